Context: an optimization exercise on an open-source flow, tuned for small area, a short achievable clock period and few clock cycles. The choices shown serve that exercise and are no tape-out recipe. The RTL was checked by simulation tests, not by an equivalence proof against the original design. Runs are listed by start time; runs that overlapped did not see each other's results, and the first one shown may already differ from the original design. Not every run is shown, and edits may drop behaviour that the tests do not exercise. No activity file was given, so power comes from the tool's default toggle rates.

<file path="flow/config.mk">
export PLATFORM = sky130hd
export DESIGN_NAME = core_top
export DESIGN_NICKNAME = core_top
export VERILOG_FILES = /design/flow/design.v
export SDC_FILE = /design/flow/constraint.sdc
export NUM_CORES = 4
export LEC_CHECK = 0
export CAP_MARGIN = 20
export CORE_MARGIN = 2
export CORE_UTILIZATION = 30
export SLEW_MARGIN = 20
</file>
<file path="flow/constraint.sdc">
create_clock -name core_clock -period 12.0 [get_ports {clk}]
set_input_delay 2.4000 -clock core_clock [delete_from_list [all_inputs] [get_ports {clk}]]
set_output_delay 2.4000 -clock core_clock [all_outputs]
set_load 0.01 [all_outputs]
</file>
<file path="flow/run.sh">
#!/bin/bash
# synth_recipe.tcl (not shown) runs the flow's synth.tcl, then flattens the netlist and writes it again
# the make line also repeats each setting of config.mk as NAME=value (left out here)
make -C /OpenROAD-flow-scripts/flow DESIGN_CONFIG=/design/flow/config.mk WORK_HOME=/design/flow/orfs CLKGATE_MAP_FILE= SYNTH_SCRIPT=/design/flow/synth_recipe.tcl finish
</file>
<file path="flow/design.v">
`timescale 1ns/1ps
`default_nettype none
package core_pkg;
	typedef logic [32-1:0]    word_t;      
	typedef logic [5-1:0] reg_idx_t;
	typedef enum logic [5:0]
	{
		OP_ADD  = 6'd0,
		OP_SUB  = 6'd1,
		OP_ADDI = 6'd4,
		OP_LW   = 6'd5,
		OP_SW   = 6'd6,
		OP_AND  = 6'd7,
		OP_OR   = 6'd8,
		OP_XOR  = 6'd9,
		OP_BEQ  = 6'd10,
		OP_BNE  = 6'd11,
		OP_SLT  = 6'd12,
		OP_EOF  = 6'd19
	} opcode_t;
	typedef enum logic [1:0]
	{
		ST_R_TYPE   = 2'd0,
		ST_I_TYPE   = 2'd1,
		ST_OVERFLOW = 2'd2,
		ST_EOF      = 2'd3
	} status_t;
	typedef enum logic [2:0]
	{
		S_IDLE,
		S_FETCH,
		S_DECODE,
		S_EXEC,
		S_WB,
		S_NEXT,
		S_HALT_OVF,
		S_HALT_EOF
	} fsm_state_t;
endpackage
`default_nettype wire
`timescale 1ns/1ps
`default_nettype none
module reg_file
(
	input  wire         clk,
	input  wire         i_rst_n,
	input  wire         i_we,
	input  wire  [4:0]  i_waddr,
	input  wire  [31:0] i_wdata,
	input  wire  [4:0]  i_raddr_a,
	input  wire  [4:0]  i_raddr_b,
	output logic [31:0] o_rdata_a,
	output logic [31:0] o_rdata_b
);
	logic [31:0] regs [32];
	logic [32-1:0] valid;
	assign o_rdata_a = valid[i_raddr_a] ? regs[i_raddr_a] : 32'd0;
	assign o_rdata_b = valid[i_raddr_b] ? regs[i_raddr_b] : 32'd0;
	always_ff @(posedge clk)
	begin
		if (i_we)
			regs[i_waddr] <= i_wdata;        
	end
	always_ff @(posedge clk or negedge i_rst_n)
	begin
		if (!i_rst_n)
			valid <= '0;
		else if (i_we)
			valid[i_waddr] <= 1'b1;
	end
endmodule
`default_nettype wire
`timescale 1ns/1ps
`default_nettype none
module core_top
(
	input  wire     clk,
	input  wire     i_rst_n,
	output core_pkg::word_t   o_i_addr,
	input  core_pkg::word_t   i_i_inst,
	output logic    o_d_we,
	output core_pkg::word_t   o_d_addr,
	output core_pkg::word_t   o_d_wdata,
	input  core_pkg::word_t   i_d_rdata,
	output core_pkg::status_t o_status,
	output logic    o_status_valid
);
	logic [31:0] pc_f;           
	logic        started;        
	logic        halted;
	logic        halt_eof;       
	logic        e_valid;
	logic [31:0] e_a;            
	logic [31:0] e_b;            
	logic [31:0] e_x;            
	logic        e_tgt_bad;      
	logic [4:0]  e_rd;
	logic        e_wr;
	logic        e_rtype;
	logic        e_add, e_sub, e_and, e_or, e_xor, e_slt;
	logic        e_addi, e_lw, e_sw, e_beq, e_bne;
	logic [31:0] sum, diff, result, wdata;
	logic        add_ovf, sub_ovf, mem_bad, lt, eq, br_cond, redirect, e_ovf;
	assign sum  = e_a + e_b;
	assign diff = e_a - e_b;
	assign add_ovf = (e_a[31] == e_b[31]) && (sum[31] != e_a[31]);
	assign sub_ovf = (e_a[31] != e_b[31]) && (diff[31] != e_a[31]);
	assign mem_bad = |sum[31:8];
	assign lt      = diff[31] ^ sub_ovf;
	assign eq      = (e_a == e_b);
	assign br_cond = e_beq ? eq : !eq;
	assign redirect = e_valid && (e_beq || e_bne) && br_cond && !e_tgt_bad;
	assign e_ovf = ((e_add || e_addi) && add_ovf) || (e_sub && sub_ovf) ||
		((e_lw || e_sw) && mem_bad) || ((e_beq || e_bne) && br_cond && e_tgt_bad);
	always_comb
	begin
		result = sum;
		if (e_sub) result = diff;
		if (e_and) result = e_a & e_b;
		if (e_or)  result = e_a | e_b;
		if (e_xor) result = e_a ^ e_b;
		if (e_slt) result = {31'd0, lt};
	end
	assign wdata = e_lw ? i_d_rdata : result;
	logic rf_we;
	assign rf_we = e_valid && e_wr && !e_ovf;
	assign o_d_addr       = sum;
	assign o_d_wdata      = e_x;
	assign o_d_we         = e_valid && e_sw && !mem_bad;
	assign o_i_addr       = redirect ? e_x : pc_f;
	assign o_status_valid = halted || (e_valid && !e_ovf);
	assign o_status       = core_pkg::status_t'(halted ? {1'b1, halt_eof} : {1'b0, !e_rtype});
	logic [5:0]  op;
	logic [4:0]  ra, rb;
	logic [31:0] imm;
	logic [31:0] rf_a, rf_b, fa, fb, tgt;
	logic        f_rtype, f_imm, f_wr, f_branch, f_eof, f_stall;
	logic [32:0] tgt_x;
	assign op  = i_i_inst[31:26];
	assign ra  = i_i_inst[25:21];
	assign rb  = i_i_inst[20:16];
	assign imm = {{16{i_i_inst[15]}}, i_i_inst[15:0]};
	assign f_rtype  = (op == 6'd0) || (op == 6'd1) || (op == 6'd7) ||
		(op == 6'd8) || (op == 6'd9) || (op == 6'd12);
	assign f_imm    = (op == 6'd4) || (op == 6'd5) || (op == 6'd6);
	assign f_wr     = f_rtype || (op == 6'd4) || (op == 6'd5);
	assign f_branch = (op == 6'd10) || (op == 6'd11);
	assign f_eof    = (op == 6'd19);
	assign f_stall  = !started && (i_i_inst == 32'd0);
	reg_file u_regs (
		.clk       (clk),
		.i_rst_n   (i_rst_n),
		.i_we      (rf_we),
		.i_waddr   (e_rd),
		.i_wdata   (wdata),
		.i_raddr_a (ra),
		.i_raddr_b (rb),
		.o_rdata_a (rf_a),
		.o_rdata_b (rf_b)
	);
	assign fa = (e_valid && e_wr && e_rd == ra) ? wdata : rf_a;
	assign fb = (e_valid && e_wr && e_rd == rb) ? wdata : rf_b;
	assign tgt   = o_i_addr + imm;
	assign tgt_x = {o_i_addr[31], o_i_addr} + {imm[31], imm};
	always_ff @(posedge clk or negedge i_rst_n)
	begin
		if (!i_rst_n)
		begin
			pc_f     <= 32'd0;
			started  <= 1'b0;
			halted   <= 1'b0;
			halt_eof <= 1'b0;
			e_valid  <= 1'b0;
		end
		else if (!halted)
		begin
			if (e_valid && e_ovf)
			begin
				halted   <= 1'b1;
				halt_eof <= 1'b0;
				pc_f     <= pc_f - 32'd4;        
				e_valid  <= 1'b0;
			end
			else if (f_eof)
			begin
				halted   <= 1'b1;
				halt_eof <= 1'b1;
				pc_f     <= o_i_addr;
				e_valid  <= 1'b0;
			end
			else if (f_stall)
				e_valid <= 1'b0;
			else
			begin
				started <= 1'b1;
				e_valid <= 1'b1;
				pc_f    <= o_i_addr + 4;
			end
		end
	end
	always_ff @(posedge clk)
	begin
		e_a       <= fa;
		e_b       <= f_imm ? imm : fb;
		e_x       <= f_branch ? tgt : fb;
		e_tgt_bad <= (tgt_x[32] != tgt_x[31]) || (tgt[31:12] != 20'd0);
		e_rd      <= f_rtype ? i_i_inst[15:11] : rb;
		e_wr      <= f_wr;
		e_rtype   <= f_rtype;
		e_add     <= (op == 6'd0);
		e_sub     <= (op == 6'd1);
		e_and     <= (op == 6'd7);
		e_or      <= (op == 6'd8);
		e_xor     <= (op == 6'd9);
		e_slt     <= (op == 6'd12);
		e_addi    <= (op == 6'd4);
		e_lw      <= (op == 6'd5);
		e_sw      <= (op == 6'd6);
		e_beq     <= (op == 6'd10);
		e_bne     <= (op == 6'd11);
	end
endmodule
`default_nettype wire
</file>
==> qor.txt, run 1 <==
======================================================================================
Worst Path Class, Setup                                                        reg2out
Synth cell count leaders                                                  sky130_fd_sc_hd__edfxtp_1, sky130_fd_sc_hd__mux4_2, sky130_fd_sc_hd__nand2_1
Number of ports placed on the die boundary                                         166
Leakage power summed over all cells                                           24.18 nW
Setup violators final                                                                0
Fin Clk Skew                                                                0.02768 ns
RSZ-0062 raised after global routing                                                no
Initial antenna violation count                                                      3
Floorplan die height                                                          466.8 µm
Type of origin of the critical path                                           register
Post-route antenna net violation count                                               0
Dominant cell type by count on the critical path                          sky130_fd_sc_hd__a31oi_1
Worst EP required                                                              9.60 ns
Total of flip-flops plus latches after synthesis                                  1207
Wire length of the first global-routing pass                                 315100 µm
Highest attainable clock frequency                                           112.4 MHz
Final wirelength                                                             221300 µm
Top cell type by total area after synthesis                               sky130_fd_sc_hd__edfxtp_1
Final GP Congestion                                                             0.9404
Commonest register cell after synthesis                                   sky130_fd_sc_hd__edfxtp_1
Depth of the CTS H-tree                                                              3
Final global-route overflow total                                                    0
Die footprint                                                               217900 µm²
Final net count                                                                   4591
Average wire length per cell after detail routing                             30.26 µm
Effective utilization at floorplan                                              0.3023
Share of layout cells above drive strength 1                                    0.2432
Cell count after synthesis                                                        4286
Hold Path Class                                                                reg2reg
Worst-case setup slack after placement                                        4.010 ns
Number of global-route vias before repair                                        42320
Result of the run                                                         complete, no violations
Worst IR drop on VDD                                                          120.3 µV
Drt initial violations                                                            5708
Clock slew at the register clock pins of the worst setup and hold paths        0.07 ns
PwrDens                                                                   159.8 nW/µm²
Largest fanout on the critical path                                                 12
Worst max-slew margin expressed relative to the limit                           0.2515
Total DRC errors in the routed layout                                                0
Fin Setup TNS                                                                     0 ns
Tightest Pin Transition                                                       1.123 ns
Share of the clock period used by the worst path                                0.7413
Average vias per placed instance                                                 5.838
Post-CTS Resized                                                                     0
TritonRoute pass-1 iters                                                             6
EDFF count, synth                                                                 1024
Cell with the most instances after synthesis                              sky130_fd_sc_hd__edfxtp_1
Hold Fails Final Rpt                                                                 0
# clock sinks                                                                     1207
Placed wire-length estimate                                                  138200 µm
Largest net degree at the start of global routing                                   91
Top cells by area, synth                                                  sky130_fd_sc_hd__edfxtp_1, sky130_fd_sc_hd__mux4_2, sky130_fd_sc_hd__dfxtp_1
Maximum capacitance violations                                                       0
YS warnings                                                                          2
CTS tree                                                                         built
Crit-path slowest cell                                                    sky130_fd_sc_hd__or4_4
Overall die width                                                             466.8 µm
Number of buffers on the longest clock path                                          3
Tmin final                                                                    8.896 ns
Setup WS post-layout                                                          3.104 ns
Fraction of the yosys area taken by sequential cells                            0.5409
Mean cell area of the mapped netlist                                         14.99 µm²
TritonCTS Buffers                                                                  120
Crit-path max cell delay                                                       0.59 ns
Worst-path cell chain                                                     inv_1, ha_1, or4_4, o21ai_0, a31oi_1, a21oi_1, o311ai_1, or2_2, a31oi_1, nor2_1, o21bai_1, fa_1, xor2_1, a31oi_1, o31ai_1, o21ba_2, a21o_1, clkdlybuf4s50_1
Clk latency of the worst-skew pair                                             0.78 ns
Cell area after synthesis                                                    64250 µm²
Hold-fix buffers, CTS                                                                0
Overall global routing resource usage                                           0.1989
Clock Root Buffer                                                         sky130_fd_sc_hd__clkbuf_16
Post-synthesis async set-or-reset flop share                                   0.05634
Placeable Area                                                              212500 µm²
Post-CTS repair timing setup buffer count                                            0
Total of buffers placed on input and output ports                                  165
Layout-stage area growth over the synthesis result                              14.47%
Arrival time at the worst endpoint                                             6.50 ns
Critical Path Sink Type                                                   primary output
Number of different library cells in the post-synthesis netlist                     99
Number of standard-cell rows in the floorplan                                      169
Via count                                                                        42700
Max-slew violations                                                                  0
Area share of the largest cell type after synthesis                             0.4786
======================================================================================
==> state kept, by name (all words and copies together), names as in the netlist, 5 cells and up <==
signal	count
u_regs.regs	1024
pc_f	32
u_regs.valid	32
e_x	32
e_b	32
e_rd	5
e_a	32
==> path summary, 6_finish.rpt <==
path                       slack, ns           startpoint                           end  cells past startpoint
setup / recovery                3.10       e_a[6]$_DFF_P_                o_status_valid                     18
hold / removal                  0.48  started$_DFFE_PN0P_           started$_DFFE_PN0P_                      1
setup reg to reg                4.44      e_a[24]$_DFF_P_             e_tgt_bad$_DFF_P_                     19
hold reg to reg                 0.48  started$_DFFE_PN0P_           started$_DFFE_PN0P_                      1
max in group asynchronous       9.48              i_rst_n  u_regs.valid[25]$_DFFE_PN0P_                      2
min in group asynchronous       1.88              i_rst_n          pc_f[14]$_DFFE_PN0P_                      2
==> layer usage <==
metal,up-vias,wire (µm),GRT usage
met5,-,45,0
met4,6,8353,0.07110
met3,359,20550,0.03779
met2,2339,104500,0.3216
met1,22420,87810,0.2664
li1,17580,-,-
==> per-stage QoR <==
stage | total power, mW | area (µm²) | utilization | hold slack (ns) | std cells
floorplan | 6.766 | 64250 | - | 0.4387 | 4286
detailed placement | 7.829 | 69420 | 0.3266 | 0.4643 | 7083
global route | 12.16 | 73540 | 0.3460 | 0.4905 | 7311
CTS | 11.76 | 73500 | 0.3459 | 0.4771 | 7309
global placement | 7.804 | 69410 | 0.3266 | 0.4543 | 7083
finish | 11.75 | 73540 | 0.3461 | 0.4788 | 7313
==> report_power, final <==
| part | internal (mW) | switching (mW) |
|---|---|---|
| registers | 4.96 | 0.149 |
| logic | 0.982 | 1.71 |
| clock network | 2.26 | 1.70 |
| total | 8.20 | 3.55 |
==> cell usage in the layout (no fill, tap or decap), types with 31 or more instances in the layout <==
master and n:
sky130_fd_sc_hd__nand3_1 88, sky130_fd_sc_hd__buf_4 117, sky130_fd_sc_hd__dfrtp_1 68, sky130_fd_sc_hd__clkdlybuf4s50_1 155
sky130_fd_sc_hd__xor2_1 31, sky130_fd_sc_hd__nand4_1 37, sky130_fd_sc_hd__edfxtp_1 1024, sky130_fd_sc_hd__nand2_1 244
sky130_fd_sc_hd__mux4_2 651, sky130_fd_sc_hd__dfxtp_1 114, sky130_fd_sc_hd__a21o_1 50, sky130_fd_sc_hd__ha_1 135
sky130_fd_sc_hd__nor2_1 206, sky130_fd_sc_hd__mux2i_1 93, sky130_fd_sc_hd__clkbuf_16 124, sky130_fd_sc_hd__a21oi_1 213
sky130_fd_sc_hd__nor3_1 57, sky130_fd_sc_hd__mux2_2 34, sky130_fd_sc_hd__inv_1 144, sky130_fd_sc_hd__o21ai_0 104
sky130_fd_sc_hd__o31ai_1 45, sky130_fd_sc_hd__and3_1 41, sky130_fd_sc_hd__xnor2_1 66, sky130_fd_sc_hd__o21bai_1 35
==> final cells by class <==
class | count | area, µm²
inverter | 147 | 554.3
antenna | 2 | 5.005
clock buffer | 147 | 3189
multi-input combinational | 2628 | 28030
fill | 20160 | 139000
tap | 2821 | 3530
timing repair buffer | 282 | 2576
sequential | 1207 | 34750
clock inverter | 79 | 899.6
==> critical path, delay by kind of cell, from the launching register on <==
family          cells  cell delay (ns)
fa+ha+maj           2             0.93
buf+inv             2             0.61
compound gates     10             2.61
xor+xnor            1             0.18
simple gates        3             1.02
flops               1             0.37
==> kinds of logic after synthesis <==
kind of cell | synth area share
multiplexers | 0.2492
buffers and inverters | 0.02760
AND/OR/NAND/NOR | 0.06666
adder cells (fa/ha/maj) | 0.02754
XOR/XNOR | 0.01322
flip-flops | 0.5409
AO/OA/AOI/OAI | 0.07484
Testbench counts, summed over its fixed seeds: cycles 18,547.
==> inputs of run 2 (changes only) <==
==> flow/design.v (replaced) <==
`timescale 1ns/1ps
`default_nettype none
package core_pkg;
	typedef logic [32-1:0]    word_t;      
	typedef logic [5-1:0] reg_idx_t;
	typedef enum logic [5:0]
	{
		OP_ADD  = 6'd0,
		OP_SUB  = 6'd1,
		OP_ADDI = 6'd4,
		OP_LW   = 6'd5,
		OP_SW   = 6'd6,
		OP_AND  = 6'd7,
		OP_OR   = 6'd8,
		OP_XOR  = 6'd9,
		OP_BEQ  = 6'd10,
		OP_BNE  = 6'd11,
		OP_SLT  = 6'd12,
		OP_EOF  = 6'd19
	} opcode_t;
	typedef enum logic [1:0]
	{
		ST_R_TYPE   = 2'd0,
		ST_I_TYPE   = 2'd1,
		ST_OVERFLOW = 2'd2,
		ST_EOF      = 2'd3
	} status_t;
	typedef enum logic [2:0]
	{
		S_IDLE,
		S_FETCH,
		S_DECODE,
		S_EXEC,
		S_WB,
		S_NEXT,
		S_HALT_OVF,
		S_HALT_EOF
	} fsm_state_t;
endpackage
`default_nettype wire
`timescale 1ns/1ps
`default_nettype none
module reg_file
(
	input  wire         clk,
	input  wire         i_rst_n,
	input  wire         i_we,
	input  wire  [4:0]  i_waddr,
	input  wire  [31:0] i_wdata,
	input  wire  [4:0]  i_raddr_a,
	input  wire  [4:0]  i_raddr_b,
	output logic [31:0] o_rdata_a,
	output logic [31:0] o_rdata_b
);
	logic [31:0] regs [32];
	logic [32-1:0] valid;
	logic [32-1:0] wsel, sel_a, sel_b;
	always_comb
	begin
		o_rdata_a = '0;
		o_rdata_b = '0;
		for (int i = 0; i < 32; i++)
		begin
			wsel[i]  = i_we && (i_waddr == 5'(i));
			sel_a[i] = valid[i] && (i_raddr_a == 5'(i));
			sel_b[i] = valid[i] && (i_raddr_b == 5'(i));
			o_rdata_a = o_rdata_a | ({32{sel_a[i]}} & regs[i]);
			o_rdata_b = o_rdata_b | ({32{sel_b[i]}} & regs[i]);
		end
	end
	always_ff @(posedge clk)
	begin
		for (int i = 0; i < 32; i++)
			regs[i] <= ({32{wsel[i]}} & i_wdata) | ({32{!wsel[i]}} & regs[i]);    
	end
	always_ff @(posedge clk or negedge i_rst_n)
	begin
		if (!i_rst_n)
			valid <= '0;
		else
			valid <= valid | wsel;
	end
endmodule
`default_nettype wire
`timescale 1ns/1ps
`default_nettype none
module add32_ks
(
	input  wire  [31:0] i_a,
	input  wire  [31:0] i_b,
	input  wire         i_ci,
	output logic [31:0] o_s,
	output logic [32:0] o_c         
);
	logic [31:0] p, g;
	logic [31:0] gl [6];
	logic [31:0] pl [6];
	assign p = i_a ^ i_b;
	assign g = i_a & i_b;
	always_comb
	begin
		gl[0] = g;
		pl[0] = p;
		gl[0][0] = g[0] | (p[0] & i_ci);
		for (int l = 0; l < 5; l++)
		begin
			for (int i = 0; i < 32; i++)
			begin
				if (i >= (1 << l))
				begin
					gl[l+1][i] = gl[l][i] | (pl[l][i] & gl[l][i - (1 << l)]);
					pl[l+1][i] = pl[l][i] & pl[l][i - (1 << l)];
				end
				else
				begin
					gl[l+1][i] = gl[l][i];
					pl[l+1][i] = pl[l][i];
				end
			end
		end
		o_c[0] = i_ci;
		for (int i = 0; i < 32; i++)
			o_c[i+1] = gl[5][i];
		o_s = p ^ o_c[31:0];
	end
endmodule
module br_target
(
	input  wire  [31:0] i_pc,
	input  wire  [31:0] i_imm,
	output logic [11:0] o_tgt,
	output logic        o_bad
);
	logic [12:0] lo;
	logic [31:0] p, t;
	assign lo    = {1'b0, i_pc[11:0]} + {1'b0, i_imm[11:0]};
	assign o_tgt = lo[11:0];
	assign p     = i_pc ^ i_imm;
	assign t     = i_pc | i_imm;
	assign o_bad = (p[12] != lo[12]) || (p[31:13] != t[30:12]);
endmodule
`default_nettype wire
`timescale 1ns/1ps
`default_nettype none
module core_top
(
	input  wire     clk,
	input  wire     i_rst_n,
	output core_pkg::word_t   o_i_addr,
	input  core_pkg::word_t   i_i_inst,
	output logic    o_d_we,
	output core_pkg::word_t   o_d_addr,
	output core_pkg::word_t   o_d_wdata,
	input  core_pkg::word_t   i_d_rdata,
	output core_pkg::status_t o_status,
	output logic    o_status_valid
);
	logic [31:0] pc_f;           
	logic        started;        
	logic        halted;
	logic        halt_eof;       
	logic        st_v;           
	logic [1:0]  st;
	logic        e_valid;
	logic [31:0] e_a;            
	logic [31:0] e_b;            
	logic        e_ci;           
	logic [31:0] e_x;            
	logic        e_tgt_bad;      
	logic [7:0]  e_eqg;          
	logic [4:0]  e_rd;
	logic        e_wr;
	logic        e_rtype;
	logic        e_ovf_chk;      
	logic        e_mem;          
	logic        e_sum, e_and, e_or, e_xor, e_slt, e_lw, e_sw, e_br, e_bne;
	logic [31:0] sum, result, wdata;
	logic [32:0] carry;
	logic        ovf, mem_bad, lt, eq, br_cond, redirect, e_ovf;
	logic [31:0] ab_p, ab_t;
	add32_ks u_add (
		.i_a  (e_a),
		.i_b  (e_b),
		.i_ci (e_ci),
		.o_s  (sum),
		.o_c  (carry)
	);
	assign ovf = (e_a[31] == e_b[31]) && (sum[31] != e_a[31]);
	assign lt  = sum[31] ^ ovf;
	logic x_zero, x_ones;
	assign ab_p   = e_a ^ e_b;
	assign ab_t   = e_a | e_b;
	assign x_zero = !ab_p[8] && (ab_p[31:9] == ab_t[30:8]);
	assign x_ones = &ab_p[31:8];
	assign mem_bad = !((x_zero && !carry[8]) || (x_ones && carry[8]));
	assign eq      = &e_eqg;
	assign br_cond = eq ^ e_bne;
	assign redirect = e_valid && e_br && br_cond && !e_tgt_bad;
	assign e_ovf = (e_ovf_chk && ovf) || (e_mem && mem_bad) || (e_br && br_cond && e_tgt_bad);
	assign result = ({32{e_sum}} & sum) | ({32{e_and}} & (e_a & e_b)) |
		({32{e_or}} & ab_t) | ({32{e_xor}} & ab_p) | {31'd0, e_slt && lt};
	assign wdata  = e_lw ? i_d_rdata : result;
	logic rf_we;
	assign rf_we = e_valid && e_wr;
	assign o_d_addr       = {24'd0, sum[7:0]};
	assign o_d_wdata      = e_x;
	assign o_d_we         = e_valid && e_sw && !mem_bad;
	assign o_i_addr       = redirect ? {20'd0, e_x[11:0]} : pc_f;
	assign o_status_valid = st_v;
	assign o_status       = core_pkg::status_t'(st);
	logic [5:0]  op;
	logic [4:0]  ra, rb;
	logic [31:0] imm;
	logic [31:0] rf_a, rf_b, fa, fb;
	logic        f_add, f_sub, f_and, f_or, f_xor, f_slt, f_addi, f_lw, f_sw, f_beq, f_bne;
	logic        f_rtype, f_imm, f_inv, f_wr, f_branch, f_eof, f_stall;
	assign op  = i_i_inst[31:26];
	assign ra  = i_i_inst[25:21];
	assign rb  = i_i_inst[20:16];
	assign imm = {{16{i_i_inst[15]}}, i_i_inst[15:0]};
	assign f_add  = (op == 6'd0);
	assign f_sub  = (op == 6'd1);
	assign f_and  = (op == 6'd7);
	assign f_or   = (op == 6'd8);
	assign f_xor  = (op == 6'd9);
	assign f_slt  = (op == 6'd12);
	assign f_addi = (op == 6'd4);
	assign f_lw   = (op == 6'd5);
	assign f_sw   = (op == 6'd6);
	assign f_beq  = (op == 6'd10);
	assign f_bne  = (op == 6'd11);
	assign f_eof  = (op == 6'd19);
	assign f_rtype  = f_add || f_sub || f_and || f_or || f_xor || f_slt;
	assign f_imm    = f_addi || f_lw || f_sw;
	assign f_inv    = f_sub || f_slt;
	assign f_wr     = f_rtype || f_addi || f_lw;
	assign f_branch = f_beq || f_bne;
	assign f_stall  = !started && (i_i_inst == 32'd0);
	reg_file u_regs (
		.clk       (clk),
		.i_rst_n   (i_rst_n),
		.i_we      (rf_we),
		.i_waddr   (e_rd),
		.i_wdata   (wdata),
		.i_raddr_a (ra),
		.i_raddr_b (rb),
		.o_rdata_a (rf_a),
		.o_rdata_b (rf_b)
	);
	assign fa = (e_valid && e_wr && e_rd == ra) ? wdata : rf_a;
	assign fb = (e_valid && e_wr && e_rd == rb) ? wdata : rf_b;
	logic [11:0] tgt_s, tgt_r, tgt;
	logic        bad_s, bad_r, tgt_bad;
	logic [31:0] inc_s, inc;
	logic [12:0] inc_r;
	br_target u_tgt_s (.i_pc(pc_f), .i_imm(imm), .o_tgt(tgt_s), .o_bad(bad_s));
	br_target u_tgt_r (.i_pc({20'd0, e_x[11:0]}), .i_imm(imm), .o_tgt(tgt_r), .o_bad(bad_r));
	assign inc_s   = pc_f + 4;
	assign inc_r   = {1'b0, e_x[11:0]} + 13'd4;
	assign tgt     = redirect ? tgt_r : tgt_s;
	assign tgt_bad = redirect ? bad_r : bad_s;
	assign inc     = redirect ? {19'd0, inc_r} : inc_s;
	always_ff @(posedge clk or negedge i_rst_n)
	begin
		if (!i_rst_n)
		begin
			pc_f     <= 32'd0;
			started  <= 1'b0;
			halted   <= 1'b0;
			halt_eof <= 1'b0;
			e_valid  <= 1'b0;
			st_v     <= 1'b0;
			st       <= 2'd0;
		end
		else
		begin
			st_v <= halted || (e_valid && !e_ovf);
			st   <= halted ? {1'b1, halt_eof} : {1'b0, !e_rtype};
			if (halted)
				;
			else if (e_valid && e_ovf)
			begin
				halted   <= 1'b1;
				halt_eof <= 1'b0;
				pc_f     <= pc_f - 32'd4;        
				e_valid  <= 1'b0;
			end
			else if (f_eof)
			begin
				halted   <= 1'b1;
				halt_eof <= 1'b1;
				pc_f     <= o_i_addr;
				e_valid  <= 1'b0;
			end
			else if (f_stall)
				e_valid <= 1'b0;
			else
			begin
				started <= 1'b1;
				e_valid <= 1'b1;
				pc_f    <= inc;
			end
		end
	end
	always_ff @(posedge clk)
	begin
		e_a       <= fa;
		e_b       <= f_imm ? imm : (f_inv ? ~fb : fb);
		e_ci      <= f_inv;
		e_x       <= f_branch ? {20'd0, tgt} : fb;
		e_tgt_bad <= tgt_bad;
		for (int k = 0; k < 8; k++)
			e_eqg[k] <= (fa[4*k +: 4] == fb[4*k +: 4]);
		e_rd      <= f_rtype ? i_i_inst[15:11] : rb;
		e_wr      <= f_wr;
		e_rtype   <= f_rtype;
		e_ovf_chk <= f_add || f_sub || f_addi;
		e_mem     <= f_lw || f_sw;
		e_sum     <= f_add || f_sub || f_addi;
		e_and     <= f_and;
		e_or      <= f_or;
		e_xor     <= f_xor;
		e_slt     <= f_slt;
		e_lw      <= f_lw;
		e_sw      <= f_sw;
		e_br      <= f_branch;
		e_bne     <= f_bne;
	end
endmodule
`default_nettype wire
==> flow/flow/run.sh (new file) <==
#!/bin/bash
# Own flow: the standard layout (standard.sh, unchanged synthesis) with a
# larger setup margin for the resizer's timing repair, so that repair works
# towards a shorter period than the design's clock, and ports buffered with
# a plain buffer cell. The clock, the SDC and every other setting are the standard flow's.
# make's output goes to standard.log here; ORFS keeps each step's log under
# orfs/logs.
set -euo pipefail
cd "$(dirname "$0")/.."
export SETUP_SLACK_MARGIN="$(cat flow/margin.txt)"
export BUFFER_PORTS_ARGS="-buffer_cell sky130_fd_sc_hd__buf_2"
bash standard.sh > standard.log 2>&1
==> flow/flow/margin.txt (new file) <==
7.5
==> flow/standard.sh (new file) <==
#!/bin/bash
# synth_recipe.tcl (not shown) runs the flow's synth.tcl, then flattens the netlist and writes it again
# the make line also repeats each setting of config.mk as NAME=value (left out here)
make -C /OpenROAD-flow-scripts/flow DESIGN_CONFIG=/design/flow/config.mk WORK_HOME=/design/flow/orfs CLKGATE_MAP_FILE= SYNTH_SCRIPT=/design/flow/synth_recipe.tcl "${@:-finish}"
--- a/flow/config.mk
+++ b/flow/config.mk
@@ -7,5 +7,9 @@
 export LEC_CHECK = 0
 export CAP_MARGIN = 20
+export CELL_PAD_IN_SITES_DETAIL_PLACEMENT = 1
+export CELL_PAD_IN_SITES_GLOBAL_PLACEMENT = 1
 export CORE_MARGIN = 2
 export CORE_UTILIZATION = 30
+export CTS_BUF_LIST = sky130_fd_sc_hd__clkbuf_8
+export PLACE_DENSITY = 0.5
 export SLEW_MARGIN = 20
removed: flow/run.sh
==> run 2 against run 1 <==
Still clean on timing, DRC and antenna. Global-route usage increased by 13 points. Utilization increased by 1.4 points. Combinational power decreased by 61%. Flip-flop and latch count increased by 11. Synthesized cell count increased by 8.7%. Clock-buffer cell count increased by 79. Critical path type unchanged.
==> qor.txt, run 2 <==
======================================================================================
Result of the run                                                         complete, no violations   unchanged
Sum of buffers and inverters on the critical path                                    2   unchanged
Number of global-route vias before repair                                        48390   was 42320
Share of the clock period used by the worst path                                0.4794   was 0.7413
Type of origin of the critical path                                           register   unchanged
Initial antenna violation count                                                     18   was 3
Depth of the CTS H-tree                                                              4   was 3
Depth of the worst register-to-register path                                        12   was 19
Largest fanout on the critical path                                                  4   was 12
EDFF count, synth                                                                 1024   unchanged
Clock slew at the register clock pins of the worst setup and hold paths        0.06 ns   was 0.07 ns
Die footprint                                                               194000 µm²   was 217900 µm²
Worst max-slew margin expressed relative to the limit                           0.1412   was 0.2515
Cell count after synthesis                                                        4661   was 4286
Final core area utilization                                                     0.3597   was 0.3461
Clock Root Buffer                                                         sky130_fd_sc_hd__clkbuf_8   was sky130_fd_sc_hd__clkbuf_16
Largest net degree at the start of global routing                                   48   was 91
YS warnings                                                                          6   was 2
CTS tree                                                                         built   unchanged
Arrival time at the worst endpoint                                             3.35 ns   was 6.50 ns
Total DRC errors in the routed layout                                                0   unchanged
Maximum capacitance violations                                                       0   unchanged
Hold Path Depth                                                                      1   unchanged
Total of flip-flops plus latches after synthesis                                  1218   was 1207
Hold Path Class                                                                reg2reg   unchanged
Fraction of the yosys area taken by sequential cells                            0.6123   was 0.5409
# clock sinks                                                                     1218   was 1207
Drt initial violations                                                            9149   was 5708
Commonest register cell after synthesis                                   sky130_fd_sc_hd__edfxtp_1   unchanged
Worst Setup SP                                                            e_a[9]$_DFF_P_   was e_a[6]$_DFF_P_
Placed wire-length estimate                                                  189700 µm   was 138200 µm
Cell with the most instances after synthesis                              sky130_fd_sc_hd__edfxtp_1   unchanged
Top cells by area, synth                                                  sky130_fd_sc_hd__edfxtp_1, sky130_fd_sc_hd__a22oi_1, sky130_fd_sc_hd__dfxtp_1   was sky130_fd_sc_hd__edfxtp_1, sky130_fd_sc_hd__mux4_2, sky130_fd_sc_hd__dfxtp_1
Worst-path cell chain                                                     inv_4, ha_4, xor2_4, nand4_1, nor4_4, nand4_1, a21oi_2, buf_2   was inv_1, ha_1, or4_4, o21ai_0, a31oi_1, a21oi_1, o311ai_1, or2_2, a31oi_1, nor2_1, o21bai_1, fa_1, xor2_1, a31oi_1, o31ai_1, o21ba_2, a21o_1, clkdlybuf4s50_1
Fin Setup TNS                                                                     0 ns   unchanged
Final wirelength                                                             331600 µm   was 221300 µm
Average wire length per cell after detail routing                             43.70 µm   was 30.26 µm
Post-synthesis async set-or-reset flop share                                   0.05829   was 0.05634
Top cell type by total area after synthesis                               sky130_fd_sc_hd__edfxtp_1   unchanged
Total of buffers placed on input and output ports                                  141   was 165
Synth cell count leaders                                                  sky130_fd_sc_hd__edfxtp_1, sky130_fd_sc_hd__a22oi_1, sky130_fd_sc_hd__clkbuf_1   was sky130_fd_sc_hd__edfxtp_1, sky130_fd_sc_hd__mux4_2, sky130_fd_sc_hd__nand2_1
Mean cell area of the mapped netlist                                         12.26 µm²   was 14.99 µm²
Overall global routing resource usage                                           0.3307   was 0.1989
Most frequent cells in the layout                                         sky130_fd_sc_hd__edfxtp_1, sky130_fd_sc_hd__a22oi_1, sky130_fd_sc_hd__clkbuf_8   was sky130_fd_sc_hd__edfxtp_1, sky130_fd_sc_hd__mux4_2, sky130_fd_sc_hd__nand2_1
Crit-path max cell delay                                                       0.41 ns   was 0.59 ns
Tmin final                                                                    5.753 ns   was 8.896 ns
RSZ-0062 raised after global routing                                               yes   was no
Crit-path slowest cell                                                    sky130_fd_sc_hd__dfxtp_4   was sky130_fd_sc_hd__or4_4
Critical Path Sink Type                                                   primary output   unchanged
Setup violators final                                                                0   unchanged
Effective utilization at floorplan                                              0.3011   was 0.3023
CP delay by family, top                                                   simple AND/OR/NAND/NOR gates   was compound AO/OA/AOI/OAI gates
Share of layout cells above drive strength 1                                    0.2111   was 0.2432
Via count                                                                        50530   was 42700
Area share of the largest cell type after synthesis                             0.5382   was 0.4786
Worst Path Class, Setup                                                        reg2out   unchanged
Worst IR drop on VDD                                                          119.1 µV   was 120.3 µV
Number of different library cells in the post-synthesis netlist                     91   was 99
Highest attainable clock frequency                                           173.8 MHz   was 112.4 MHz
End of the worst hold path                                                started$_DFFE_PN0P_   unchanged
Cell area after synthesis                                                    57140 µm²   was 64250 µm²
Layout-stage area growth over the synthesis result                              19.48%   was 14.47%
Tightest Pin Transition                                                       1.288 ns   was 1.123 ns
PwrDens                                                                   143.6 nW/µm²   was 159.8 nW/µm²
Dominant cell type by count on the critical path                          sky130_fd_sc_hd__nand4_1   was sky130_fd_sc_hd__a31oi_1
Fin Clk Skew                                                                0.07376 ns   was 0.02768 ns
FF-to-FF Start                                                            e_a[0]$_DFF_P_   was e_a[24]$_DFF_P_
Worst EP required                                                              9.60 ns   about the same
Number of buffers on the longest clock path                                          3   unchanged
Number of standard-cell rows in the floorplan                                      160   was 169
Leakage power summed over all cells                                           23.22 nW   was 24.18 nW
Final net count                                                                   5057   was 4591
Clk latency of the worst-skew pair                                             1.04 ns   was 0.78 ns
Wire length of the first global-routing pass                                 436600 µm   was 315100 µm
Post-route antenna net violation count                                               0   unchanged
Floorplan die height                                                          440.4 µm   was 466.8 µm
Final global-route overflow total                                                    0   unchanged
Final GP Congestion                                                             0.9272   was 0.9404
Overall die width                                                             440.4 µm   was 466.8 µm
TritonCTS Buffers                                                                  209   was 120
Average vias per placed instance                                                 6.659   was 5.838
Max-slew violations                                                                  0   unchanged
Most frequent standard cell in the layout excluding fill and tap cells    sky130_fd_sc_hd__edfxtp_1   unchanged
Number of ports placed on the die boundary                                         166   unchanged
Internal reg-to-reg setup slack                                                7.62 ns   was 4.44 ns
Hold Fails Final Rpt                                                                 0   unchanged
Placeable Area                                                              189800 µm²   was 212500 µm²
TritonRoute pass-1 iters                                                             9   was 6
Startpoint of the tightest hold check path                                started$_DFFE_PN0P_   unchanged
======================================================================================
[run 2: changes by cell type in the layout (fill, tap and decap cells not counted), moves of 76 or more]
cell / previous run / this run
sky130_fd_sc_hd__a22oi_1: 8 / 760
sky130_fd_sc_hd__mux4_2: 651 / 0
sky130_fd_sc_hd__clkbuf_8: 0 / 227
sky130_fd_sc_hd__nand4_1: 37 / 215
sky130_fd_sc_hd__clkdlybuf4s50_1: 155 / 0
sky130_fd_sc_hd__clkbuf_16: 124 / 1
sky130_fd_sc_hd__buf_2: 1 / 107
sky130_fd_sc_hd__buf_6: 1 / 88
sky130_fd_sc_hd__mux2i_1: 93 / 6
sky130_fd_sc_hd__a21oi_1: 213 / 129
sky130_fd_sc_hd__a22o_1: 4 / 83
sky130_fd_sc_hd__a221oi_1: 8 / 86
sky130_fd_sc_hd__nor2_1: 206 / 130
[run 2: how the worst max path moves through the flow]
stage	end	slack, ns	cells after the start
after global placement	e_eqg[1]$_DFF_P_	5.50	11
final	o_d_we	6.25	8
after floorplan	pc_f[31]$_DFFE_PN0P_	7.48	11
after global routing	o_d_we	6.23	8
after detailed placement	e_eqg[3]$_DFF_P_	5.88	12
after CTS	o_d_we	6.20	8
[run 2: power by group]
part           internal (mW)  switching (mW)  leakage [nW]
sequential              4.67           0.107          11.3
combinational          0.378           0.670          9.51
clock                   2.04            1.94          2.45
[run 2: kinds of logic (layout without fill, tap and decap cells)]
group                    after synthesis  in the layout  share of synthesized area
XOR/XNOR                             166            166                    0.02545
flip-flops                          1218           1218                     0.6123
other                                  1             46                 0.00006563
AND/OR/NAND/NOR                     1110           1111                     0.1027
multiplexers                           8              8                   0.001423
AO/OA/AOI/OAI                       1501           1501                     0.1934
adder cells (fa/ha/maj)              116            116                    0.02593
buffers and inverters                541            911                    0.03871
[run 2: worst reg2reg max path: stages, from the launching register on]
cell and delay, ns:
sky130_fd_sc_hd__dfxtp_2 0.35, sky130_fd_sc_hd__fa_2 0.23, sky130_fd_sc_hd__inv_2 0.04, sky130_fd_sc_hd__fa_2 0.38
sky130_fd_sc_hd__nand2b_4 0.18, sky130_fd_sc_hd__a211oi_4 0.34, sky130_fd_sc_hd__buf_4 0.19, sky130_fd_sc_hd__o211ai_1 0.13
sky130_fd_sc_hd__a21oi_1 0.44, sky130_fd_sc_hd__nor3_1 0.13, sky130_fd_sc_hd__o21a_1 0.26, sky130_fd_sc_hd__o32ai_4 0.78
sky130_fd_sc_hd__clkinvlp_4 0.59
[run 2: layer usage]
metal | GRT usage | vias up | share of wire
met4 | 0.1734 | 8 | 0.067
met1 | 0.4327 | 25890 | 0.38
li1 | - | 19100 | -
met5 | 0 | - | 0.00015
met2 | 0.4991 | 4376 | 0.43
met3 | 0.08936 | 1155 | 0.12
[run 2: final cells by class]
class / instances / area (µm²)
inverter: 137 / 528.0
clock buffer: 226 / 3110
clock inverter: 165 / 1167
timing repair buffer: 382 / 3372
fill: 20230 / 121500
antenna: 22 / 55.05
sequential: 1218 / 35040
tap: 2511 / 3142
timing repair inverter: 1 / 7.507
multi-input combinational: 2926 / 21840
[run 2: stage by stage]
stage | power (mW) | worst slack, ns | area [µm²] | cells | hold WS [ns]
final | 9.804 | 6.247 | 68270 | 7588 | 0.4728
after global routing | 10.07 | 6.230 | 68230 | 7574 | 0.5169
after CTS | 9.748 | 6.203 | 67030 | 7534 | 0.4744
after detailed placement | 5.718 | 5.876 | 61220 | 7105 | 0.4597
after global placement | 5.713 | 5.501 | 61160 | 7104 | 0.4591
after floorplan | 5.297 | 7.480 | 57390 | 4684 | 0.3995
[run 2: repair_timing]
action	CTS	global route
setup endpoints to repair	157	83
gates cloned	9	2
setup buffers	29	30
resized for setup	277	207
hold buffers	0	0
pin swaps	33	36
Testbench counts for the RTL of run 2, summed over its fixed seeds: cycles 18,611.
==> inputs of run 3 (changes only) <==
==> flow/flow/margin.txt (replaced) <==
6.8
--- a/flow/config.mk
+++ b/flow/config.mk
@@ -10,6 +10,5 @@
 export CELL_PAD_IN_SITES_GLOBAL_PLACEMENT = 1
 export CORE_MARGIN = 2
-export CORE_UTILIZATION = 30
-export CTS_BUF_LIST = sky130_fd_sc_hd__clkbuf_8
-export PLACE_DENSITY = 0.5
+export CORE_UTILIZATION = 45
+export PLACE_DENSITY = 0.55
 export SLEW_MARGIN = 20
==> run 3 against run 2 <==
Still clean. Non-clock buffer count down 44. Critical path depth did not move. Sequential share of layout area rose by 2.1 points. Sequential power barely moved. Fmax up 6.9%. Critical endpoint unchanged. Largest power group unchanged.
==> qor.txt, run 3 <==
======================================================================================
Final-layout fill cell count                                                     12580   was 20230
Number of ports placed on the die boundary                                         166   unchanged
Via count                                                                        50380   was 50530
Worst-case setup slack after placement                                        5.768 ns   was 5.876 ns
Placeable Area                                                              125700 µm²   was 189800 µm²
CTS tree                                                                         built   unchanged
# placed instances                                                                6232   was 7105
Worst max-slew margin expressed relative to the limit                           0.1724   was 0.1412
Floorplan die height                                                          360.3 µm   was 440.4 µm
Leakage power summed over all cells                                           22.28 nW   was 23.22 nW
Maximum capacitance violations                                                       0   unchanged
Worst Path Class, Setup                                                        reg2out   unchanged
Final wirelength                                                             303600 µm   was 331600 µm
Largest net degree at the start of global routing                                   49   was 48
Switching share of power                                                        0.2578   was 0.2771
Number of global-route vias before repair                                        48020   was 48390
Depth of the worst register-to-register path                                        15   was 12
Hold Path Depth                                                                      1   unchanged
Wire length of the first global-routing pass                                 408200 µm   was 436600 µm
Highest attainable clock frequency                                           185.8 MHz   was 173.8 MHz
Average vias per placed instance                                                 7.719   was 6.659
Worst-path cell chain                                                     inv_2, ha_4, xor2_4, nand4_1, nor4_4, nand4_1, a21oi_2, buf_2   was inv_4, ha_4, xor2_4, nand4_1, nor4_4, nand4_1, a21oi_2, buf_2
Initial antenna violation count                                                     17   was 18
Hold Fails Final Rpt                                                                 0   unchanged
Total of buffers placed on input and output ports                                  141   unchanged
Cell area after placement                                                    59960 µm²   was 61220 µm²
Power share of the clock group                                                   0.422   was 0.406
Final worst hold slack                                                       0.4803 ns   was 0.4728 ns
Clk latency of the worst-skew pair                                             0.79 ns   was 1.04 ns
TritonRoute pass-1 iters                                                            13   was 9
Tightest Pin Transition                                                       1.241 ns   was 1.288 ns
Part of the power in registers                                                   0.478   was 0.487
Fraction of the yosys area taken by sequential cells                            0.6123   unchanged
Max-slew violations                                                                  0   unchanged
Post-synthesis async set-or-reset flop share                                   0.05829   unchanged
Overall die width                                                             360.3 µm   was 440.4 µm
Final net count                                                                   4938   was 5057
Number of buffers on the longest clock path                                          3   unchanged
Final GP Congestion                                                             0.9318   was 0.9272
YS warnings                                                                          6   unchanged
Cell with the most instances after synthesis                              sky130_fd_sc_hd__edfxtp_1   unchanged
Setup WS post-layout                                                          6.617 ns   was 6.247 ns
Most frequent standard cell in the layout excluding fill and tap cells    sky130_fd_sc_hd__edfxtp_1   unchanged
Average wire length per cell after detail routing                             46.51 µm   was 43.70 µm
Final global-route overflow total                                                    0   unchanged
Area of all placed cells without fillers                                     65530 µm²   was 68270 µm²
FF-to-FF Start                                                            e_b[21]$_DFF_P_   was e_a[0]$_DFF_P_
Total of flip-flops plus latches after synthesis                                  1218   unchanged
Critical Path Sink Type                                                   primary output   unchanged
Worst IR drop on VDD                                                          152.5 µV   was 119.1 µV
Fin Clk Skew                                                                0.03223 ns   was 0.07376 ns
Effective utilization at floorplan                                              0.4544   was 0.3011
Placed wire-length estimate                                                  170100 µm   was 189700 µm
Type of origin of the critical path                                           register   unchanged
Number of different library cells in the post-synthesis netlist                     91   unchanged
Cell area after synthesis                                                    57140 µm²   unchanged
End of the worst hold path                                                started$_DFFE_PN0P_   unchanged
Hold Path Class                                                                reg2reg   unchanged
Top cell type by total area after synthesis                               sky130_fd_sc_hd__edfxtp_1   unchanged
Mean cell area of the mapped netlist                                         12.26 µm²   unchanged
Clock slew at the register clock pins of the worst setup and hold paths        0.06 ns   about the same
Switching pwr                                                                 2.562 mW   was 2.716 mW
Total DRC errors in the routed layout                                                0   unchanged
Setup violators final                                                                0   unchanged
Synth cell count leaders                                                  sky130_fd_sc_hd__edfxtp_1, sky130_fd_sc_hd__a22oi_1, sky130_fd_sc_hd__clkbuf_1   unchanged
Area share of the largest cell type after synthesis                             0.5382   unchanged
Result of the run                                                         complete, no violations   unchanged
Crit-path slowest cell                                                    sky130_fd_sc_hd__nor4_4   was sky130_fd_sc_hd__dfxtp_4
Tmin final                                                                    5.383 ns   was 5.753 ns
EDFF count, synth                                                                 1024   unchanged
# clock sinks                                                                     1218   unchanged
Internal Power                                                                7.377 mW   was 7.087 mW
Top cells by area, synth                                                  sky130_fd_sc_hd__edfxtp_1, sky130_fd_sc_hd__a22oi_1, sky130_fd_sc_hd__dfxtp_1   unchanged
Fin Setup TNS                                                                     0 ns   unchanged
RSZ-0062 raised after global routing                                               yes   unchanged
Number of standard-cell rows in the floorplan                                      130   was 160
Clock Root Buffer                                                         sky130_fd_sc_hd__clkbuf_16   was sky130_fd_sc_hd__clkbuf_8
Largest fanout on the critical path                                                  6   was 4
Share of the clock period used by the worst path                                0.4486   was 0.4794
Worst EP required                                                              9.60 ns   about the same
Combinational share of power                                                     0.100   was 0.107
Die footprint                                                               129800 µm²   was 194000 µm²
Internal reg-to-reg setup slack                                                7.35 ns   was 7.62 ns
Post-route antenna net violation count                                               0   unchanged
TritonCTS Buffers                                                                  135   was 209
Drt initial violations                                                           10450   was 9149
Post-Layout Cell Count                                                            6527   was 7588
PwrDens                                                                   151.7 nW/µm²   was 143.6 nW/µm²
End of the worst register-to-register path                                pc_f[28]$_DFFE_PN0P_
Crit-path max cell delay                                                       0.38 ns   was 0.41 ns
Cell count after synthesis                                                        4661   unchanged
Most frequent cells in the layout                                         sky130_fd_sc_hd__edfxtp_1, sky130_fd_sc_hd__a22oi_1, sky130_fd_sc_hd__nand4_1   was sky130_fd_sc_hd__edfxtp_1, sky130_fd_sc_hd__a22oi_1, sky130_fd_sc_hd__clkbuf_8
Overall global routing resource usage                                           0.4559   was 0.3307
Commonest register cell after synthesis                                   sky130_fd_sc_hd__edfxtp_1   unchanged
Startpoint of the tightest hold check path                                started$_DFFE_PN0P_   unchanged
Arrival time at the worst endpoint                                             2.98 ns   was 3.35 ns
Share of layout cells above drive strength 1                                    0.1725   was 0.2111
Dominant cell type by count on the critical path                          sky130_fd_sc_hd__nand4_1   unchanged
Layout-stage area growth over the synthesis result                              14.69%   was 19.48%
Depth of the CTS H-tree                                                              4   unchanged
======================================================================================
==> run 3: changes by cell type in the layout (fill, tap and decap cells not counted), sizes merged <==
cell / change
a31oi: +1
buf: -40
bufbuf: -2
bufinv: -5
clkbuf: -55
clkinv: -16
clkinvlp: +4
diode: -14
inv: -72
or3: -1
==> run 3: cell families (layout without fill, tap and decap cells) <==
family / Yosys count / after routing / synth area share
and+or+nand+nor: 1110 / 1110 / 0.1027
buffers and inverters: 541 / 725 / 0.03871
DFF: 1218 / 1218 / 0.6123
xor gates and xnor gates: 166 / 166 / 0.02545
adders and majority gates: 116 / 116 / 0.02593
AOI/OAI and AO/OA: 1501 / 1502 / 0.1934
other: 1 / 32 / 0.00006563
muxes: 8 / 8 / 0.001423
==> run 3: worst max-delay path: cells and delay by family, from the launching register on <==
kind,cells,cell delay [ns]
compound gates,1,0.24
fa+ha+maj,1,0.33
simple gates,3,0.85
flops,1,0.37
buf+inv,2,0.20
xor+xnor,1,0.20
==> run 3: per-layer routing <==
| layer | track usage | vias to the layer above | share of wire | routed length [µm] |
|---|---|---|---|---|
| met1 | 0.5878 | 25190 | 0.36 | 109100 |
| met5 | 0.002590 | - | 0.0011 | 346 |
| li1 | - | 18780 | - | - |
| met4 | 0.2534 | 14 | 0.070 | 21230 |
| met3 | 0.1825 | 1405 | 0.16 | 47360 |
| met2 | 0.6523 | 5000 | 0.41 | 125600 |
==> run 3: power groups by stage <==
stage	Clock, mW	Combinational (mW)	Sequential (mW)
after floorplan	0	0.501	4.79
after global placement	0	0.835	4.84
after detailed placement	0	0.844	4.83
after CTS	4.18	0.925	4.75
after global routing	4.35	1.04	4.76
final	4.19	0.993	4.75
==> run 3: final cells by class <==
class                           instances  area, µm²  area share
Antenna cell                            8      20.02   0.0003055
Tap cell                             1650       2064     0.03150
Multi-Input combinational cell       2926      21230      0.3239
Clock buffer                          173       3689     0.05629
Clock inverter                         77      684.4     0.01044
Timing Repair Buffer                  338       2302     0.03513
Sequential cell                      1218      35030      0.5345
Inverter                              137      514.2    0.007847
==> run 3: how the worst max path moves through the flow <==
stage / start / endpoint / slack [ns] / depth (start not counted)
floorplan: i_i_inst[26] / pc_f[31]$_DFFE_PN0P_ / 7.17 / 11
global placement: i_i_inst[22] / e_eqg[0]$_DFF_P_ / 5.40 / 11
detailed placement: i_i_inst[22] / e_eqg[0]$_DFF_P_ / 5.77 / 11
CTS: e_a[9]$_DFF_P_ / o_d_we / 6.62 / 8
global route: e_a[3]$_DFF_P_ / o_d_we / 6.57 / 8
finish: e_a[23]$_DFF_P_ / o_d_we / 6.62 / 8
==> run 3: what timing repair did <==
item                                    in CTS  in global routing
pin swaps                                   20                 17
hold buffers                                 0                  0
gates cloned                                 2                  1
gates resized for setup                    115                 83
endpoints found under the setup margin      48                 56
setup buffers                               21                 13
==> run 3: metrics by stage <==
stage | util | total power [mW]
final | 0.5212 | 9.939
after global routing | 0.5211 | 10.15
after CTS | 0.5172 | 9.856
after detailed placement | 0.4768 | 5.677
after global placement | 0.4766 | 5.670
after floorplan | - | 5.295
==> inputs of run 4 (changes only) <==
==> flow/flow/margin.txt (replaced) <==
6.6
--- a/flow/config.mk
+++ b/flow/config.mk
@@ -11,4 +11,6 @@
 export CORE_MARGIN = 2
 export CORE_UTILIZATION = 45
+export CTS_CLUSTER_DIAMETER = 80
+export CTS_CLUSTER_SIZE = 20
 export PLACE_DENSITY = 0.55
 export SLEW_MARGIN = 20
==> run 4 against run 3 <==
Via count fell by 1.4%. Non-clock buffer count shrank 22. Clock-buffer cell count shrank 69. First-iteration DRC count decreased by 0.85%. Clock power fell by 28%. Cell area shrank 3.6%. Critical endpoint unchanged. Worst hold slack better by 0.0057 ns. Global-route usage is 0.59 points lower. Clock skew grew 0.036 ns. Critical path depth is the same. Largest power group unchanged.
==> qor.txt, run 4 <==
======================================================================================
Leakage power summed over all cells                                           21.22 nW   was 22.28 nW
Effective utilization at floorplan                                              0.4544   unchanged
Fin Clk Skew                                                                0.06838 ns   was 0.03223 ns
Clk latency of the worst-skew pair                                             0.75 ns   was 0.79 ns
Overall die width                                                             360.3 µm   unchanged
Hold Fails Final Rpt                                                                 0   unchanged
Largest fanout on the critical path                                                  9   was 6
Worst EP required                                                              9.60 ns   about the same
Post-route antenna net violation count                                               0   unchanged
Final net count                                                                   4860   was 4938
Initial antenna violation count                                                     12   was 17
Share of the clock period used by the worst path                                0.4614   was 0.4486
Synth cell count leaders                                                  sky130_fd_sc_hd__edfxtp_1, sky130_fd_sc_hd__a22oi_1, sky130_fd_sc_hd__clkbuf_1   unchanged
Crit-path max cell delay                                                       0.50 ns   was 0.38 ns
Crit-path slowest cell                                                    sky130_fd_sc_hd__nor4_1   was sky130_fd_sc_hd__nor4_4
Mean cell area of the mapped netlist                                         12.26 µm²   unchanged
Depth of the CTS H-tree                                                              3   was 4
Most frequent standard cell in the layout excluding fill and tap cells    sky130_fd_sc_hd__edfxtp_1   unchanged
Fin Setup TNS                                                                     0 ns   unchanged
Cell area after synthesis                                                    57140 µm²   unchanged
Hold Path Class                                                                reg2reg   unchanged
Fraction of the yosys area taken by sequential cells                            0.6123   unchanged
Total of buffers placed on input and output ports                                  141   unchanged
Average vias per placed instance                                                 7.786   was 7.719
CTS tree                                                                         built   unchanged
CP delay by family, top                                                   simple AND/OR/NAND/NOR gates   unchanged
EDFF count, synth                                                                 1024   unchanged
Startpoint of the tightest hold check path                                started$_DFFE_PN0P_   unchanged
Number of different library cells in the post-synthesis netlist                     91   unchanged
Number of buffers on the longest clock path                                          3   unchanged
# clock sinks                                                                     1218   unchanged
Most frequent cells in the layout                                         sky130_fd_sc_hd__edfxtp_1, sky130_fd_sc_hd__a22oi_1, sky130_fd_sc_hd__nand4_1   unchanged
Sum of buffers and inverters on the critical path                                    2   unchanged
Max-slew violations                                                                  0   unchanged
Setup violators final                                                                0   unchanged
End of the worst register-to-register path                                e_eqg[5]$_DFF_P_   was pc_f[28]$_DFFE_PN0P_
Share of layout cells above drive strength 1                                    0.1445   was 0.1725
FF-to-FF Start                                                            e_a[0]$_DFF_P_   was e_b[21]$_DFF_P_
Layout-stage area growth over the synthesis result                              10.61%   was 14.69%
PwrDens                                                                   137.7 nW/µm²   was 151.7 nW/µm²
Number of ports placed on the die boundary                                         166   unchanged
Worst Setup SP                                                            e_a[26]$_DFF_P_   was e_a[23]$_DFF_P_
Internal reg-to-reg setup slack                                                7.45 ns   was 7.35 ns
Clock Root Buffer                                                         sky130_fd_sc_hd__clkbuf_16   unchanged
Largest net degree at the start of global routing                                   52   was 49
Drt initial violations                                                           10360   was 10450
Wire length of the first global-routing pass                                 403600 µm   was 408200 µm
Clock slew at the register clock pins of the worst setup and hold paths        0.09 ns   was 0.06 ns
Final wirelength                                                             300300 µm   was 303600 µm
Hold Path Depth                                                                      1   unchanged
Number of standard-cell rows in the floorplan                                      130   unchanged
Worst-path cell chain                                                     inv_1, ha_4, xor2_1, nand2_1, nor4_1, nand4_1, a21oi_2, buf_2   was inv_2, ha_4, xor2_4, nand4_1, nor4_4, nand4_1, a21oi_2, buf_2
Placeable Area                                                              125700 µm²   unchanged
Worst IR drop on VDD                                                          144.0 µV   was 152.5 µV
Floorplan die height                                                          360.3 µm   unchanged
Maximum capacitance violations                                                       0   unchanged
Total DRC errors in the routed layout                                                0   unchanged
Area share of the largest cell type after synthesis                             0.5382   unchanged
Highest attainable clock frequency                                           180.6 MHz   was 185.8 MHz
Type of origin of the critical path                                           register   unchanged
Worst Path Class, Setup                                                        reg2out   unchanged
Die footprint                                                               129800 µm²   unchanged
TritonRoute pass-1 iters                                                            14   was 13
Top cells by area, synth                                                  sky130_fd_sc_hd__edfxtp_1, sky130_fd_sc_hd__a22oi_1, sky130_fd_sc_hd__dfxtp_1   unchanged
Final GP Congestion                                                             0.9318   unchanged
Cell count after synthesis                                                        4661   unchanged
Total of flip-flops plus latches after synthesis                                  1218   unchanged
Placed wire-length estimate                                                  170100 µm   unchanged
Cell with the most instances after synthesis                              sky130_fd_sc_hd__edfxtp_1   unchanged
Worst max-slew margin expressed relative to the limit                           0.1729   was 0.1724
Final global-route overflow total                                                    0   unchanged
Via count                                                                        49690   was 50380
Tightest Pin Transition                                                       1.241 ns   about the same
Result of the run                                                         complete, no violations   unchanged
YS warnings                                                                          6   unchanged
Commonest register cell after synthesis                                   sky130_fd_sc_hd__edfxtp_1   unchanged
Post-synthesis async set-or-reset flop share                                   0.05829   unchanged
Hold-fix buffers, CTS                                                                0   unchanged
RSZ-0062 raised after global routing                                               yes   unchanged
Overall global routing resource usage                                           0.4500   was 0.4559
End of the worst hold path                                                started$_DFFE_PN0P_   unchanged
TritonCTS Buffers                                                                   80   was 135
Depth of the worst register-to-register path                                        15   unchanged
Average wire length per cell after detail routing                             47.05 µm   was 46.51 µm
Arrival time at the worst endpoint                                             3.14 ns   was 2.98 ns
Tmin final                                                                    5.537 ns   was 5.383 ns
Total power after layout                                                      8.704 mW   was 9.939 mW
Number of global-route vias before repair                                        47030   was 48020
Top cell type by total area after synthesis                               sky130_fd_sc_hd__edfxtp_1   unchanged
Critical Path Sink Type                                                   primary output   unchanged
======================================================================================
[run 4: final cells by class]
cell class	count	area (µm²)
sequential	1218	35020
fill	12670	62540
antenna	5	12.51
multi-input combinational	2925	20930
clock buffer	104	2187
inverter	137	514.2
timing repair buffer	316	2081
tap	1650	2064
clock inverter	27	389.1
[run 4: timing repair]
| item | CTS | global route |
|---|---|---|
| setup buffers | 2 | 11 |
| pin swaps | 2 | 12 |
| setup endpoints to repair | 26 | 20 |
| gates resized for setup | 48 | 75 |
| gates cloned | 0 | 0 |
[run 4: worst max-delay path by stage]
stage          depth (start not counted)                   end  slack, ns
2_1_floorplan                         11  pc_f[31]$_DFFE_PN0P_       7.17
3_3_place_gp                          11      e_eqg[0]$_DFF_P_       5.40
3_5_place_dp                          11      e_eqg[0]$_DFF_P_       5.77
4_1_cts                                8                o_d_we       6.50
5_1_grt                                8                o_d_we       6.45
6_report                               8                o_d_we       6.46
[run 4: metrics by stage]
step	hold WS (ns)	cell area [µm²]	utilization	setup WS [ns]	std cells
final	0.4861	63200	0.5026	6.463	6382
after global routing	0.5031	63190	0.5026	6.452	6378
after CTS	0.4891	62730	0.4989	6.501	6365
after detailed placement	0.4699	59960	0.4768	5.768	6232
after global placement	0.4606	59930	0.4766	5.404	6232
after floorplan	0.3995	57220	-	7.170	4684
[run 4: cell families after synthesis]
logic type,count (synthesis),synth area share
AOI/OAI and AO/OA,1501,0.1934
DFF,1218,0.6123
and+or+nand+nor,1110,0.1027
buffers and inverters,541,0.03871
xor gates and xnor gates,166,0.02545
adders and majority gates,116,0.02593
muxes,8,0.001423
other,1,0.00006563
[run 4: metal layers]
layer / track usage / wire length (µm) / up-vias
met5: 0.003700 / 214 / -
met4: 0.2309 / 21020 / 13
met3: 0.1740 / 46540 / 1359
met2: 0.6502 / 124500 / 4886
met1: 0.5865 / 108000 / 24900
li1: - / - / 18540
[run 4: power by group]
part / switching (mW) / internal (mW)
logic: 0.628 / 0.329
clock network: 1.58 / 1.42
registers: 0.0887 / 4.66
[run 4: worst reg2reg max path, cell delays in order (launching register included)]
cell and delay (ns):
sky130_fd_sc_hd__dfxtp_4 0.38, sky130_fd_sc_hd__fa_2 0.23, sky130_fd_sc_hd__inv_1 0.06, sky130_fd_sc_hd__fa_2 0.36, sky130_fd_sc_hd__nand2b_4 0.17, sky130_fd_sc_hd__a211oi_4 0.30, sky130_fd_sc_hd__buf_4 0.18, sky130_fd_sc_hd__o211ai_1 0.11
sky130_fd_sc_hd__a21oi_1 0.39, sky130_fd_sc_hd__or2_1 0.29, sky130_fd_sc_hd__a2111o_1 0.19, sky130_fd_sc_hd__a21oi_2 0.06, sky130_fd_sc_hd__buf_4 0.24, sky130_fd_sc_hd__o21ai_1 1.01, sky130_fd_sc_hd__xnor2_1 0.20, sky130_fd_sc_hd__nor4_1 0.30
==> inputs of run 5 (changes only) <==
==> flow/flow/margin.txt (replaced) <==
6.9
--- a/flow/config.mk
+++ b/flow/config.mk
@@ -10,7 +10,7 @@
 export CELL_PAD_IN_SITES_GLOBAL_PLACEMENT = 1
 export CORE_MARGIN = 2
-export CORE_UTILIZATION = 45
+export CORE_UTILIZATION = 50
 export CTS_CLUSTER_DIAMETER = 80
 export CTS_CLUSTER_SIZE = 20
-export PLACE_DENSITY = 0.55
+export PLACE_DENSITY = 0.6
 export SLEW_MARGIN = 20
==> run 5 against run 4 <==
Still clean on timing, DRC and antenna. Fmax increased by 4.9%. Wire length down 2.9%. Register-to-register slack improved by 0.21 ns. Sequential power about the same. First-iteration DRC count rose by 5.3%. Cell area hardly changed. Via count increased by 1.7%. Clock skew shrank 0.038 ns. Die area fell by 9.9%. Synthesized cell count unchanged. Clock-buffer cell count shrank 12. Flip-flop and latch count unchanged. Largest power group unchanged.
==> qor.txt, run 5 <==
======================================================================================
Most frequent standard cell in the layout excluding fill and tap cells    sky130_fd_sc_hd__edfxtp_1   unchanged
Placeable Area                                                              113900 µm²   was 125700 µm²
Maximum capacitance violations                                                       0   unchanged
Mean cell area of the mapped netlist                                         12.26 µm²   unchanged
Post-Layout Cell Count                                                            6245   was 6382
Crit-path max cell delay                                                       0.42 ns   was 0.50 ns
Routed met3 length                                                            48150 µm   was 46540 µm
Number of ports placed on the die boundary                                         166   unchanged
CP delay by family, top                                                   compound AO/OA/AOI/OAI gates   was simple AND/OR/NAND/NOR gates
Total of flip-flops plus latches after synthesis                                  1218   unchanged
Cell area after synthesis                                                    57140 µm²   unchanged
Area share of the largest cell type after synthesis                             0.5382   unchanged
Critical Path Sink Type                                                   primary output   unchanged
Clock Root Buffer                                                         sky130_fd_sc_hd__clkbuf_16   unchanged
Xor/xnor share of the synthesized area                                         0.02545   unchanged
Overall die width                                                             342.1 µm   was 360.3 µm
Most frequent cells in the layout                                         sky130_fd_sc_hd__edfxtp_1, sky130_fd_sc_hd__a22oi_1, sky130_fd_sc_hd__nand4_1   unchanged
Dominant cell type by count on the critical path                          sky130_fd_sc_hd__fa_2
Final net count                                                                   4874   was 4860
Top cell type by total area after synthesis                               sky130_fd_sc_hd__edfxtp_1   unchanged
Average vias per placed instance                                                 8.090   was 7.786
RSZ-0062 raised after global routing                                               yes   unchanged
Hold Path Class                                                                reg2reg   unchanged
Clk latency of the worst-skew pair                                             0.74 ns   was 0.75 ns
Share of the clock period used by the worst path                                0.4397   was 0.4614
Fin Clk Skew                                                                0.03079 ns   was 0.06838 ns
Cell count after synthesis                                                        4661   unchanged
Total of buffers placed on input and output ports                                  141   unchanged
Number of standard-cell rows in the floorplan                                      124   was 130
Clock slew at the register clock pins of the worst setup and hold paths        0.09 ns   about the same
Hold Fails Final Rpt                                                                 0   unchanged
Layout-stage area growth over the synthesis result                              10.70%   was 10.61%
Power share of the clock group                                                   0.328   was 0.345
EDFF count, synth                                                                 1024   unchanged
Type of origin of the critical path                                           register   unchanged
Share of layout cells above drive strength 1                                    0.1538   was 0.1445
Fin Setup TNS                                                                     0 ns   unchanged
Overall global routing resource usage                                           0.4850   was 0.4500
Number of global-route vias before repair                                        47670   was 47030
Tightest Pin Transition                                                       1.187 ns   was 1.241 ns
Worst IR drop on VDD                                                          155.4 µV   was 144.0 µV
Commonest register cell after synthesis                                   sky130_fd_sc_hd__edfxtp_1   unchanged
Top sig layer                                                                     met5   unchanged
Combinational share of power                                                     0.114   was 0.110
Arrival time at the worst endpoint                                             2.88 ns   was 3.14 ns
Switching pwr                                                                 2.249 mW   was 2.295 mW
TritonCTS Buffers                                                                   76   was 80
Fraction of the mapped netlist area in adder cells                             0.02593   unchanged
Post-route antenna net violation count                                               0   unchanged
Final wirelength                                                             291700 µm   was 300300 µm
Final global-route overflow total                                                    0   unchanged
Number of different library cells in the post-synthesis netlist                     91   unchanged
Largest fanout on the critical path                                                  3   was 9
Compound-gate portion of the synthesized area                                   0.1934   unchanged
Depth of the CTS H-tree                                                              3   unchanged
Max-slew violations                                                                  0   unchanged
Worst max-slew margin expressed relative to the limit                           0.2071   was 0.1729
Internal reg-to-reg setup slack                                                7.66 ns   was 7.45 ns
Tmin final                                                                    5.276 ns   was 5.537 ns
Setup violators final                                                                0   unchanged
Wire length of the first global-routing pass                                 390900 µm   was 403600 µm
Highest attainable clock frequency                                           189.5 MHz   was 180.6 MHz
Switching share of power                                                        0.2641   was 0.2637
Total DRC errors in the routed layout                                                0   unchanged
Share of synthesized cell area in and, or, nand and nor gates                   0.1027   unchanged
Worst-path cell chain                                                     fa_2, inv_2, fa_2, nand2b_4, a211oi_4, o21ai_2, a21o_1, a21oi_1, buf_2   was inv_1, ha_4, xor2_1, nand2_1, nor4_1, nand4_1, a21oi_2, buf_2
Initial antenna violation count                                                     13   was 12
PwrDens                                                                   134.6 nW/µm²   was 137.7 nW/µm²
Effective utilization at floorplan                                              0.5017   was 0.4544
Met1 layer wirelength in the final routing                                   100200 µm   was 108000 µm
Post-synthesis async set-or-reset flop share                                   0.05829   unchanged
Crit-path slowest cell                                                    sky130_fd_sc_hd__dfxtp_4   was sky130_fd_sc_hd__nor4_1
Leakage power summed over all cells                                           21.24 nW   was 21.22 nW
Internal Power                                                                6.267 mW   was 6.409 mW
Cell with the most instances after synthesis                              sky130_fd_sc_hd__edfxtp_1   unchanged
Share of synthesized area spent on multiplexers                               0.001423   unchanged
Result of the run                                                         complete, no violations   unchanged
Die footprint                                                               117000 µm²   was 129800 µm²
Largest net degree at the start of global routing                                   49   was 52
Met2 wire len                                                                119600 µm   was 124500 µm
Number of buffers on the longest clock path                                          3   unchanged
Top cells by area, synth                                                  sky130_fd_sc_hd__edfxtp_1, sky130_fd_sc_hd__a22oi_1, sky130_fd_sc_hd__dfxtp_1   unchanged
Synth cell count leaders                                                  sky130_fd_sc_hd__edfxtp_1, sky130_fd_sc_hd__a22oi_1, sky130_fd_sc_hd__clkbuf_1   unchanged
Part of the power in registers                                                   0.558   was 0.545
Via count                                                                        50520   was 49690
# placed instances                                                                6092   was 6232
Fraction of the yosys area taken by sequential cells                            0.6123   unchanged
Floorplan die height                                                          342.1 µm   was 360.3 µm
YS warnings                                                                          6   unchanged
Main combinational cell family by area after synthesis                    compound AO/OA/AOI/OAI gates   unchanged
CTS tree                                                                         built   unchanged
Worst EP required                                                              9.60 ns   about the same
TritonRoute pass-1 iters                                                            10   was 14
Final GP Congestion                                                             0.9916   was 0.9318
Drt initial violations                                                           10910   was 10360
Worst Path Class, Setup                                                        reg2out   unchanged
Placed wire-length estimate                                                  163200 µm   was 170100 µm
Sum of buffers and inverters on the critical path                                    2   unchanged
Hold-fix buffers, CTS                                                                0   unchanged
Average wire length per cell after detail routing                             46.70 µm   was 47.05 µm
# clock sinks                                                                     1218   unchanged
======================================================================================
-- run 5: cell counts after synthesis --
Identical to the previous run, type by type.
-- run 5: kinds of logic (layout without fill, tap and decap cells) --
| family | Yosys count | after routing |
|---|---|---|
| buffers and inverters | 541 | 582 |
| flip-flops | 1218 | 1218 |
| AND/OR/NAND/NOR | 1110 | 1111 |
| AO/OA/AOI/OAI | 1501 | 1501 |
| other | 1 | 31 |
| adder cells (fa/ha/maj) | 116 | 116 |
| XOR/XNOR | 166 | 166 |
| multiplexers | 8 | 8 |
-- run 5: power by group through the flow --
stage	Clock, mW	Sequential (mW)	Combinational (mW)
after floorplan	0	4.79	0.501
after global placement	0	4.84	0.818
after detailed placement	0	4.84	0.831
after CTS	2.77	4.75	0.893
after global routing	2.91	4.75	1.01
final	2.79	4.75	0.971
-- run 5: per-stage QoR --
stage	worst slack (ns)	hold WS, ns	instance area [µm²]	util	power, mW
global placement	5.981	0.4125	59740	0.5246	5.658
finish	6.724	0.4401	63250	0.5555	8.516
detailed placement	5.894	0.4258	59760	0.5248	5.669
global route	6.639	0.4805	63240	0.5553	8.670
floorplan	7.170	0.3995	57220	-	5.295
CTS	6.703	0.4380	62610	0.5498	8.415
-- run 5: path summary, 6_finish.rpt --
check,start,endpoint,depth (start not counted)
setup / recovery,e_a[0]$_DFF_P_,o_d_we,9
hold / removal,e_rtype$_DFF_P_,st[0]$_DFF_PN0_,1
setup reg to reg,e_a[0]$_DFF_P_,e_eqg[6]$_DFF_P_,15
hold reg to reg,e_rtype$_DFF_P_,st[0]$_DFF_PN0_,1
max in group asynchronous,i_rst_n,pc_f[16]$_DFFE_PN0P_,2
min in group asynchronous,i_rst_n,u_regs.valid[24]$_DFF_PN0_,1
-- run 5: routing by layer --
metal  GRT usage  vias up
li1            -    18590
met4      0.2919       21
met1      0.6132    24970
met2      0.6898     5389
met5     0.01593        -
met3      0.2049     1549
-- run 5: repair_timing --
item                                    CTS  global route
endpoints found under the setup margin   33            53
gates resized for setup                 117            91
gates cloned                              1             3
pin swaps                                16            22
setup buffers                            10            20
-- run 5: final cells by class --
class,instances,area [µm²]
clock inverters,20,254.0
well taps,1512,1892
multi-input cells,2926,21150
inverters,137,518.0
flip-flops and latches,1218,35030
repair buffers,333,2355
diodes,7,17.52
fillers,11320,50620
clock buffers,92,2036
==> inputs of run 6 (changes only) <==
--- a/flow/design.v
+++ b/flow/design.v
@@ -169,4 +169,6 @@
 	logic        e_tgt_bad;      
 	logic [7:0]  e_eqg;          
+	logic [7:0]  e_addr;         
+	logic        e_c8;           
 	logic [4:0]  e_rd;
 	logic        e_wr;
@@ -193,5 +195,5 @@
 	assign x_zero = !ab_p[8] && (ab_p[31:9] == ab_t[30:8]);
 	assign x_ones = &ab_p[31:8];
-	assign mem_bad = !((x_zero && !carry[8]) || (x_ones && carry[8]));
+	assign mem_bad = !((x_zero && !e_c8) || (x_ones && e_c8));
 	assign eq      = &e_eqg;
 	assign br_cond = eq ^ e_bne;
@@ -203,5 +205,5 @@
 	logic rf_we;
 	assign rf_we = e_valid && e_wr;
-	assign o_d_addr       = {24'd0, sum[7:0]};
+	assign o_d_addr       = {24'd0, e_addr};
 	assign o_d_wdata      = e_x;
 	assign o_d_we         = e_valid && e_sw && !mem_bad;
@@ -261,4 +263,6 @@
 	assign tgt_bad = redirect ? bad_r : bad_s;
 	assign inc     = redirect ? {19'd0, inc_r} : inc_s;
+	logic [8:0] addr_lo;
+	assign addr_lo = {1'b0, fa[7:0]} + {1'b0, i_i_inst[7:0]};
 	always_ff @(posedge clk or negedge i_rst_n)
 	begin
@@ -310,4 +314,6 @@
 		e_x       <= f_branch ? {20'd0, tgt} : fb;
 		e_tgt_bad <= tgt_bad;
+		e_addr    <= addr_lo[7:0];
+		e_c8      <= addr_lo[8];
 		for (int k = 0; k < 8; k++)
 			e_eqg[k] <= (fa[4*k +: 4] == fb[4*k +: 4]);
==> run 6 against run 5 <==
Combinational power rose by 9%. Critical endpoint unchanged. Register-to-register slack got worse by 0.55 ns. Worst hold slack got worse by 0.020 ns. Non-clock buffer count rose by 53. Wire length rose by 1.9%. Total power rose by 2.3%. Clock-buffer cell count rose by 1. Synthesized cell count rose by 0.36%. Via count rose by 1.6%. Cell area rose by 3.6%. First-iteration DRC count fell by 1.1%. Sequential power rose by 1%. Largest cell class unchanged.
==> qor.txt, run 6 <==
======================================================================================
Placeable Area                                                              115700 µm²   was 113900 µm²
Cell with the most instances after synthesis                              sky130_fd_sc_hd__edfxtp_1   unchanged
Fraction of the mapped netlist area in adder cells                             0.02775   was 0.02593
Setup WS post-layout                                                          6.748 ns   was 6.724 ns
Share of the clock period used by the worst path                                0.4376   was 0.4397
YS warnings                                                                          6   unchanged
Highest attainable clock frequency                                           190.4 MHz   was 189.5 MHz
Hold Fails Final Rpt                                                                 0   unchanged
PwrDens                                                                   133.0 nW/µm²   was 134.6 nW/µm²
Clock slew at the register clock pins of the worst setup and hold paths        0.09 ns   about the same
Clock Root Buffer                                                         sky130_fd_sc_hd__clkbuf_16   unchanged
Total of buffers placed on input and output ports                                  141   unchanged
Area share of the largest cell type after synthesis                             0.5286   was 0.5382
Via count                                                                        51330   was 50520
Hold-fix buffers, CTS                                                                0   unchanged
Largest fanout on the critical path                                                  2   was 3
Setup violators final                                                                0   unchanged
Main combinational cell family by area after synthesis                    compound AO/OA/AOI/OAI gates   unchanged
Most frequent standard cell in the layout excluding fill and tap cells    sky130_fd_sc_hd__edfxtp_1   unchanged
Critical Path Sink Type                                                   primary output   unchanged
EDFF count, synth                                                                 1024   unchanged
Number of buffers on the longest clock path                                          3   unchanged
Fraction of the yosys area taken by sequential cells                            0.6046   was 0.6123
Number of global-route vias before repair                                        49190   was 47670
Share of synthesized cell area in and, or, nand and nor gates                   0.1017   was 0.1027
Die footprint                                                               119100 µm²   was 117000 µm²
TritonRoute pass-1 iters                                                            13   was 10
Arrival time at the worst endpoint                                             2.85 ns   was 2.88 ns
Total DRC errors in the routed layout                                                0   unchanged
Final worst hold slack                                                       0.4200 ns   was 0.4401 ns
Overall die width                                                             345.1 µm   was 342.1 µm
Share of synthesized area spent on multiplexers                               0.002065   was 0.001423
Total of flip-flops plus latches after synthesis                                  1227   was 1218
CTS tree                                                                         built   unchanged
Leakage power summed over all cells                                           22.25 nW   was 21.24 nW
Final core area utilization                                                     0.5661   was 0.5555
# clock sinks                                                                     1227   was 1218
Layout-stage area growth over the synthesis result                              12.63%   was 10.70%
Result of the run                                                         complete, no violations   unchanged
Cell area after synthesis                                                    58170 µm²   was 57140 µm²
Synth cell count leaders                                                  sky130_fd_sc_hd__edfxtp_1, sky130_fd_sc_hd__a22oi_1, sky130_fd_sc_hd__a221oi_1   was sky130_fd_sc_hd__edfxtp_1, sky130_fd_sc_hd__a22oi_1, sky130_fd_sc_hd__clkbuf_1
Most frequent cells in the layout                                         sky130_fd_sc_hd__edfxtp_1, sky130_fd_sc_hd__a22oi_1, sky130_fd_sc_hd__a221oi_1   was sky130_fd_sc_hd__edfxtp_1, sky130_fd_sc_hd__a22oi_1, sky130_fd_sc_hd__nand4_1
Drt initial violations                                                           10800   was 10910
Xor/xnor share of the synthesized area                                         0.02590   was 0.02545
RSZ-0062 raised after global routing                                               yes   unchanged
Final wirelength                                                             297300 µm   was 291700 µm
Worst IR drop on VDD                                                          139.7 µV   was 155.4 µV
Floorplan die height                                                          345.1 µm   was 342.1 µm
Tmin final                                                                    5.252 ns   was 5.276 ns
Top cells by area, synth                                                  sky130_fd_sc_hd__edfxtp_1, sky130_fd_sc_hd__a22oi_1, sky130_fd_sc_hd__dfxtp_1   unchanged
TritonCTS Buffers                                                                   78   was 76
Mean cell area of the mapped netlist                                         12.43 µm²   was 12.26 µm²
Worst EP required                                                              9.60 ns   about the same
Fin Setup TNS                                                                     0 ns   unchanged
Top cell type by total area after synthesis                               sky130_fd_sc_hd__edfxtp_1   unchanged
Post-route antenna net violation count                                               0   unchanged
Share of layout cells above drive strength 1                                    0.1748   was 0.1538
Overall global routing resource usage                                           0.4811   was 0.4850
Clk latency of the worst-skew pair                                             0.74 ns   about the same
Worst max-slew margin expressed relative to the limit                           0.2156   was 0.2071
Wire length of the first global-routing pass                                 398600 µm   was 390900 µm
Worst Path Class, Setup                                                        reg2out   unchanged
Worst-case setup slack after placement                                        5.203 ns   was 5.894 ns
Average wire length per cell after detail routing                             46.83 µm   was 46.70 µm
Placed wire-length estimate                                                  171700 µm   was 163200 µm
Final net count                                                                   4972   was 4874
Max-slew violations                                                                  0   unchanged
Post-synthesis async set-or-reset flop share                                   0.05786   was 0.05829
Compound-gate portion of the synthesized area                                   0.1982   was 0.1934
Number of standard-cell rows in the floorplan                                      125   was 124
Type of origin of the critical path                                           register   unchanged
Hold Path Class                                                                reg2reg   unchanged
Final GP Congestion                                                              1.043   was 0.9916
Effective utilization at floorplan                                              0.5026   was 0.5017
Maximum capacitance violations                                                       0   unchanged
Average vias per placed instance                                                 8.083   was 8.090
Initial antenna violation count                                                     14   was 13
Commonest register cell after synthesis                                   sky130_fd_sc_hd__edfxtp_1   unchanged
Depth of the CTS H-tree                                                              3   unchanged
Number of different library cells in the post-synthesis netlist                    107   was 91
Tightest Pin Transition                                                       1.177 ns   was 1.187 ns
Final global-route overflow total                                                    0   unchanged
Fin Clk Skew                                                                0.04830 ns   was 0.03079 ns
Number of ports placed on the die boundary                                         166   unchanged
Largest net degree at the start of global routing                                   55   was 49
Cell count after synthesis                                                        4678   was 4661
======================================================================================
==> run 6: critical path: stages (launching register included) <==
cell	delay, ns
sky130_fd_sc_hd__dfxtp_4	0.39
sky130_fd_sc_hd__inv_2	0.05
sky130_fd_sc_hd__ha_4	0.29
sky130_fd_sc_hd__xor2_4	0.22
sky130_fd_sc_hd__nand4_1	0.21
sky130_fd_sc_hd__or4_4	0.49
sky130_fd_sc_hd__o22ai_4	0.17
sky130_fd_sc_hd__and3_1	0.19
sky130_fd_sc_hd__buf_2	0.14
==> run 6: cells by family (layout without fill, tap and decap cells) <==
kind of cell	after synthesis	count (layout)
compound gates	1503	1503
xor+xnor	172	172
fa+ha+maj	126	126
buf+inv	532	646
flops	1227	1227
mux	11	11
other cells	1	34
simple gates	1106	1107
==> run 6: layout make-up <==
type / count / area (µm²)
inverters: 144 / 540.5
flip-flops and latches: 1227 / 35190
well taps: 1524 / 1907
clock buffers: 93 / 2051
fillers: 11390 / 50220
clock inverters: 23 / 335.3
diodes: 10 / 25.02
multi-input cells: 2943 / 22330
repair buffers: 386 / 3134
==> run 6: metal layers <==
metal	track usage	wire [µm]	part of all wire	vias to the layer above
li1	-	-	-	18920
met1	0.5954	101100	0.34	25400
met2	0.6944	122200	0.41	5277
met3	0.2086	48010	0.16	1718
met4	0.2945	25730	0.087	18
met5	0	252	0.00085	-
==> run 6: what timing repair did <==
item	CTS	global route
gates cloned	4	6
gates resized for setup	195	133
setup buffers	41	42
setup endpoints to repair	97	71
pin swaps	37	32
==> run 6: where the power goes <==
part	switching (mW)	total (mW)	internal (mW)	leakage (nW)
registers	0.121	4.81	4.69	11.3
logic	0.674	1.06	0.383	9.83
clock network	1.53	2.84	1.31	1.15
total	2.33	8.71	6.39	22.3
==> run 6: final timing paths <==
kind,cells past startpoint,slack (ns),end,start
hold / removal,1,0.42,st[0]$_DFF_PN0_,e_rtype$_DFF_P_
hold reg to reg,1,0.42,st[0]$_DFF_PN0_,e_rtype$_DFF_P_
setup / recovery,8,6.75,o_d_we,e_a[11]$_DFF_P_
max in group asynchronous,2,9.27,pc_f[7]$_DFFE_PN0P_,i_rst_n
setup reg to reg,18,7.11,e_c8$_DFF_P_,e_a[0]$_DFF_P_
min in group asynchronous,1,1.55,u_regs.valid[26]$_DFF_PN0_,i_rst_n
==> run 6: per-stage QoR <==
stage	cell area (µm²)	instances	power [mW]
after floorplan	58470	4701	5.381
after global placement	60760	6131	5.760
after detailed placement	60760	6131	5.777
after CTS	64500	6292	8.622
after global routing	65490	6341	8.887
final	65510	6350	8.713
Testbench counts for the RTL of run 6, summed over its fixed seeds: cycles 18,611.
==> inputs of run 7 (changes only) <==
--- a/flow/design.v
+++ b/flow/design.v
@@ -169,6 +169,4 @@
 	logic        e_tgt_bad;      
 	logic [7:0]  e_eqg;          
-	logic [7:0]  e_addr;         
-	logic        e_c8;           
 	logic [4:0]  e_rd;
 	logic        e_wr;
@@ -195,5 +193,5 @@
 	assign x_zero = !ab_p[8] && (ab_p[31:9] == ab_t[30:8]);
 	assign x_ones = &ab_p[31:8];
-	assign mem_bad = !((x_zero && !e_c8) || (x_ones && e_c8));
+	assign mem_bad = !((x_zero && !carry[8]) || (x_ones && carry[8]));
 	assign eq      = &e_eqg;
 	assign br_cond = eq ^ e_bne;
@@ -205,5 +203,5 @@
 	logic rf_we;
 	assign rf_we = e_valid && e_wr;
-	assign o_d_addr       = {24'd0, e_addr};
+	assign o_d_addr       = {24'd0, sum[7:0]};
 	assign o_d_wdata      = e_x;
 	assign o_d_we         = e_valid && e_sw && !mem_bad;
@@ -263,6 +261,4 @@
 	assign tgt_bad = redirect ? bad_r : bad_s;
 	assign inc     = redirect ? {19'd0, inc_r} : inc_s;
-	logic [8:0] addr_lo;
-	assign addr_lo = {1'b0, fa[7:0]} + {1'b0, i_i_inst[7:0]};
 	always_ff @(posedge clk or negedge i_rst_n)
 	begin
@@ -314,6 +310,4 @@
 		e_x       <= f_branch ? {20'd0, tgt} : fb;
 		e_tgt_bad <= tgt_bad;
-		e_addr    <= addr_lo[7:0];
-		e_c8      <= addr_lo[8];
 		for (int k = 0; k < 8; k++)
 			e_eqg[k] <= (fa[4*k +: 4] == fb[4*k +: 4]);
==> flow/flow/margin.txt (replaced) <==
7.0
--- a/flow/config.mk
+++ b/flow/config.mk
@@ -10,7 +10,7 @@
 export CELL_PAD_IN_SITES_GLOBAL_PLACEMENT = 1
 export CORE_MARGIN = 2
-export CORE_UTILIZATION = 50
+export CORE_UTILIZATION = 55
 export CTS_CLUSTER_DIAMETER = 80
 export CTS_CLUSTER_SIZE = 20
-export PLACE_DENSITY = 0.6
+export PLACE_DENSITY = 0.65
 export SLEW_MARGIN = 20
==> run 7 against run 6 <==
Total power is 3.0% lower. Synthesized cell count is 0.36% lower. Fmax is 2.5% lower. Global-route usage is 4.0 points higher. Sequential share of layout area is 1.2 points higher. Register-to-register slack better by 0.27 ns. Critical path type unchanged. Critical endpoint unchanged.
==> qor.txt, run 7 <==
======================================================================================
Clock Root Buffer                                                         sky130_fd_sc_hd__clkbuf_16   unchanged
Met1 layer wirelength in the final routing                                    92690 µm   was 101100 µm
Placeable Area                                                              103300 µm²   was 115700 µm²
Fin Clk Skew                                                                0.05846 ns   was 0.04830 ns
Final global-route overflow total                                                    0   unchanged
Final core area utilization                                                     0.6177   was 0.5661
Fin Setup TNS                                                                     0 ns   unchanged
Number of buffers on the longest clock path                                          3   unchanged
Total of buffers placed on input and output ports                                  141   unchanged
CTS tree                                                                         built   unchanged
RSZ-0062 raised after global routing                                               yes   unchanged
Final worst hold slack                                                       0.4982 ns   was 0.4200 ns
Cell area after placement                                                    59550 µm²   was 60760 µm²
EDFF count, synth                                                                 1024   unchanged
Initial antenna violation count                                                     13   was 14
Number of global-route vias before repair                                        48850   was 49190
Tightest Pin Transition                                                       1.227 ns   was 1.177 ns
Hold Fails Final Rpt                                                                 0   unchanged
Via count                                                                        51860   was 51330
Overall global routing resource usage                                           0.5206   was 0.4811
Layout-stage area growth over the synthesis result                              11.72%   was 12.63%
Final wirelength                                                             286900 µm   was 297300 µm
Critical Path Sink Type                                                   primary output   unchanged
Wire length of the first global-routing pass                                 385600 µm   was 398600 µm
# clock sinks                                                                     1218   was 1227
Setup WS post-layout                                                          6.616 ns   was 6.748 ns
Most frequent standard cell in the layout excluding fill and tap cells    sky130_fd_sc_hd__edfxtp_1   unchanged
Worst max-slew margin expressed relative to the limit                           0.1821   was 0.2156
Worst IR drop on VDD                                                          149.6 µV   was 139.7 µV
Clock slew at the register clock pins of the worst setup and hold paths        0.09 ns   about the same
Most frequent cells in the layout                                         sky130_fd_sc_hd__edfxtp_1, sky130_fd_sc_hd__a22oi_1, sky130_fd_sc_hd__nand4_1   was sky130_fd_sc_hd__edfxtp_1, sky130_fd_sc_hd__a22oi_1, sky130_fd_sc_hd__a221oi_1
Arrival time at the worst endpoint                                             2.98 ns   was 2.85 ns
Leakage power summed over all cells                                           21.53 nW   was 22.25 nW
Result of the run                                                         complete, no violations   unchanged
Commonest register cell after synthesis                                   sky130_fd_sc_hd__edfxtp_1   unchanged
Maximum capacitance violations                                                       0   unchanged
TritonCTS Buffers                                                                   74   was 78
Average vias per placed instance                                                 8.455   was 8.083
Routed met3 length                                                            52780 µm   was 48010 µm
Hold Path Class                                                                reg2reg   unchanged
Top sig layer                                                                     met5   unchanged
TritonRoute pass-1 iters                                                            10   was 13
Top cells by area, synth                                                  sky130_fd_sc_hd__edfxtp_1, sky130_fd_sc_hd__a22oi_1, sky130_fd_sc_hd__dfxtp_1   unchanged
Cell count after synthesis                                                        4661   was 4678
PwrDens                                                                   132.4 nW/µm²   was 133.0 nW/µm²
Area of all placed cells without fillers                                     63840 µm²   was 65510 µm²
Total DRC errors in the routed layout                                                0   unchanged
Met2 wire len                                                                114500 µm   was 122200 µm
Total of flip-flops plus latches after synthesis                                  1218   was 1227
Top cell type by total area after synthesis                               sky130_fd_sc_hd__edfxtp_1   unchanged
Type of origin of the critical path                                           register   unchanged
YS warnings                                                                          6   unchanged
Largest fanout on the critical path                                                  4   was 2
Floorplan die height                                                          326.3 µm   was 345.1 µm
Share of the clock period used by the worst path                                0.4487   was 0.4376
Post-Layout Cell Count                                                            6134   was 6350
Tmin final                                                                    5.384 ns   was 5.252 ns
# placed instances                                                                5955   was 6131
Setup violators final                                                                0   unchanged
Cell with the most instances after synthesis                              sky130_fd_sc_hd__edfxtp_1   unchanged
Number of ports placed on the die boundary                                         166   unchanged
Highest attainable clock frequency                                           185.7 MHz   was 190.4 MHz
Worst Path Class, Setup                                                        reg2out   unchanged
Effective utilization at floorplan                                              0.5529   was 0.5026
Cell area after synthesis                                                    57140 µm²   was 58170 µm²
Largest net degree at the start of global routing                                   49   was 55
Die footprint                                                               106500 µm²   was 119100 µm²
Worst-case setup slack after placement                                        5.943 ns   was 5.203 ns
Depth of the CTS H-tree                                                              3   unchanged
Clk latency of the worst-skew pair                                             0.73 ns   was 0.74 ns
Post-route antenna net violation count                                               0   unchanged
Synth cell count leaders                                                  sky130_fd_sc_hd__edfxtp_1, sky130_fd_sc_hd__a22oi_1, sky130_fd_sc_hd__clkbuf_1   was sky130_fd_sc_hd__edfxtp_1, sky130_fd_sc_hd__a22oi_1, sky130_fd_sc_hd__a221oi_1
Number of different library cells in the post-synthesis netlist                     91   was 107
Mean cell area of the mapped netlist                                         12.26 µm²   was 12.43 µm²
Area share of the largest cell type after synthesis                             0.5382   was 0.5286
Drt initial violations                                                           12490   was 10800
Fraction of the yosys area taken by sequential cells                            0.6123   was 0.6046
Total power after layout                                                      8.454 mW   was 8.713 mW
Number of standard-cell rows in the floorplan                                      118   was 125
Final net count                                                                   4890   was 4972
Post-synthesis async set-or-reset flop share                                   0.05829   was 0.05786
Share of layout cells above drive strength 1                                    0.1678   was 0.1748
Max-slew violations                                                                  0   unchanged
Average wire length per cell after detail routing                             46.77 µm   was 46.83 µm
Final GP Congestion                                                              1.006   was 1.043
Worst EP required                                                              9.60 ns   about the same
Placed wire-length estimate                                                  158400 µm   was 171700 µm
Overall die width                                                             326.3 µm   was 345.1 µm
======================================================================================
## run 7: changes by cell type after synthesis, moves of 26 or more
cell,delta
sky130_fd_sc_hd__a22oi_1,+331
sky130_fd_sc_hd__a221oi_1,-127
sky130_fd_sc_hd__clkbuf_1,+120
sky130_fd_sc_hd__a22o_1,-116
sky130_fd_sc_hd__buf_2,-82
sky130_fd_sc_hd__o21ai_1,-36
sky130_fd_sc_hd__nor4_1,+33
sky130_fd_sc_hd__o21ai_0,+28
sky130_fd_sc_hd__a21oi_1,-26
## run 7: cell families after synthesis
| family | Yosys count | synth area share |
|---|---|---|
| AOI/OAI and AO/OA | 1501 | 0.1934 |
| DFF | 1218 | 0.6123 |
| other | 1 | 0.00006563 |
| and+or+nand+nor | 1110 | 0.1027 |
| buffers and inverters | 541 | 0.03871 |
| xor gates and xnor gates | 166 | 0.02545 |
| adders and majority gates | 116 | 0.02593 |
| muxes | 8 | 0.001423 |
## run 7: final cells by class
type	instances	area (µm²)
fillers	10090	39510
flip-flops and latches	1218	35030
multi-input cells	2926	21450
repair buffers	351	2859
clock buffers	98	1984
well taps	1380	1727
inverters	137	518.0
clock inverters	15	242.7
diodes	9	22.52
## run 7: critical path, stage by stage (launching register included)
cell and delay (ns):
sky130_fd_sc_hd__dfxtp_4 0.40, sky130_fd_sc_hd__inv_2 0.05, sky130_fd_sc_hd__ha_4 0.32, sky130_fd_sc_hd__xor2_4 0.19, sky130_fd_sc_hd__nand4_1 0.23, sky130_fd_sc_hd__nor4_4 0.41
sky130_fd_sc_hd__nand4_1 0.29, sky130_fd_sc_hd__a21oi_2 0.23, sky130_fd_sc_hd__buf_2 0.15
## run 7: timing repair
| item | 4_1_cts | 5_1_grt |
|---|---|---|
| pin swaps | 26 | 29 |
| endpoints found under the setup margin | 65 | 69 |
| setup buffers | 26 | 23 |
| gates cloned | 6 | 2 |
| resized for setup | 192 | 162 |
| hold buffers | 0 | 0 |
## run 7: power by group
part	internal [mW]	switching, mW	leakage, nW
clock	1.22	1.50	1.07
sequential	4.66	0.106	11.3
combinational	0.345	0.634	9.19
## run 7: worst paths after layout
check                                           from                         to  slack [ns]  cells past startpoint
worst min register to register  halt_eof$_DFFE_PN0P_            st[0]$_DFF_PN0_        0.50                      2
worst max-delay path                 e_a[23]$_DFF_P_                     o_d_we        6.62                      8
min in group asynchronous                    i_rst_n  u_regs.valid[5]$_DFF_PN0_        1.68                      1
worst min-delay path            halt_eof$_DFFE_PN0P_            st[0]$_DFF_PN0_        0.50                      2
worst max register to register        e_b[0]$_DFF_P_            e_b[21]$_DFF_P_        7.38                     13
max in group asynchronous                    i_rst_n        pc_f[2]$_DFFE_PN0P_        9.34                      2
## run 7: per-layer routing
| metal | vias up | track usage |
|---|---|---|
| li1 | 18620 | - |
| met1 | 25250 | 0.6363 |
| met2 | 6016 | 0.7240 |
| met3 | 1944 | 0.2590 |
| met4 | 32 | 0.3464 |
| met5 | - | 0.006211 |
Testbench counts for the RTL of run 7, summed over its fixed seeds: cycles 18,611.

## port drivers added, routing unchanged
How much do the figures lean on ideal ports? The routed layouts below were timed once more, with nothing changed but the port constraints.
Step 1, drivers: a clkbuf_16 drives clk and a buf_2 each remaining input, both assumed.
Step 2 moves the port delays by t, midway between the first and last clock arrival at a register: inputs arrive t later, outputs are due t later. That takes back most of the time a late clock gives input paths.
Three values: no drivers, after step 1, after step 2; two values: the first two.
run	shift t [ns]	setup WS [ns]	cell pins on the clock port's net
run 1	0.855	3.104 / 3.010 / 3.866	1
run 2	1.096	6.247 / 6.159 / 6.355	1
run 3	0.869	6.617 / 6.531 / 5.861	1
run 4	0.798	6.463 / 6.378 / 5.741	1
run 5	0.803	6.724 / 6.641 / 5.922	1
run 6	0.794	6.748 / 6.666 / 6.028	1
run 7	0.777	6.616 / 6.538 / 6.058	1
After both steps every run listed still meets setup and hold. For run 5, which loses most, drivers alone change the setup slack by -0.083 ns; drivers and shift together by -0.802 ns.
